Source: an optimization exercise on an open RTL-to-GDS flow (aim: small area). Production flows keep margins and buffers that such runs may drop. The RTL was checked by simulation tests, not by an equivalence proof against the original design. Order is by start time. A run may have started before the one above it ended, and the first run may already hold edits. Not every run is shown, and edits may drop behaviour that the tests do not exercise. Power and IR drop assume default switching activity.

--- flow/design.v ---
module id_stage_pipe #(
    parameter int XLEN     = 32,
    parameter int NUM_REGS = 32,
    parameter int RAW      = $clog2(NUM_REGS),
    parameter int LINK_REG = 31
) (
    input  logic               clk,
    input  logic               reset,
    input  logic               if_valid,
    input  logic [31:0]        if_instr,
    input  logic [31:0]        if_pc,
    output logic               id_ready,
    input  logic               wb_we,
    input  logic [RAW-1:0]     wb_addr,
    input  logic [XLEN-1:0]    wb_data,
    input  logic               ex_ready,
    input  logic               flush,
    output logic               ex_valid,
    output logic [31:0]        ex_pc,
    output logic [5:0]         ex_op,
    output logic [5:0]         ex_funct,
    output logic [4:0]         ex_shamt,
    output logic [XLEN-1:0]    ex_rs_data,
    output logic [XLEN-1:0]    ex_rt_data,
    output logic [XLEN-1:0]    ex_imm,
    output logic [25:0]        ex_target,
    output logic [RAW-1:0]     ex_dst,
    output logic               ex_regwrite,
    output logic               ex_memread,
    output logic               ex_memwrite
);
    typedef struct packed {
        logic [31:0]     pc;
        logic [5:0]      op;
        logic [5:0]      funct;
        logic [4:0]      shamt;
        logic [XLEN-1:0] rs_data;
        logic [XLEN-1:0] rt_data;
        logic [XLEN-1:0] imm;
        logic [25:0]     target;
        logic [RAW-1:0]  dst;
        logic            regwrite;
        logic            memread;
        logic            memwrite;
    } ex_fields_t;
    localparam logic [RAW-1:0] LINK_ADDR = RAW'(LINK_REG);
    logic [XLEN-1:0] rf [NUM_REGS];
    ex_fields_t      dec;
    ex_fields_t      ex_reg;
    logic            ex_live;
    logic [5:0]      op;
    logic [15:0]     imm16;
    logic [RAW-1:0]  rs;
    logic [RAW-1:0]  rt;
    logic [RAW-1:0]  rd;
    logic            rs_used;
    logic            rt_used;
    logic            stall;
    assign op    = if_instr[31:26];
    assign imm16 = if_instr[15:0];
    assign rs    = if_instr[21 +: RAW];
    assign rt    = if_instr[16 +: RAW];
    assign rd    = if_instr[11 +: RAW];
    always_ff @(posedge clk or posedge reset) begin
        if (reset) begin
            for (int i = 0; i < NUM_REGS; i++) rf[i] <= '0;
        end else if (wb_we && wb_addr != '0) begin
            rf[wb_addr] <= wb_data;
        end
    end
    always_comb begin
        dec          = '0;
        dec.pc       = if_pc;
        dec.op       = op;
        dec.funct    = if_instr[5:0];
        dec.shamt    = if_instr[10:6];
        dec.target   = if_instr[25:0];
        dec.rs_data = rf[rs];
        if (wb_we && wb_addr == rs) dec.rs_data = wb_data;
        if (rs == '0) dec.rs_data = '0;
        dec.rt_data = rf[rt];
        if (wb_we && wb_addr == rt) dec.rt_data = wb_data;
        if (rt == '0) dec.rt_data = '0;
        case (op)
            6'h00: begin
                dec.dst      = rd;
                dec.regwrite = (if_instr[5:0] != 6'h08);
            end
            6'h08, 6'h09, 6'h0A, 6'h0B, 6'h0C, 6'h0D, 6'h0E, 6'h0F: begin
                dec.dst      = rt;
                dec.regwrite = 1'b1;
            end
            6'h23: begin
                dec.dst      = rt;
                dec.regwrite = 1'b1;
                dec.memread  = 1'b1;
            end
            6'h2B:   dec.memwrite = 1'b1;
            6'h03: begin
                dec.dst      = LINK_ADDR;
                dec.regwrite = 1'b1;
            end
            default: ;
        endcase
        case (op)
            6'h0C, 6'h0D, 6'h0E: dec.imm = XLEN'(imm16);
            6'h0F:               dec.imm = XLEN'({imm16, 16'h0000});
            default:             dec.imm = XLEN'($signed(imm16));
        endcase
    end
    always_comb begin
        rs_used = !(op == 6'h02 || op == 6'h03 || op == 6'h0F);
        rt_used = (op == 6'h00 || op == 6'h2B || op == 6'h04 || op == 6'h05);
        stall   = if_valid && ex_live && ex_reg.memread && ex_reg.dst != '0 &&
                  ((rs_used && ex_reg.dst == rs) || (rt_used && ex_reg.dst == rt));
    end
    assign id_ready = !stall && (!ex_live || ex_ready);
    always_ff @(posedge clk or posedge reset) begin
        if (reset) begin
            ex_live <= 1'b0;
            ex_reg  <= '0;
        end else if (flush) begin
            ex_live <= 1'b0;
        end else if (ex_live && !ex_ready) begin
            ex_live <= 1'b1;
        end else if (stall) begin
            ex_live <= 1'b0;
        end else if (if_valid) begin
            ex_live <= 1'b1;
            ex_reg  <= dec;
        end else begin
            ex_live <= 1'b0;
        end
    end
    assign ex_valid    = ex_live;
    assign ex_pc       = ex_reg.pc;
    assign ex_op       = ex_reg.op;
    assign ex_funct    = ex_reg.funct;
    assign ex_shamt    = ex_reg.shamt;
    assign ex_rs_data  = ex_reg.rs_data;
    assign ex_rt_data  = ex_reg.rt_data;
    assign ex_imm      = ex_reg.imm;
    assign ex_target   = ex_reg.target;
    assign ex_dst      = ex_reg.dst;
    assign ex_regwrite = ex_reg.regwrite;
    assign ex_memread  = ex_reg.memread;
    assign ex_memwrite = ex_reg.memwrite;
endmodule
--- flow/constraint.sdc ---
create_clock -name core_clock -period 5.0 [get_ports {clk}]
set_input_delay 1.0000 -clock core_clock [delete_from_list [all_inputs] [get_ports {clk}]]
set_output_delay 1.0000 -clock core_clock [all_outputs]
set_load 0.01 [all_outputs]
--- flow/config.mk ---
export PLATFORM = sky130hd
export DESIGN_NAME = id_stage_pipe
export DESIGN_NICKNAME = id_stage_pipe
export VERILOG_FILES = /design/flow/design.v
export SDC_FILE = /design/flow/constraint.sdc
export NUM_CORES = 4
export LEC_CHECK = 0
export CAP_MARGIN = 20
export CORE_MARGIN = 2
export CORE_UTILIZATION = 25
export PLACE_DENSITY = 0.3
export SLEW_MARGIN = 20
--- flow/run.sh ---
#!/bin/bash
# synth_recipe.tcl (not shown) runs the flow's synth.tcl, then flattens the netlist and writes it again
# the make line also repeats each setting of config.mk as NAME=value (left out here)
make -C /OpenROAD-flow-scripts/flow DESIGN_CONFIG=/design/flow/config.mk WORK_HOME=/design/flow/orfs CLKGATE_MAP_FILE= SYNTH_SCRIPT=/design/flow/synth_recipe.tcl finish
==> flow_summary.yaml, run 1 <==
run_status:
  status: "timing/DRC/antenna clean"
finish:
  area_growth_pct: 25.8
  seqCellArea_mm2: 0.0291
  multi_input_area_mm2: 0.0273
  drive_gt1_frac: 0.335
  largest_register_ffs: 992
  most-common-layout-cells: "dfrtp_1 (1161), mux2_2 (1019), a22oi_1 (600)"
  nets: 5535
  layout_commonest_cell: "dfrtp_1"
  nFillCells: 23400
  final_cells: 8585
sta:
  setup_tns_ns: 0
  setup_ws_ns: 0.932
  setup_viol: 0
  max_freq_ghz: 0.246
  skew_ns: 0.0297
  hold_viol_final: 0
  drv_slew: 0
  rsz0062_at_grt: "false"
  fin_crit_sh: 0.814
  tightest_slew_ns: 1.30
  min_period_ns: 4.07
  relSlewSlack: 0.113
global_route:
  grt-ovfl-total: 0
  gr-usage-all-layers: 0.345
  antenna_found_initial: 40
  grt_pass1_wl_mm: 540
  grt_pass1_vias: 51100
  grt_start_max_net_pins: 94
power:
  ir_worst_vdd_v: 0.000274
  p_per_area_mw_per_mm2: 411
  p_leak_nw: 31.0
critical_path:
  critPathCaptureType: "primary output"
  rr_startpoint: "ex_reg[5]$_DFFE_PP0P_"
  timing.critical_path.buf_inv: 1
  cpMaxStageDelayCell: "or4_1"
  critPathKind: "reg2out"
  r2r-end: "ex_reg[76]$_DFFE_PP0P_"
  path_delay_family: "simple AND/OR/NAND/NOR gates"
  worstRegToRegCells: 8
  crit_end: "id_ready"
  r2r_slack_ns: 1.79
  cp-start-kind: "register"
  crit_fanout: 5
  required_ns: 4.00
  path_cells: "or4_1 -> o2111ai_2 -> nand4b_1 -> o41ai_2 -> nor2_1 -> clkdlybuf4s50_1"
  worst-path-stages: 6
  cpPeakStageDelay_ns: 0.56
  arrival_ns: 3.07
  crit_path_start: "ex_reg[5]$_DFFE_PP0P_"
route:
  drc: 0
  viasPerCell: 6.15
  postRouteAntennaNets: 0
  post_drt_wl_per_cell_um: 48.4
  first_iter_violations: 7908
  drt_pre_antenna_iters: 6
  wl_mm: 416
  via_count: 52800
synth:
  synthArstFlopShare: 1.00
  syn-instance-count: 5023
  syn-num-nets: 5130
  seq_area_frac_synth: 0.503
  yosysUniqueCellTypes: 78
  synth_ff_type: "dfrtp_1"
  synth_area_per_cell_um2: 11.5
  synth_edf_count: 0
  yosys_warnings: 2
  ys_seq_elements: 1161
  netlist_area_mm2: 0.0577
clock_network:
  ctsHoldBuffers: 0
  cts_max_level: 4
  clk_latency_ns: 0.82
  cts_buffers: 155
  cts.clk_slew.worst_paths_ns: 0.05
  cts_tree: "built"
  cts_buffer_depth: 3
  cts_setup_buffers: 0
  cts_sinks: 1161
  cts-root-buf: "clkbuf_16"
  cts_resized: 0
hold_path:
  hold_class: "reg2reg"
die:
  row_count: 176
  die_area_mm2: 0.235
  initial_utilization: 0.251
  die_y_um: 484
  die_x_um: 484
  num_io_pins: 288
  core_mm2: 0.230
placed_design:
  gp_congestion: 0.935
  io_buffers: 287
  hpwl_mm: 274
  dp.cells: 8297
  place_worst_setup_slack_ns: 0.482
run:
  maxCapViolCount: 0
==> worst min path at each step <==
stage,from,to,depth (start not counted)
after floorplan,rf[1][14]$_DFFE_PP0P_,rf[1][14]$_DFFE_PP0P_,1
after detailed placement,ex_reg[49]$_DFFE_PP0P_,ex_reg[49]$_DFFE_PP0P_,2
final,ex_reg[49]$_DFFE_PP0P_,ex_reg[49]$_DFFE_PP0P_,2
after global placement,ex_reg[49]$_DFFE_PP0P_,ex_reg[49]$_DFFE_PP0P_,2
after global routing,ex_reg[40]$_DFFE_PP0P_,ex_reg[40]$_DFFE_PP0P_,2
after CTS,ex_reg[49]$_DFFE_PP0P_,ex_reg[49]$_DFFE_PP0P_,2
==> final cells by class <==
class / count / area share
timing repair buffer: 736 / 0.101
clock inverter: 45 / 0.00774
antenna: 14 / 0.000482
inverter: 15 / 0.000827
sequential: 1161 / 0.400
tap: 3026 / 0.0521
multi-input combinational: 3359 / 0.376
clock buffer: 229 / 0.0623
==> tightest hold or removal path, delay by kind of cell, from the launching register on <==
kind / cells / cell delay (ns)
flops: 1 / 0.34
simple gates: 2 / 0.10
==> synth_stat cells (18+ instances only) <==
master    number  area, µm²
a21oi_1      107        536
a221oi_1      86        753
a22o_1        93        815
a22oi_1      600       4500
a32oi_1       18        158
and3_1        46        288
buf_1         65        244
buf_2        110        551
buf_4         20        150
clkbuf_1     284       1070
dfrtp_1     1161      29100
mux2_2      1019      11500
mux2i_1       97        971
nand2_1      365       1370
nand2b_1      20        125
nand3_1       99        495
nand4_1      106        663
nor2_1       129        484
nor2b_1       21        131
nor3_1        78        390
nor4_1        25        156
o21ai_0      106        531
o21ai_1       48        240
or4_1         22        165
==> cell families (layout without fill, tap and decap cells) <==
family | Yosys count | count (layout) | synth area share
multiplexers | 1118 | 1118 | 0.216
XOR/XNOR | 20 | 20 | 0.00304
AO/OA/AOI/OAI | 1223 | 1223 | 0.154
other | 0 | 14 | 0
AND/OR/NAND/NOR | 998 | 998 | 0.0854
flip-flops | 1161 | 1161 | 0.503
buffers and inverters | 503 | 1025 | 0.0375
==> per-layer routing <==
layer | wire (µm) | vias to the layer above | track usage | share of wire
met2 | 179000 | 3338 | 0.513 | 0.43
met3 | 34900 | 936 | 0.0795 | 0.084
met5 | 90 | - | 0 | 0.00022
li1 | - | 20000 | - | -
met4 | 22500 | 12 | 0.160 | 0.054
met1 | 179000 | 28500 | 0.472 | 0.43
==> where the power goes <==
part           switching (mW)  internal [mW]  leakage, nW
logic                    2.63           2.40         13.7
registers                2.06           11.2         14.8
clock network            4.72           6.80         2.49
==> stage by stage <==
stage / hold slack, ns / cell area, µm² / power, mW / util
2_1_floorplan: 0.489 / 57700 / 15.2 / -
3_3_place_gp: 0.451 / 67500 / 18.3 / 0.294
3_5_place_dp: 0.457 / 67500 / 18.3 / 0.294
4_1_cts: 0.470 / 72600 / 30.0 / 0.316
5_1_grt: 0.488 / 72600 / 30.8 / 0.316
6_report: 0.463 / 72600 / 29.8 / 0.316
==> inputs of run 2 (changes only) <==
==> flow/design.v (replaced) <==
module id_stage_pipe #(
    parameter int XLEN     = 32,
    parameter int NUM_REGS = 32,
    parameter int RAW      = $clog2(NUM_REGS),
    parameter int LINK_REG = 31
) (
    input  logic               clk,
    input  logic               reset,
    input  logic               if_valid,
    input  logic [31:0]        if_instr,
    input  logic [31:0]        if_pc,
    output logic               id_ready,
    input  logic               wb_we,
    input  logic [RAW-1:0]     wb_addr,
    input  logic [XLEN-1:0]    wb_data,
    input  logic               ex_ready,
    input  logic               flush,
    output logic               ex_valid,
    output logic [31:0]        ex_pc,
    output logic [5:0]         ex_op,
    output logic [5:0]         ex_funct,
    output logic [4:0]         ex_shamt,
    output logic [XLEN-1:0]    ex_rs_data,
    output logic [XLEN-1:0]    ex_rt_data,
    output logic [XLEN-1:0]    ex_imm,
    output logic [25:0]        ex_target,
    output logic [RAW-1:0]     ex_dst,
    output logic               ex_regwrite,
    output logic               ex_memread,
    output logic               ex_memwrite
);
    localparam logic [RAW-1:0] LINK_ADDR = RAW'(LINK_REG);
    logic [XLEN-1:0]     rf [1:NUM_REGS-1];
    logic [NUM_REGS-1:1] written;
    logic [5:0]      op;
    logic [RAW-1:0]  rs;
    logic [RAW-1:0]  rt;
    assign op = if_instr[31:26];
    assign rs = if_instr[21 +: RAW];
    assign rt = if_instr[16 +: RAW];
    always_ff @(posedge clk or posedge reset) begin
        if (reset) written <= '0;
        else if (wb_we)
            for (int i = 1; i < NUM_REGS; i++)
                if (wb_addr == RAW'(i)) written[i] <= 1'b1;
    end
    always_ff @(posedge clk) begin
        if (wb_we)
            for (int i = 1; i < NUM_REGS; i++)
                if (wb_addr == RAW'(i)) rf[i] <= wb_data;
    end
    logic            byp_rs, byp_rt;
    logic [XLEN-1:0] rs_data, rt_data;
    assign byp_rs = wb_we && wb_addr == rs && rs != '0;
    assign byp_rt = wb_we && wb_addr == rt && rt != '0;
    logic [NUM_REGS-1:0] sel_rs, sel_rt;
    always_comb begin
        sel_rs[0] = byp_rs;
        sel_rt[0] = byp_rt;
        for (int i = 1; i < NUM_REGS; i++) begin
            sel_rs[i] = !byp_rs && written[i] && rs == RAW'(i);
            sel_rt[i] = !byp_rt && written[i] && rt == RAW'(i);
        end
    end
    for (genvar b = 0; b < XLEN; b++) begin : g_rd
        logic [NUM_REGS-1:0] col;
        assign col[0] = wb_data[b];
        for (genvar i = 1; i < NUM_REGS; i++) begin : g_col
            assign col[i] = rf[i][b];
        end
        id_rdbit u_rs (.sel(sel_rs), .d(col), .y(rs_data[b]));
        id_rdbit u_rt (.sel(sel_rt), .d(col), .y(rt_data[b]));
    end
    logic        ex_live;
    logic [31:0] ex_instr;
    logic [5:0]  eop;
    logic        ex_load;
    logic        rs_used, rt_used, stall;
    assign eop = ex_instr[31:26];
    assign ex_memread = (eop == 6'h23);
    always_comb begin
        rs_used = !(op == 6'h02 || op == 6'h03 || op == 6'h0F);
        rt_used = (op == 6'h00 || op == 6'h2B || op == 6'h04 || op == 6'h05);
        stall   = if_valid && ex_live && ex_memread && ex_instr[20:16] != '0 &&
                  ((rs_used && ex_instr[20:16] == rs) || (rt_used && ex_instr[20:16] == rt));
    end
    assign id_ready = !stall && (!ex_live || ex_ready);
    assign ex_load  = !ex_live || ex_ready;
    always_ff @(posedge clk or posedge reset) begin
        if (reset)                  ex_live <= 1'b0;
        else if (flush)             ex_live <= 1'b0;
        else if (ex_live && !ex_ready) ex_live <= 1'b1;
        else if (stall)             ex_live <= 1'b0;
        else                        ex_live <= if_valid;
    end
    always_ff @(posedge clk) begin
        if (ex_load) begin
            ex_pc      <= if_pc;
            ex_instr   <= if_instr;
            ex_rs_data <= rs_data;
            ex_rt_data <= rt_data;
        end
    end
    assign ex_valid  = ex_live;
    assign ex_op     = eop;
    assign ex_funct  = ex_instr[5:0];
    assign ex_shamt  = ex_instr[10:6];
    assign ex_target = ex_instr[25:0];
    always_comb begin
        ex_dst      = '0;
        ex_regwrite = 1'b0;
        ex_memwrite = 1'b0;
        case (eop)
            6'h00: begin
                ex_dst      = ex_instr[15:11];
                ex_regwrite = (ex_instr[5:0] != 6'h08);
            end
            6'h08, 6'h09, 6'h0A, 6'h0B, 6'h0C, 6'h0D, 6'h0E, 6'h0F, 6'h23: begin
                ex_dst      = ex_instr[20:16];
                ex_regwrite = 1'b1;
            end
            6'h2B:   ex_memwrite = 1'b1;
            6'h03: begin
                ex_dst      = LINK_ADDR;
                ex_regwrite = 1'b1;
            end
            default: ;
        endcase
        case (eop)
            6'h0C, 6'h0D, 6'h0E: ex_imm = XLEN'(ex_instr[15:0]);
            6'h0F:               ex_imm = XLEN'({ex_instr[15:0], 16'h0000});
            default:             ex_imm = XLEN'($signed(ex_instr[15:0]));
        endcase
    end
endmodule
module id_rdbit (
    input  logic [31:0] sel,
    input  logic [31:0] d,
    output logic        y
);
    logic [10:0] n;
    logic [2:0]  p;
    for (genvar k = 0; k < 10; k++) begin : g_t
        id_aoi222 u_t (.a0(sel[3*k]),   .b0(d[3*k]),
                       .a1(sel[3*k+1]), .b1(d[3*k+1]),
                       .a2(sel[3*k+2]), .b2(d[3*k+2]), .y(n[k]));
    end
    id_aoi22 u_t10 (.a0(sel[30]), .b0(d[30]), .a1(sel[31]), .b1(d[31]), .y(n[10]));
    id_nand4 u_p0 (.a(n[0]), .b(n[1]), .c(n[2]), .d(n[3]), .y(p[0]));
    id_nand4 u_p1 (.a(n[4]), .b(n[5]), .c(n[6]), .d(n[7]), .y(p[1]));
    id_nand3 u_p2 (.a(n[8]), .b(n[9]), .c(n[10]), .y(p[2]));
    id_or3   u_y  (.a(p[0]), .b(p[1]), .c(p[2]), .y(y));
endmodule
module id_aoi222 (
    input  logic a0, b0, a1, b1, a2, b2,
    output logic y
);
    assign y = ~((a0 & b0) | (a1 & b1) | (a2 & b2));
endmodule
module id_aoi22 (
    input  logic a0, b0, a1, b1,
    output logic y
);
    assign y = ~((a0 & b0) | (a1 & b1));
endmodule
module id_nand4 (
    input  logic a, b, c, d,
    output logic y
);
    assign y = ~(a & b & c & d);
endmodule
module id_nand3 (
    input  logic a, b, c,
    output logic y
);
    assign y = ~(a & b & c);
endmodule
module id_or3 (
    input  logic a, b, c,
    output logic y
);
    assign y = a | b | c;
endmodule
--- a/flow/config.mk
+++ b/flow/config.mk
@@ -7,6 +7,7 @@
 export LEC_CHECK = 0
 export CAP_MARGIN = 20
 export CORE_MARGIN = 2
-export CORE_UTILIZATION = 25
-export PLACE_DENSITY = 0.3
+export CORE_UTILIZATION = 45
+export PLACE_DENSITY = 0.55
 export SLEW_MARGIN = 20
+export SYNTH_HIERARCHICAL = 1
==> flow_summary.yaml, run 2 <==
run_status:
  status: "timing/DRC/antenna clean"
global_route:
  grt-ovfl-total: 0
  gr-usage-all-layers: 0.342
  antenna_found_initial: 22
  grt_start_max_net_pins: 54
  grt_pass1_vias: 32400
  grt_pass1_wl_mm: 246
power:
  p_leak_nw: 18.1
  ir_worst_vdd_v: 0.000318
  power_mw: 22.0
  p_per_area_mw_per_mm2: 394
synth:
  yosysMostFrequentCell: "edfxtp_1"
  yosysUniqueCellTypes: 43
  ys_seq_elements: 1152
  synthTopCellsByArea: "edfxtp_1 (74%), a222oi_1 (14%), nand4_1 (1.8%)"
  synth_edf_count: 1120
  synth_ff_type: "edfxtp_1"
  netlist_area_mm2: 0.0452
  synthArstFlopShare: 0.0278
  syn-instance-count: 2434
  yosys_warnings: 8
  synth_area_per_cell_um2: 18.6
  synth_top_area_frac: 0.745
  seq_area_frac_synth: 0.763
  syn-num-nets: 2541
  synth_common_cells: "edfxtp_1 (1120), a222oi_1 (640), nand4_1 (131)"
  synth_area_leader_cell: "edfxtp_1"
finish:
  nets: 3094
  area_growth_pct: 23.6
  largest_register: "rf"
  nFillCells: 7653
  drive_gt1_frac: 0.169
  largest_register_ffs: 992
  layout_commonest_cell: "edfxtp_1"
  most-common-layout-cells: "edfxtp_1 (1120), a222oi_1 (640), clkdlybuf4s50_1 (286)"
die:
  initial_utilization: 0.453
  die_x_um: 321
  row_count: 116
  core_mm2: 0.0997
  num_io_pins: 288
  die_y_um: 321
  die_area_mm2: 0.103
placed_design:
  hpwl_mm: 102
  io_buffers: 287
  gp_congestion: 0.880
clock_network:
  cts-root-buf: "clkbuf_16"
  clk_latency_ns: 0.71
  cts_buffers: 118
  cts_tree: "built"
  ctsHoldBuffers: 0
  cts_max_level: 3
  cts_sinks: 1152
  cts_resized: 0
  cts_buffer_depth: 3
  cts.clk_slew.worst_paths_ns: 0.07
  cts_setup_buffers: 0
sta:
  skew_ns: 0.0349
  fin_crit_sh: 0.904
  tightest_slew_ns: 1.32
  drv_slew: 0
  max_freq_ghz: 0.221
  min_period_ns: 4.52
  holdWs_ns: 0.481
  hold_viol_final: 0
  setup_viol: 0
  relSlewSlack: 0.122
  rsz0062_at_grt: "false"
critical_path:
  required_ns: 5.44
  critPathCaptureType: "register"
  crit_fanout: 32
  arrival_ns: 4.96
  cp-start-kind: "input port"
  critPathKind: "in2reg"
route:
  via_count: 33500
  viasPerCell: 7.63
  first_iter_violations: 8580
  post_drt_wl_per_cell_um: 41.1
  postRouteAntennaNets: 0
  drc: 0
  wl_mm: 180
  drt_pre_antenna_iters: 12
run:
  maxCapViolCount: 0
hold_path:
  hold_class: "reg2reg"
## run 2: changes by cell type in the layout (fill, tap and decap cells not counted), sizes merged, moves of 97 or more
cell    before   now
a21oi      107     3
a222oi      10   640
a22oi      600    64
buf        462   174
dfrtp     1161    32
edfxtp       0  1120
mux2      1019     0
mux2i       97     0
nand2      366    11
o21ai      154     1
## run 2: logic make-up (layout without fill, tap and decap cells)
logic type,Yosys count,count (layout),synth area share
other cells,0,5,0
compound gates,738,738,0.166
buf+inv,30,684,0.00369
flops,1152,1152,0.763
xor+xnor,18,18,0.00349
simple gates,496,496,0.0645
## run 2: report_power, final
part | switching [mW] | total (mW) | internal (mW) | leakage [nW]
logic | 0.944 | 1.62 | 0.673 | 5.43
clock network | 3.77 | 9.20 | 5.42 | 1.95
registers | 0.231 | 11.2 | 10.9 | 10.7
## run 2: modules after synthesis, one instance, submodules excluded, a selection
module         area [µm²]  flops+latches  times used
id_aoi22             12.5              0          64
id_aoi222            10.0              0         640
id_nand3             5.00              0          64
id_nand4             6.26              0         128
id_stage_pipe       36400           1152           1
id_or3               6.26              0          64
## run 2: final cells by class
cell class	instances	area [µm²]	area share
Timing Repair Buffer	460	4840	0.0868
Tap cell	1298	1620	0.0291
Clock buffer	146	3140	0.0563
Clock inverter	75	885	0.0159
Multi-Input combinational cell	1252	10800	0.194
Inverter	3	11.3	0.000202
Antenna cell	5	12.5	0.000224
Sequential cell	1152	34400	0.617
## run 2: metrics by stage
step | worst slack (ns) | cell area, µm² | std cells | util | TNS (ns)
floorplan | 0.104 | 45200 | 2434 | - | 0
global placement | -0.0936 | 51700 | 4165 | 0.519 | -0.133
detailed placement | -0.0687 | 51700 | 4165 | 0.519 | -0.0770
CTS | 0.670 | 55800 | 4386 | 0.559 | 0
global route | 0.384 | 55800 | 4388 | 0.559 | 0
finish | 0.482 | 55800 | 4391 | 0.560 | 0
## run 2: final timing paths
check | start | endpoint | cells past startpoint | slack [ns]
max in group asynchronous | reset | written[24]$_DFFE_PP0P_ | 3 | 3.90
max | if_instr[16] | ex_rt_data[28]$_DFFE_PP_ | 11 | 0.48
min reg2reg | written[25]$_DFFE_PP0P_ | written[25]$_DFFE_PP0P_ | 1 | 0.48
min | written[25]$_DFFE_PP0P_ | written[25]$_DFFE_PP0P_ | 1 | 0.48
max reg2reg | written[18]$_DFFE_PP0P_ | ex_rt_data[28]$_DFFE_PP_ | 5 | 2.20
min in group asynchronous | reset | written[8]$_DFFE_PP0P_ | 3 | 0.72
## run 2: layer usage
metal,vias to the layer above,global-route usage,routed length (µm)
met3,603,0.105,27900
met1,16800,0.459,63900
met5,-,0,57
met4,10,0.150,8840
met2,3156,0.514,79700
li1,12900,-,-
## run 2: critical path: stages
cell and delay [ns]:
clkdlybuf4s50_1 0.68, xnor2_1 0.16, nand3_1 0.17, o31ai_1 0.55, buf_4 0.21, nor2b_1 0.08
and3_1 0.18, buf_4 0.35, a222oi_1 0.48, nand4_1 0.51, or3_1 0.53
==> inputs of run 3 (changes only) <==
--- a/flow/design.v
+++ b/flow/design.v
@@ -138,17 +138,18 @@
     input  logic [31:0] d,
     output logic        y
 );
-    logic [10:0] n;
+    logic [11:0] n;
     logic [2:0]  p;
     for (genvar k = 0; k < 10; k++) begin : g_t
         id_aoi222 u_t (.a0(sel[3*k]),   .b0(d[3*k]),
                        .a1(sel[3*k+1]), .b1(d[3*k+1]),
                        .a2(sel[3*k+2]), .b2(d[3*k+2]), .y(n[k]));
     end
-    id_aoi22 u_t10 (.a0(sel[30]), .b0(d[30]), .a1(sel[31]), .b1(d[31]), .y(n[10]));
+    id_nand2 u_t10 (.a(sel[30]), .b(d[30]), .y(n[10]));
+    id_nand2 u_t11 (.a(sel[31]), .b(d[31]), .y(n[11]));
     id_nand4 u_p0 (.a(n[0]), .b(n[1]), .c(n[2]), .d(n[3]), .y(p[0]));
     id_nand4 u_p1 (.a(n[4]), .b(n[5]), .c(n[6]), .d(n[7]), .y(p[1]));
-    id_nand3 u_p2 (.a(n[8]), .b(n[9]), .c(n[10]), .y(p[2]));
+    id_nand4 u_p2 (.a(n[8]), .b(n[9]), .c(n[10]), .d(n[11]), .y(p[2]));
     id_or3   u_y  (.a(p[0]), .b(p[1]), .c(p[2]), .y(y));
 endmodule
 module id_aoi222 (
@@ -157,11 +158,11 @@
 );
     assign y = ~((a0 & b0) | (a1 & b1) | (a2 & b2));
 endmodule
-module id_aoi22 (
-    input  logic a0, b0, a1, b1,
+module id_nand2 (
+    input  logic a, b,
     output logic y
 );
-    assign y = ~((a0 & b0) | (a1 & b1));
+    assign y = ~(a & b);
 endmodule
 module id_nand4 (
     input  logic a, b, c, d,
@@ -169,12 +170,6 @@
 );
     assign y = ~(a & b & c & d);
 endmodule
-module id_nand3 (
-    input  logic a, b, c,
-    output logic y
-);
-    assign y = ~(a & b & c);
-endmodule
 module id_or3 (
     input  logic a, b, c,
     output logic y
==> flow/flow/run.sh (new file) <==
#!/bin/bash
# Own layout flow: the standard flow (standard.sh, unchanged synthesis) with
#  - port buffers made of the smallest plain buffer (buf_1) instead of the default pick,
#  - clock tree built from clkbuf_4/clkbuf_8 without dummy balancing loads.
# Each tool's full output stays in orfs/logs/; make's own output goes to flow_make.log.
set -euo pipefail
export BUFFER_PORTS_ARGS="-buffer_cell sky130_fd_sc_hd__buf_1"
export CTS_ARGS="-sink_clustering_enable -repair_clock_nets -dont_use_dummy_load -buf_list {sky130_fd_sc_hd__clkbuf_4 sky130_fd_sc_hd__clkbuf_8} -sink_clustering_size 20"
bash standard.sh finish > flow_make.log 2>&1
==> flow/standard.sh (new file) <==
#!/bin/bash
# synth_recipe.tcl (not shown) runs the flow's synth.tcl, then flattens the netlist and writes it again
# the make line also repeats each setting of config.mk as NAME=value (left out here)
make -C /OpenROAD-flow-scripts/flow DESIGN_CONFIG=/design/flow/config.mk WORK_HOME=/design/flow/orfs CLKGATE_MAP_FILE= SYNTH_SCRIPT=/design/flow/synth_recipe.tcl "${@:-finish}"
--- a/flow/config.mk
+++ b/flow/config.mk
@@ -5,9 +5,9 @@
 export SDC_FILE = /design/flow/constraint.sdc
 export NUM_CORES = 4
 export LEC_CHECK = 0
-export CAP_MARGIN = 20
+export CAP_MARGIN = 10
 export CORE_MARGIN = 2
 export CORE_UTILIZATION = 45
 export PLACE_DENSITY = 0.55
-export SLEW_MARGIN = 20
+export SLEW_MARGIN = 10
 export SYNTH_HIERARCHICAL = 1
removed: flow/run.sh
==> flow_summary.yaml, run 3 <==
die:
  initial_utilization: 0.455
  core_mm2: 0.0987
  die_area_mm2: 0.102
  num_io_pins: 288
  die_x_um: 320
  die_y_um: 320
  row_count: 115
finish:
  area_growth_pct: 16.4
  largest_register_ffs: 992
  seqCellArea_mm2: 0.0344
  largest_register: "rf"
  multi_input_area_mm2: 0.0106
  most-common-layout-cells: "edfxtp_1 (1120), a222oi_1 (640), buf_1 (285)"
  drive_gt1_frac: 0.170
  nets: 3265
  final_util: 0.530
  nFillCells: 7986
  layout_commonest_cell: "edfxtp_1"
run_status:
  status: "timing/DRC/antenna clean"
critical_path:
  critPathKind: "in2reg"
  required_ns: 5.57
  cpMaxStageDelayCell: "and3_2"
  critPathCaptureType: "register"
  arrival_ns: 4.65
  path_cells: "buf_1 -> xnor2_1 -> nand2_1 -> o31ai_1 -> nor2_1 -> and3_2 -> buf_4 -> a222oi_1 -> nand4_1 -> or3_1"
  cp-start-kind: "input port"
  cpPeakStageDelay_ns: 0.55
  crit_fanout: 18
global_route:
  antenna_found_initial: 10
  grt_pass1_vias: 33300
  grt_pass1_wl_mm: 245
  grt-ovfl-total: 0
  grt_start_max_net_pins: 130
  gr-usage-all-layers: 0.338
placed_design:
  hpwl_mm: 108
  gp_congestion: 0.946
  io_buffers: 287
route:
  postRouteAntennaNets: 0
  viasPerCell: 7.68
  via_count: 34100
  wl_mm: 177
  drc: 0
  first_iter_violations: 8500
  post_drt_wl_per_cell_um: 39.9
  drt_pre_antenna_iters: 17
clock_network:
  ctsHoldBuffers: 0
  cts-root-buf: "clkbuf_8"
  cts_tree: "built"
  cts_setup_buffers: 0
  cts_max_level: 4
  cts_sinks: 1152
  cts_buffers: 190
  clk_latency_ns: 0.87
  cts_buffer_depth: 3
  cts_resized: 0
  cts.clk_slew.worst_paths_ns: 0.06
synth:
  synth_area_per_cell_um2: 18.0
  synth_edf_count: 1120
  synth_area_leader_cell: "edfxtp_1"
  netlist_area_mm2: 0.0449
  synth_ff_type: "edfxtp_1"
  yosysUniqueCellTypes: 42
  synth_top_area_frac: 0.749
  syn-instance-count: 2498
  synthTopCellsByArea: "edfxtp_1 (75%), a222oi_1 (14%), nand4_1 (2.7%)"
  ys_seq_elements: 1152
  yosysMostFrequentCell: "edfxtp_1"
  seq_area_frac_synth: 0.767
  synth_common_cells: "edfxtp_1 (1120), a222oi_1 (640), nand4_1 (195)"
  synthArstFlopShare: 0.0278
  yosys_warnings: 8
  syn-num-nets: 2605
sta:
  rsz0062_at_grt: "false"
  fin_crit_sh: 0.816
  relSlewSlack: 0.152
  drv_slew: 0
  tightest_slew_ns: 1.27
  hold_viol_final: 0
  setup_tns_ns: 0
  skew_ns: 0.102
  max_freq_ghz: 0.245
  holdWs_ns: 0.240
  min_period_ns: 4.08
  setup_viol: 0
power:
  combPwrFrac: 0.064
  p_leak_nw: 16.8
  power_frac_seq: 0.586
  clkPwrFrac: 0.351
  switching_share: 0.232
  p_per_area_mw_per_mm2: 365
  switchingPower_mw: 4.43
  p_int_mw: 14.7
  ir_worst_vdd_v: 0.000243
run:
  maxCapViolCount: 0
hold_path:
  hold_class: "in2async"
[run 3: routing by layer]
layer | GRT usage | wire length, µm
met5 | 0 | 19
met3 | 0.113 | 28300
met4 | 0.170 | 9310
met2 | 0.490 | 75900
met1 | 0.457 | 63900
[run 3: worst paths after layout]
check / start / endpoint / slack, ns / cells after the start
hold / removal: reset / written[14]$_DFFE_PP0P_ / 0.24 / 3
setup reg to reg: written[14]$_DFFE_PP0P_ / ex_rs_data[10]$_DFFE_PP_ / 2.26 / 5
min in group core_clock: if_pc[25] / ex_pc[25]$_DFFE_PP_ / 0.32 / 1
hold reg to reg: written[13]$_DFFE_PP0P_ / written[13]$_DFFE_PP0P_ / 0.48 / 1
max in group asynchronous: reset / ex_live$_DFF_PP0_ / 4.35 / 3
setup / recovery: wb_addr[1] / ex_rs_data[10]$_DFFE_PP_ / 0.92 / 10
[run 3: power groups by stage]
stage,Clock [mW],Sequential [mW],Combinational [mW]
floorplan,0,11.3,0.469
global placement,0,11.4,1.18
detailed placement,0,11.4,1.20
CTS,6.77,11.2,1.20
global route,7.16,11.2,1.28
finish,6.69,11.2,1.22
[run 3: through the flow]
stage	setup slack (ns)	instances	instance area (µm²)	total power [mW]
CTS	1.03	4443	52300	19.1
detailed placement	0.245	4253	49700	12.5
global route	0.895	4444	52300	19.6
global placement	0.368	4253	49700	12.5
floorplan	0.104	2498	44900	11.8
finish	0.919	4446	52300	19.1
[run 3: cell families (layout without fill, tap and decap cells)]
logic type	Yosys count	after routing	synth area share
flops	1152	1152	0.767
compound gates	674	674	0.149
simple gates	624	624	0.0773
buf+inv	30	688	0.00371
xor+xnor	18	18	0.00351
other cells	0	3	0
[run 3: area by class of cell]
cell class                 count  area share
sequential                  1152       0.659
multi-input combinational   1316       0.203
timing repair buffer         495      0.0570
clock buffer                 190      0.0500
tap                         1287      0.0308
inverter                       3    0.000215
antenna                        3    0.000144
[run 3: critical path: cells and delay by family]
family | cells | cell delay (ns)
AND/OR/NAND/NOR | 5 | 1.53
AO/OA/AOI/OAI | 2 | 1.05
XOR/XNOR | 1 | 0.18
buffers and inverters | 2 | 0.87
[run 3: per-module statistics from Yosys (local to each module, per instance), excerpt]
module         copies in the design  area (µm²)  cells
id_aoi222                       640        10.0      1
id_stage_pipe                     1       36400   1474
id_or3                           64        6.26      1
id_nand4                        192        6.26      1
id_nand2                        128        3.75      1
==> inputs of run 4 (changes only) <==
--- a/flow/design.v
+++ b/flow/design.v
@@ -53,23 +53,39 @@
     logic [XLEN-1:0] rs_data, rt_data;
     assign byp_rs = wb_we && wb_addr == rs && rs != '0;
     assign byp_rt = wb_we && wb_addr == rt && rt != '0;
-    logic [NUM_REGS-1:0] sel_rs, sel_rt;
+    logic [3:0] hi_rs, hi_rt;
+    logic [7:0] lo_rs, lo_rt;
     always_comb begin
-        sel_rs[0] = byp_rs;
-        sel_rt[0] = byp_rt;
-        for (int i = 1; i < NUM_REGS; i++) begin
-            sel_rs[i] = !byp_rs && written[i] && rs == RAW'(i);
-            sel_rt[i] = !byp_rt && written[i] && rt == RAW'(i);
-        end
-    end
+        for (int j = 0; j < 4; j++) begin
+            hi_rs[j] = !byp_rs && rs[4:3] == 2'(j);
+            hi_rt[j] = !byp_rt && rt[4:3] == 2'(j);
+        end
+        for (int k = 0; k < 8; k++) begin
+            lo_rs[k] = rs[2:0] == 3'(k);
+            lo_rt[k] = rt[2:0] == 3'(k);
+        end
+    end
+    logic [NUM_REGS-1:0] sel_rs_lo, sel_rs_hi, sel_rt_lo, sel_rt_hi;
+    id_selgate u_sel_rs_lo (.hi(hi_rs), .lo(lo_rs), .byp(byp_rs), .written(written), .sel(sel_rs_lo));
+    id_selgate u_sel_rs_hi (.hi(hi_rs), .lo(lo_rs), .byp(byp_rs), .written(written), .sel(sel_rs_hi));
+    id_selgate u_sel_rt_lo (.hi(hi_rt), .lo(lo_rt), .byp(byp_rt), .written(written), .sel(sel_rt_lo));
+    id_selgate u_sel_rt_hi (.hi(hi_rt), .lo(lo_rt), .byp(byp_rt), .written(written), .sel(sel_rt_hi));
     for (genvar b = 0; b < XLEN; b++) begin : g_rd
         logic [NUM_REGS-1:0] col;
         assign col[0] = wb_data[b];
         for (genvar i = 1; i < NUM_REGS; i++) begin : g_col
             assign col[i] = rf[i][b];
         end
-        id_rdbit u_rs (.sel(sel_rs), .d(col), .y(rs_data[b]));
-        id_rdbit u_rt (.sel(sel_rt), .d(col), .y(rt_data[b]));
+        logic [NUM_REGS-1:0] s_rs, s_rt;
+        if (b < XLEN/2) begin : g_lo
+            assign s_rs = sel_rs_lo;
+            assign s_rt = sel_rt_lo;
+        end else begin : g_hi
+            assign s_rs = sel_rs_hi;
+            assign s_rt = sel_rt_hi;
+        end
+        id_rdbit u_rs (.sel(s_rs), .d(col), .y(rs_data[b]));
+        id_rdbit u_rt (.sel(s_rt), .d(col), .y(rt_data[b]));
     end
     logic        ex_live;
     logic [31:0] ex_instr;
@@ -133,6 +149,18 @@
         endcase
     end
 endmodule
+module id_selgate (
+    input  logic [3:0]  hi,
+    input  logic [7:0]  lo,
+    input  logic        byp,
+    input  logic [31:1] written,
+    output logic [31:0] sel
+);
+    assign sel[0] = byp;
+    for (genvar i = 1; i < 32; i++) begin : g_s
+        assign sel[i] = hi[i / 8] && lo[i % 8] && written[i];
+    end
+endmodule
 module id_rdbit (
     input  logic [31:0] sel,
     input  logic [31:0] d,
==> flow/flow/run.sh (replaced) <==
#!/bin/bash
# Own layout flow: the standard flow (standard.sh, unchanged synthesis) with
#  - port buffers made of the smallest plain buffer (buf_1) instead of the default pick,
#  - a clock tree of clkbuf_8 leaf clusters (up to 20 flops within 50 um), without dummy
#    balancing loads.
# Each tool's full output stays in orfs/logs/; make's own output goes to flow_make.log.
set -euo pipefail
export BUFFER_PORTS_ARGS="-buffer_cell sky130_fd_sc_hd__buf_1"
export CTS_ARGS="-sink_clustering_enable -repair_clock_nets -dont_use_dummy_load -buf_list {sky130_fd_sc_hd__clkbuf_8} -sink_clustering_size 20 -sink_clustering_max_diameter 50"
bash standard.sh finish > flow_make.log 2>&1
==> flow_summary.yaml, run 4 <==
finish:
  nets: 3181
  final_cells: 4377
  most-common-layout-cells: "edfxtp_1 (1120), a222oi_1 (640), buf_1 (287)"
  layout_commonest_cell: "edfxtp_1"
  final_util: 0.510
  drive_gt1_frac: 0.113
  largest_register_ffs: 992
  largest_register: "rf"
  area_growth_pct: 12.5
synth:
  yosys_warnings: 8
  synth_top_area_frac: 0.743
  synth_common_cells: "edfxtp_1 (1120), a222oi_1 (640), nand4_1 (198)"
  seq_area_frac_synth: 0.761
  ys_seq_elements: 1152
  synth_edf_count: 1120
  synth_ff_type: "edfxtp_1"
  synth_area_leader_cell: "edfxtp_1"
  syn-instance-count: 2545
  synthTopCellsByArea: "edfxtp_1 (74%), a222oi_1 (14%), nand4_1 (2.7%)"
  syn-num-nets: 2652
  netlist_area_mm2: 0.0453
  synthArstFlopShare: 0.0278
  yosysUniqueCellTypes: 42
  yosysMostFrequentCell: "edfxtp_1"
  synth_area_per_cell_um2: 17.8
sta:
  setup_ws_ns: 0.775
  fin_crit_sh: 0.845
  drv_slew: 0
  rsz0062_at_grt: "false"
  relSlewSlack: 0.226
  tightest_slew_ns: 1.16
  skew_ns: 0.0830
  setup_viol: 0
  setup_tns_ns: 0
  max_freq_ghz: 0.237
  min_period_ns: 4.23
  hold_viol_final: 0
die:
  die_area_mm2: 0.103
  row_count: 116
  die_y_um: 321
  num_io_pins: 288
  initial_utilization: 0.453
  core_mm2: 0.0999
  die_x_um: 321
route:
  post_drt_wl_per_cell_um: 37.6
  first_iter_violations: 7645
  drt_pre_antenna_iters: 14
  via_count: 32600
  drc: 0
  wl_mm: 165
  viasPerCell: 7.46
  postRouteAntennaNets: 0
critical_path:
  cp-start-kind: "input port"
  crit_fanout: 29
  required_ns: 5.58
  critPathCaptureType: "register"
  critPathKind: "in2reg"
  arrival_ns: 4.80
global_route:
  grt_pass1_wl_mm: 228
  gr-usage-all-layers: 0.310
  grt_start_max_net_pins: 68
  antenna_found_initial: 12
  grt-ovfl-total: 0
  grt_pass1_vias: 31600
clock_network:
  cts_sinks: 1152
  ctsHoldBuffers: 0
  cts_buffer_depth: 3
  cts_tree: "built"
  cts_max_level: 3
  cts.clk_slew.worst_paths_ns: 0.08
  cts-root-buf: "clkbuf_8"
  clk_latency_ns: 0.85
  cts_setup_buffers: 0
  cts_buffers: 120
  cts_resized: 0
hold_path:
  hold_class: "in2async"
placed_design:
  place_worst_setup_slack_ns: 0.0619
  gp_congestion: 0.947
  io_buffers: 287
  dp.cells: 4250
  hpwl_mm: 102
power:
  combPwrFrac: 0.071
  switching_share: 0.238
  ir_worst_vdd_v: 0.000194
  power_frac_seq: 0.636
  clkPwrFrac: 0.293
  p_leak_nw: 16.3
  p_per_area_mw_per_mm2: 346
  switchingPower_mw: 4.20
  p_int_mw: 13.4
run_status:
  status: "timing/DRC/antenna clean"
run:
  maxCapViolCount: 0
==> run 4: through the flow <==
| step | hold slack [ns] | power (mW) | instance area, µm² |
|---|---|---|---|
| final | 0.329 | 17.6 | 50900 |
| after CTS | 0.288 | 17.7 | 50900 |
| after floorplan | 0.480 | 11.8 | 45300 |
| after global placement | 0.526 | 12.6 | 49200 |
| after global routing | 0.292 | 18.1 | 50900 |
| after detailed placement | 0.533 | 12.6 | 49200 |
==> run 4: area by class of cell <==
class,instances,area [µm²]
antenna,7,17.5
tap,1298,1620
multi-input combinational,1357,10900
timing repair buffer,441,2310
sequential,1152,34400
inverter,2,7.51
clock buffer,120,1650
fill,8257,49000
==> run 4: power groups by stage <==
stage          Clock (mW)  Sequential (mW)  Combinational [mW]
6_report             5.16             11.2                1.26
3_5_place_dp            0             11.4                1.24
4_1_cts              5.25             11.2                1.24
2_1_floorplan           0             11.3               0.477
3_3_place_gp            0             11.4                1.22
5_1_grt              5.57             11.2                1.31
==> run 4: routing by layer <==
layer	global-route usage	wire [µm]
met5	0	11
met1	0.398	57500
met2	0.490	75800
met3	0.0570	19300
met4	0.190	12200
==> run 4: kinds of logic (layout without fill, tap and decap cells) <==
logic type | count (synthesis) | after routing | share of synthesized area
xor+xnor | 20 | 20 | 0.00387
other cells | 0 | 7 | 0
mux | 1 | 1 | 0.000221
compound gates | 670 | 670 | 0.147
buf+inv | 36 | 563 | 0.00476
simple gates | 666 | 666 | 0.0832
flops | 1152 | 1152 | 0.761
==> run 4: critical path, cell delays in order <==
cell	delay (ns)
buf_1	0.45
xnor2_1	0.18
nand4_1	0.16
a211oi_4	0.26
buf_4	0.50
nor3_1	0.09
buf_4	0.20
and3_1	0.44
a222oi_1	0.50
nand4_1	0.48
or3_1	0.51
==> run 4: Yosys stat by module, one instance, submodules excluded, excerpt <==
module         copies in the design  cells inside
id_stage_pipe                     1          1393
id_selgate                        4            32
id_aoi222                       640             1
id_nand4                        192             1
id_or3                           64             1
id_nand2                        128             1
==> run 4: path summary, 6_finish.rpt <==
check | from | slack, ns | end | cells after the start
worst max register to register | ex_live$_DFF_PP0_ | 2.17 | ex_rs_data[0]$_DFFE_PP_ | 2
max in group asynchronous | reset | 4.25 | written[28]$_DFFE_PP0P_ | 3
worst min-delay path | reset | 0.33 | ex_live$_DFF_PP0_ | 3
worst min register to register | written[15]$_DFFE_PP0P_ | 0.57 | written[15]$_DFFE_PP0P_ | 1
min in group core_clock | if_pc[12] | 0.34 | ex_pc[12]$_DFFE_PP_ | 1
worst max-delay path | wb_addr[2] | 0.77 | ex_rt_data[7]$_DFFE_PP_ | 11
==> inputs of run 5 (changes only) <==
--- a/flow/config.mk
+++ b/flow/config.mk
@@ -7,7 +7,7 @@
 export LEC_CHECK = 0
 export CAP_MARGIN = 10
 export CORE_MARGIN = 2
-export CORE_UTILIZATION = 45
-export PLACE_DENSITY = 0.55
+export CORE_UTILIZATION = 55
+export PLACE_DENSITY = 0.67
 export SLEW_MARGIN = 10
 export SYNTH_HIERARCHICAL = 1
==> flow_summary.yaml, run 5 <==
finish:
  layout_commonest_cell: "edfxtp_1"
  nFillCells: 5922
  largest_register_ffs: 992
  final_cells: 4103
  area_growth_pct: 10.7
  largest_register: "rf"
  drive_gt1_frac: 0.102
  final_util: 0.613
  most-common-layout-cells: "edfxtp_1 (1120), a222oi_1 (640), buf_1 (286)"
  nets: 3139
hold_path:
  hold_class: "in2async"
route:
  postRouteAntennaNets: 0
  routed.top_layer: "met5"
  wl_met3_mm: 28.3
  via_count: 33300
  viasPerCell: 8.11
  met1Wirelength_mm: 52.5
  drt_pre_antenna_iters: 15
  first_iter_violations: 9689
  drc: 0
  wl_mm: 157
  dr_wl_met2_mm: 69.7
  post_drt_wl_per_cell_um: 38.2
placed_design:
  hpwl_mm: 95.0
  io_buffers: 287
  dp.cells: 4002
  gp_congestion: 0.924
critical_path:
  r2r_slack_ns: 2.24
  cpMaxStageDelayCell: "nor3b_1"
  required_ns: 5.62
  cpPeakStageDelay_ns: 0.95
  critPathCaptureType: "register"
  worstRegToRegCells: 4
  r2r-end: "ex_rt_data[16]$_DFFE_PP_"
  cp-start-kind: "input port"
  crit_top_cell: "buf_4"
  timing.critical_path.buf_inv: 3
  path_delay_family: "simple AND/OR/NAND/NOR gates"
  arrival_ns: 4.76
  rr_startpoint: "written[18]$_DFFE_PP0P_"
  path_cells: "buf_1 -> nor3_1 -> buf_4 -> a211oi_4 -> nor3b_1 -> buf_4 -> and3_1 -> a222oi_1 -> nand4_1 -> or3_1"
  crit_fanout: 16
  critPathKind: "in2reg"
synth:
  seq_area_frac_synth: 0.761
  syn-instance-count: 2545
  yosysMostFrequentCell: "edfxtp_1"
  synth_ff_type: "edfxtp_1"
  ys_seq_elements: 1152
  netlist_area_mm2: 0.0453
  synth_area_per_cell_um2: 17.8
  yosysUniqueCellTypes: 42
  syn-num-nets: 2652
  synth_common_cells: "edfxtp_1 (1120), a222oi_1 (640), nand4_1 (198)"
  yosys_warnings: 8
  synth_edf_count: 1120
  synth_area_leader_cell: "edfxtp_1"
  synthArstFlopShare: 0.0278
  synth_top_area_frac: 0.743
  synthTopCellsByArea: "edfxtp_1 (74%), a222oi_1 (14%), nand4_1 (2.7%)"
run_status:
  status: "timing/DRC/antenna clean"
clock_network:
  cts_sinks: 1152
  cts.clk_slew.worst_paths_ns: 0.11
  clk_latency_ns: 0.77
  cts_resized: 0
  cts_buffer_depth: 3
  cts-root-buf: "clkbuf_8"
  ctsHoldBuffers: 0
  cts_setup_buffers: 0
  cts_max_level: 3
  cts_buffers: 98
  cts_tree: "built"
sta:
  skew_ns: 0.0853
  setup_tns_ns: 0
  max_freq_ghz: 0.241
  fin_crit_sh: 0.829
  hold_viol_final: 0
  drv_slew: 0
  min_period_ns: 4.14
  setup_viol: 0
  tightest_slew_ns: 1.28
  relSlewSlack: 0.144
  rsz0062_at_grt: "false"
global_route:
  grt_start_max_net_pins: 67
  gr-usage-all-layers: 0.358
  grt-ovfl-total: 0
  grt_pass1_vias: 31900
  grt_pass1_wl_mm: 219
  antenna_found_initial: 21
power:
  power_mw: 17.1
  ir_worst_vdd_v: 0.000195
  p_leak_nw: 16.0
  p_per_area_mw_per_mm2: 341
die:
  row_count: 105
  num_io_pins: 288
  die_x_um: 291
  die_area_mm2: 0.0846
  core_mm2: 0.0817
  die_y_um: 291
  initial_utilization: 0.554
run:
  maxCapViolCount: 0
==> run 5: cell count changes in the layout (fill, tap and decap cells not counted) <==
cell,change
clkbuf_8,-22
diode_2,-4
clkbuf_2,+1
buf_12,-6
buf_1,-1
nor3b_1,-3
nor3b_2,+3
buf_4,-14
==> run 5: power by group <==
group          leakage, nW  total [mW]  internal [mW]  switching (mW)
combinational         4.66        1.24          0.370           0.866
sequential            10.7        11.2           10.9           0.266
clock                0.705        4.65           1.74            2.91
total                 16.0        17.1           13.0            4.04
==> run 5: worst reg2reg max path, cell delays in order, from the launching register on <==
cell and delay (ns):
dfrtp_1 0.47, and3_1 0.58, a222oi_1 0.56, nand4_1 0.43
or3_1 0.49
==> run 5: cells by family (layout without fill, tap and decap cells) <==
family / after synthesis / in the layout / share of synthesized area
DFF: 1152 / 1152 / 0.761
AOI/OAI and AO/OA: 670 / 670 / 0.147
and+or+nand+nor: 666 / 666 / 0.0832
buffers and inverters: 36 / 521 / 0.00476
xor gates and xnor gates: 20 / 20 / 0.00387
muxes: 1 / 1 / 0.000221
other: 0 / 3 / 0
==> run 5: modules after synthesis, one instance, submodules excluded, excerpt <==
module         area [µm²]  copies in the design  cells  flip-flops and latches
id_nand4             6.26                   192      1                       0
id_nand2             3.75                   128      1                       0
id_aoi222            10.0                   640      1                       0
id_selgate            201                     4     32                       0
id_stage_pipe       36000                     1   1393                    1152
id_or3               6.26                    64      1                       0
==> run 5: worst max path at each step <==
stage	end	slack, ns	depth (start not counted)	from
finish	ex_rt_data[2]$_DFFE_PP_	0.86	10	if_instr[18]
global route	ex_rt_data[2]$_DFFE_PP_	0.83	9	wb_addr[3]
CTS	ex_rt_data[2]$_DFFE_PP_	1.16	9	wb_addr[3]
detailed placement	ex_rt_data[2]$_DFFE_PP_	0.38	9	wb_addr[3]
global placement	ex_rt_data[2]$_DFFE_PP_	0.40	9	wb_addr[0]
floorplan	rf[4][0]$_DFFE_PP_	0.75	4	wb_addr[4]
==> run 5: stage by stage <==
stage	hold WS (ns)	cell area (µm²)	setup slack (ns)
CTS	0.291	50100	1.16
global placement	0.513	48700	0.398
global route	0.353	50100	0.825
floorplan	0.480	45300	0.747
finish	0.328	50100	0.857
detailed placement	0.528	48700	0.383
==> run 5: routing by layer <==
layer,GRT usage,vias to the layer above
li1,-,13000
met1,0.474,16200
met2,0.546,3555
met3,0.134,557
met4,0.125,14
met5,0,-
==> run 5: area by class of cell <==
cell class              count  area, µm²  area share
multi-input cells        1357      10900       0.217
clock buffers              98       1350      0.0269
flip-flops and latches   1152      34400       0.687
repair buffers            421       2080      0.0416
diodes                      3       7.51    0.000150
inverters                   2       7.51    0.000150
well taps                1070       1340      0.0267
==> inputs of run 6 (changes only) <==
--- a/flow/config.mk
+++ b/flow/config.mk
@@ -7,7 +7,7 @@
 export LEC_CHECK = 0
 export CAP_MARGIN = 10
 export CORE_MARGIN = 2
-export CORE_UTILIZATION = 55
-export PLACE_DENSITY = 0.67
+export CORE_UTILIZATION = 65
+export PLACE_DENSITY = 0.77
 export SLEW_MARGIN = 10
 export SYNTH_HIERARCHICAL = 1
==> flow_summary.yaml, run 6 <==
critical_path:
  required_ns: 5.45
  cp-start-kind: "input port"
  arrival_ns: 4.56
  critPathKind: "in2reg"
  r2r-end: "ex_rt_data[24]$_DFFE_PP_"
  crit_fanout: 14
  r2r_slack_ns: 2.30
  worstRegToRegCells: 4
  crit_path_start: "if_instr[18]"
  crit_end: "ex_rt_data[21]$_DFFE_PP_"
  critPathCaptureType: "register"
  rr_startpoint: "written[20]$_DFFE_PP0P_"
clock_network:
  cts_max_level: 3
  cts_buffers: 94
  cts_setup_buffers: 0
  cts_tree: "built"
  cts-root-buf: "clkbuf_8"
  cts_sinks: 1152
  clk_latency_ns: 0.77
  cts_resized: 0
  ctsHoldBuffers: 0
  cts.clk_slew.worst_paths_ns: 0.12
  cts_buffer_depth: 3
route:
  drc: 0
  viasPerCell: 8.51
  wl_mm: 152
  first_iter_violations: 10400
  postRouteAntennaNets: 0
  post_drt_wl_per_cell_um: 38.3
  via_count: 33800
  drt_pre_antenna_iters: 17
die:
  num_io_pins: 288
  core_mm2: 0.0687
  row_count: 96
  die_area_mm2: 0.0718
  die_x_um: 268
  initial_utilization: 0.659
  die_y_um: 268
placed_design:
  hpwl_mm: 92.8
  gp_congestion: 0.970
  dp.cells: 3870
  placed_cell_area_mm2: 0.0486
  io_buffers: 287
synth:
  yosys_warnings: 8
  yosysUniqueCellTypes: 42
  synth_common_cells: "edfxtp_1 (1120), a222oi_1 (640), nand4_1 (198)"
  synth_edf_count: 1120
  synth_ff_type: "edfxtp_1"
  ys_seq_elements: 1152
  synthTopCellsByArea: "edfxtp_1 (74%), a222oi_1 (14%), nand4_1 (2.7%)"
  syn-instance-count: 2545
  synthArstFlopShare: 0.0278
  syn-num-nets: 2652
  synth_area_leader_cell: "edfxtp_1"
  seq_area_frac_synth: 0.761
  yosysMostFrequentCell: "edfxtp_1"
  netlist_area_mm2: 0.0453
  synth_top_area_frac: 0.743
  synth_area_per_cell_um2: 17.8
global_route:
  grt-ovfl-total: 0
  antenna_found_initial: 13
  grt_pass1_wl_mm: 213
  gr-usage-all-layers: 0.415
  grt_pass1_vias: 31900
  grt_start_max_net_pins: 68
sta:
  setup_viol: 0
  drv_slew: 0
  rsz0062_at_grt: "false"
  fin_crit_sh: 0.822
  skew_ns: 0.0736
  max_freq_ghz: 0.243
  tightest_slew_ns: 1.28
  holdWs_ns: 0.313
  hold_viol_final: 0
  relSlewSlack: 0.142
  min_period_ns: 4.11
  setup_tns_ns: 0
power:
  p_leak_nw: 16.1
  ir_worst_vdd_v: 0.000216
  p_per_area_mw_per_mm2: 339
finish:
  most-common-layout-cells: "edfxtp_1 (1120), a222oi_1 (640), buf_1 (284)"
  largest_register_ffs: 992
  final_area_mm2: 0.0499
  layout_commonest_cell: "edfxtp_1"
  final_cells: 3970
  nets: 3142
  area_growth_pct: 10.3
  final_util: 0.727
  drive_gt1_frac: 0.104
  largest_register: "rf"
hold_path:
  hold_class: "in2async"
run_status:
  status: "timing/DRC/antenna clean"
run:
  maxCapViolCount: 0
run 6: report_power, final:
part	internal [mW]	total (mW)	switching (mW)
Combinational	0.370	1.24	0.871
Clock	1.68	4.52	2.84
Sequential	10.9	11.2	0.252
Total	13.0	16.9	3.96
run 6: cells by family after synthesis:
family / after synthesis / share of synthesized area
flops: 1152 / 0.761
xor+xnor: 20 / 0.00387
simple gates: 666 / 0.0832
mux: 1 / 0.000221
compound gates: 670 / 0.147
buf+inv: 36 / 0.00476
run 6: how the worst min path moves through the flow:
| stage | to | slack, ns | depth (start not counted) |
|---|---|---|---|
| after floorplan | written[10]$_DFFE_PP0P_ | 0.48 | 1 |
| after global placement | written[28]$_DFFE_PP0P_ | 0.51 | 1 |
| after detailed placement | written[28]$_DFFE_PP0P_ | 0.52 | 1 |
| after CTS | written[6]$_DFFE_PP0P_ | 0.31 | 3 |
| after global routing | written[6]$_DFFE_PP0P_ | 0.36 | 3 |
| final | written[6]$_DFFE_PP0P_ | 0.31 | 3 |
run 6: worst max-delay path: stages:
cell and delay (ns):
buf_1 0.48, nor3_1 0.13, buf_4 0.24, a211oi_4 0.30, nor3_1 0.21, buf_4 0.26, and3_1 0.34, buf_4 0.27
a222oi_1 0.46, nand4_1 0.38, or3_1 0.46
run 6: layer usage:
layer  wire length (µm)  vias to the layer above  GRT usage
met5                114                        -          0
met4               7750                       16      0.152
met3              31700                      794      0.182
met2              65900                     4032      0.622
met1              46700                    16000      0.543
li1                   -                    13000          -
run 6: through the flow:
step	setup WS, ns	power (mW)
6_report	0.890	16.9
5_1_grt	0.840	17.3
4_1_cts	1.17	16.8
3_5_place_dp	0.432	12.5
3_3_place_gp	0.539	12.5
2_1_floorplan	0.747	11.8
run 6: modules after synthesis (local to each module, per instance), excerpt:
module	cell area (µm²)	times used
id_aoi222	10.0	640
id_nand4	6.26	192
id_stage_pipe	36000	1
id_nand2	3.75	128
id_or3	6.26	64
id_selgate	201	4
run 6: final cells by class:
class	count	area [µm²]
repair buffers	428	2140
well taps	931	1160
diodes	6	15.0
clock buffers	94	1290
fillers	4213	18800
inverters	2	7.51
flip-flops and latches	1152	34400
multi-input cells	1357	10900
==> inputs of run 7 (changes only) <==
==> flow/config.mk (replaced) <==
export PLATFORM = sky130hd
export DESIGN_NAME = id_stage_pipe
export DESIGN_NICKNAME = id_stage_pipe
export VERILOG_FILES = /design/flow/design.v
export SDC_FILE = /design/flow/constraint.sdc
export NUM_CORES = 4
export LEC_CHECK = 0
export CAP_MARGIN = 0
export CORE_MARGIN = 2
export CORE_UTILIZATION = 55
export PLACE_DENSITY = 0.67
export SLEW_MARGIN = 0
export SYNTH_HIERARCHICAL = 1
==> flow_summary.yaml, run 7 <==
run_status:
  status: "timing/DRC/antenna clean"
critical_path:
  cp-start-kind: "input port"
  arrival_ns: 4.76
  path_cells: "buf_1 -> nor3_1 -> buf_4 -> a211oi_4 -> nor3b_1 -> buf_4 -> and3_1 -> a222oi_1 -> nand4_1 -> or3_1"
  worst-path-stages: 10
  critPathCaptureType: "register"
  worstRegToRegCells: 4
  cpMaxStageDelayCell: "nor3b_1"
  cpPeakStageDelay_ns: 0.95
  path_delay_family: "simple AND/OR/NAND/NOR gates"
  crit_fanout: 16
  required_ns: 5.62
  crit_top_cell: "buf_4"
  critPathKind: "in2reg"
  timing.critical_path.buf_inv: 3
synth:
  netlist_area_mm2: 0.0453
  yosysMostFrequentCell: "edfxtp_1"
  yosys_warnings: 8
  synth_ff_type: "edfxtp_1"
  synthTopCellsByArea: "edfxtp_1 (74%), a222oi_1 (14%), nand4_1 (2.7%)"
  yosysUniqueCellTypes: 42
  syn-num-nets: 2652
  synth_top_area_frac: 0.743
  seq_area_frac_synth: 0.761
  ys_seq_elements: 1152
  syn-instance-count: 2545
  synth_edf_count: 1120
  synth_area_leader_cell: "edfxtp_1"
  synth_common_cells: "edfxtp_1 (1120), a222oi_1 (640), nand4_1 (198)"
  synth_area_per_cell_um2: 17.8
  synthArstFlopShare: 0.0278
finish:
  seqCellArea_mm2: 0.0344
  final_cells: 4103
  drive_gt1_frac: 0.102
  area_growth_pct: 10.7
  nets: 3139
  nFillCells: 5922
  layout_commonest_cell: "edfxtp_1"
  final_util: 0.613
  largest_register: "rf"
  largest_register_ffs: 992
  multi_input_area_mm2: 0.0109
  most-common-layout-cells: "edfxtp_1 (1120), a222oi_1 (640), buf_1 (286)"
placed_design:
  hpwl_mm: 95.0
  io_buffers: 287
  gp_congestion: 0.924
  place_worst_setup_slack_ns: 0.383
  dp.cells: 4002
die:
  row_count: 105
  die_x_um: 291
  die_area_mm2: 0.0846
  initial_utilization: 0.554
  die_y_um: 291
  core_mm2: 0.0817
  num_io_pins: 288
power:
  ir_worst_vdd_v: 0.000195
  switching_share: 0.236
  switchingPower_mw: 4.04
  clkPwrFrac: 0.272
  p_int_mw: 13.0
  combPwrFrac: 0.072
  power_frac_seq: 0.655
  p_per_area_mw_per_mm2: 341
  p_leak_nw: 16.0
sta:
  setup_ws_ns: 0.857
  drv_slew: 0
  holdWs_ns: 0.328
  fin_crit_sh: 0.829
  relSlewSlack: 0.144
  hold_viol_final: 0
  tightest_slew_ns: 1.28
  setup_tns_ns: 0
  setup_viol: 0
  rsz0062_at_grt: "false"
  max_freq_ghz: 0.241
  min_period_ns: 4.14
  skew_ns: 0.0853
clock_network:
  cts_sinks: 1152
  cts_buffers: 98
  cts_tree: "built"
  cts_resized: 0
  cts_max_level: 3
  cts_setup_buffers: 0
  cts-root-buf: "clkbuf_8"
  cts_buffer_depth: 3
  cts.clk_slew.worst_paths_ns: 0.11
  ctsHoldBuffers: 0
  clk_latency_ns: 0.77
run:
  maxCapViolCount: 0
route:
  viasPerCell: 8.11
  wl_mm: 157
  drt_pre_antenna_iters: 15
  drc: 0
  via_count: 33300
  postRouteAntennaNets: 0
  first_iter_violations: 9689
  post_drt_wl_per_cell_um: 38.2
global_route:
  grt_pass1_vias: 31900
  grt-ovfl-total: 0
  grt_start_max_net_pins: 67
  grt_pass1_wl_mm: 219
  gr-usage-all-layers: 0.358
  antenna_found_initial: 21
hold_path:
  hold_class: "in2async"
## run 7: layout make-up
type,instances,share of cell area
antenna,3,0.000150
clock buffer,98,0.0269
inverter,2,0.000150
multi-input combinational,1357,0.217
sequential,1152,0.687
tap,1070,0.0267
timing repair buffer,421,0.0416
## run 7: final timing paths
| check | startpoint | to | slack (ns) |
|---|---|---|---|
| min in group core_clock | if_pc[25] | ex_pc[25]$_DFFE_PP_ | 0.43 |
| setup / recovery | if_instr[18] | ex_rt_data[2]$_DFFE_PP_ | 0.86 |
| setup reg to reg | written[18]$_DFFE_PP0P_ | ex_rt_data[16]$_DFFE_PP_ | 2.24 |
| max in group asynchronous | reset | written[28]$_DFFE_PP0P_ | 4.26 |
| hold reg to reg | written[1]$_DFFE_PP0P_ | written[1]$_DFFE_PP0P_ | 0.55 |
| hold / removal | reset | written[10]$_DFFE_PP0P_ | 0.33 |
## run 7: routing by layer
metal | GRT usage | share of wire | up-vias | wire length, µm
li1 | - | - | 13000 | -
met1 | 0.474 | 0.33 | 16200 | 52500
met2 | 0.546 | 0.44 | 3555 | 69700
met3 | 0.134 | 0.18 | 557 | 28300
met4 | 0.125 | 0.039 | 14 | 6040
met5 | 0 | 0.00088 | - | 138
## run 7: cell families after synthesis
| kind of cell | Yosys count | synth area share |
|---|---|---|
| AO/OA/AOI/OAI | 670 | 0.147 |
| AND/OR/NAND/NOR | 666 | 0.0832 |
| buffers and inverters | 36 | 0.00476 |
| multiplexers | 1 | 0.000221 |
| flip-flops | 1152 | 0.761 |
| XOR/XNOR | 20 | 0.00387 |
## run 7: worst register-to-register path, cell delays in order, from the launching register on
cell and delay, ns:
dfrtp_1 0.47, and3_1 0.58, a222oi_1 0.56, nand4_1 0.43, or3_1 0.49
## run 7: modules after synthesis, one instance, submodules excluded, excerpt
module | flops+latches | cell area, µm² | copies in the design | cells inside
id_stage_pipe | 1152 | 36000 | 1 | 1393
id_selgate | 0 | 201 | 4 | 32
id_aoi222 | 0 | 10.0 | 640 | 1
id_nand4 | 0 | 6.26 | 192 | 1
id_or3 | 0 | 6.26 | 64 | 1
id_nand2 | 0 | 3.75 | 128 | 1
## run 7: power groups by stage
| stage | logic [mW] | registers (mW) | clock network [mW] |
|---|---|---|---|
| 2_1_floorplan | 0.477 | 11.3 | 0 |
| 3_3_place_gp | 1.16 | 11.4 | 0 |
| 3_5_place_dp | 1.19 | 11.4 | 0 |
| 4_1_cts | 1.19 | 11.2 | 4.66 |
| 5_1_grt | 1.28 | 11.2 | 4.99 |
| 6_report | 1.24 | 11.2 | 4.65 |
## run 7: stage by stage
stage / power [mW] / area (µm²)
2_1_floorplan: 11.8 / 45300
3_5_place_dp: 12.6 / 48700
6_report: 17.1 / 50100
4_1_cts: 17.0 / 50100
3_3_place_gp: 12.5 / 48700
5_1_grt: 17.5 / 50100
==> inputs of run 8 (changes only) <==
--- a/flow/design.v
+++ b/flow/design.v
@@ -38,16 +38,26 @@
     assign op = if_instr[31:26];
     assign rs = if_instr[21 +: RAW];
     assign rt = if_instr[16 +: RAW];
+    logic [3:0]          whi;
+    logic [7:0]          wlo;
+    logic [NUM_REGS-1:1] we_lo, we_hi;
+    always_comb begin
+        for (int j = 0; j < 4; j++) whi[j] = wb_we && wb_addr[4:3] == 2'(j);
+        for (int k = 0; k < 8; k++) wlo[k] = wb_addr[2:0] == 3'(k);
+    end
+    id_wgate u_we_lo (.hi(whi), .lo(wlo), .en(we_lo));
+    id_wgate u_we_hi (.hi(whi), .lo(wlo), .en(we_hi));
     always_ff @(posedge clk or posedge reset) begin
         if (reset) written <= '0;
-        else if (wb_we)
+        else
             for (int i = 1; i < NUM_REGS; i++)
-                if (wb_addr == RAW'(i)) written[i] <= 1'b1;
+                if (we_lo[i]) written[i] <= 1'b1;
     end
     always_ff @(posedge clk) begin
-        if (wb_we)
-            for (int i = 1; i < NUM_REGS; i++)
-                if (wb_addr == RAW'(i)) rf[i] <= wb_data;
+        for (int i = 1; i < NUM_REGS; i++) begin
+            if (we_lo[i]) rf[i][XLEN/2-1:0]    <= wb_data[XLEN/2-1:0];
+            if (we_hi[i]) rf[i][XLEN-1:XLEN/2] <= wb_data[XLEN-1:XLEN/2];
+        end
     end
     logic            byp_rs, byp_rt;
     logic [XLEN-1:0] rs_data, rt_data;
@@ -149,6 +159,15 @@
         endcase
     end
 endmodule
+module id_wgate (
+    input  logic [3:0]  hi,
+    input  logic [7:0]  lo,
+    output logic [31:1] en
+);
+    for (genvar i = 1; i < 32; i++) begin : g_e
+        assign en[i] = hi[i / 8] && lo[i % 8];
+    end
+endmodule
 module id_selgate (
     input  logic [3:0]  hi,
     input  logic [7:0]  lo,
--- a/flow/config.mk
+++ b/flow/config.mk
@@ -5,9 +5,9 @@
 export SDC_FILE = /design/flow/constraint.sdc
 export NUM_CORES = 4
 export LEC_CHECK = 0
-export CAP_MARGIN = 0
+export CAP_MARGIN = 10
 export CORE_MARGIN = 2
 export CORE_UTILIZATION = 55
 export PLACE_DENSITY = 0.67
-export SLEW_MARGIN = 0
+export SLEW_MARGIN = 10
 export SYNTH_HIERARCHICAL = 1
==> flow_summary.yaml, run 8 <==
global_route:
  grt_start_max_net_pins: 77
  grt_pass1_vias: 32400
  antenna_found_initial: 8
  grt-ovfl-total: 0
  gr-usage-all-layers: 0.376
  grt_pass1_wl_mm: 230
finish:
  nets: 3146
  layout_commonest_cell: "edfxtp_1"
  final_cells: 4117
  drive_gt1_frac: 0.0813
  nFillCells: 6142
  largest_register: "rf"
  largest_register_ffs: 992
  area_growth_pct: 9.98
  most-common-layout-cells: "edfxtp_1 (1120), a222oi_1 (640), buf_1 (287)"
power:
  p_per_area_mw_per_mm2: 349
  p_leak_nw: 16.1
  ir_worst_vdd_v: 0.000254
placed_design:
  hpwl_mm: 99.4
  io_buffers: 287
  gp_congestion: 1.02
  dp.cells: 3990
synth:
  synth_top_area_frac: 0.739
  synth-compound-area-share: 0.146
  synth_comb_area_leader: "compound AO/OA/AOI/OAI gates"
  synth_common_cells: "edfxtp_1 (1120), a222oi_1 (640), nand4_1 (196)"
  synthAdderAreaFrac: 0
  synthSimpleGateAreaFrac: 0.0888
  synth_xor_area_frac: 0.00385
  ys_seq_elements: 1152
  synth_ff_type: "edfxtp_1"
  syn-instance-count: 2576
  yosysUniqueCellTypes: 37
  synthArstFlopShare: 0.0278
  synth_edf_count: 1120
  yosysMostFrequentCell: "edfxtp_1"
  synth_area_per_cell_um2: 17.7
  yosys_warnings: 8
  seq_area_frac_synth: 0.756
  syn-num-nets: 2683
  synth_area_leader_cell: "edfxtp_1"
  netlist_area_mm2: 0.0455
  synth_mux_area_frac: 0
  synthTopCellsByArea: "edfxtp_1 (74%), a222oi_1 (14%), nand4_1 (2.7%)"
critical_path:
  cp-start-kind: "input port"
  critPathCaptureType: "register"
  r2r-end: "ex_rt_data[20]$_DFFE_PP_"
  required_ns: 5.49
  critPathKind: "in2reg"
  arrival_ns: 4.67
  worstRegToRegCells: 4
  r2r_slack_ns: 2.13
  crit_fanout: 33
  rr_startpoint: "written[2]$_DFFE_PP0P_"
route:
  via_count: 33500
  wl_mm: 164
  viasPerCell: 8.14
  post_drt_wl_per_cell_um: 39.8
  first_iter_violations: 8995
  postRouteAntennaNets: 0
  drt_pre_antenna_iters: 13
  drc: 0
sta:
  setup_tns_ns: 0
  min_period_ns: 4.18
  hold_viol_final: 0
  rsz0062_at_grt: "false"
  setup_viol: 0
  fin_crit_sh: 0.835
  max_freq_ghz: 0.240
  relSlewSlack: 0.114
  drv_slew: 0
  skew_ns: 0.0932
  tightest_slew_ns: 1.32
hold_path:
  hold_class: "in2reg"
  min_from: "if_instr[4]"
  min_path_cells: 1
  hold_end: "ex_instr[4]$_DFFE_PP_"
die:
  die_area_mm2: 0.0851
  die_y_um: 292
  num_io_pins: 288
  initial_utilization: 0.555
  row_count: 105
  core_mm2: 0.0820
  die_x_um: 292
run:
  maxCapViolCount: 0
clock_network:
  clk_latency_ns: 0.83
  cts_resized: 0
  cts_tree: "built"
  cts_sinks: 1152
  cts-root-buf: "clkbuf_8"
  cts_setup_buffers: 0
  cts_buffers: 117
  cts_max_level: 3
  cts.clk_slew.worst_paths_ns: 0.10
  ctsHoldBuffers: 0
  cts_buffer_depth: 3
run_status:
  status: "timing/DRC/antenna clean"
==> run 8: changes by cell type in the layout (fill, tap and decap cells not counted), sizes merged, moves of 3 or more <==
cell / before / now
and2: 0 / 63
and3: 127 / 131
clkbuf: 99 / 117
nand3: 5 / 2
diode: 3 / 10
nor2: 37 / 15
and3b: 5 / 9
nor3b: 11 / 15
nand2b: 7 / 3
buf: 420 / 376
==> run 8: how the worst max path moves through the flow <==
stage	start	to	slack (ns)
after floorplan	ex_ready	id_ready	0.94
after global placement	if_instr[21]	ex_rs_data[10]$_DFFE_PP_	0.37
after detailed placement	if_instr[21]	ex_rs_data[4]$_DFFE_PP_	0.24
after CTS	ex_instr[30]$_DFFE_PP_	ex_imm[5]	0.95
after global routing	if_instr[21]	ex_rs_data[16]$_DFFE_PP_	0.75
final	if_instr[21]	ex_rs_data[24]$_DFFE_PP_	0.82
==> run 8: Yosys stat by module, one instance, submodules excluded, a selection <==
module | cells inside | area (µm²) | copies in the design
id_aoi222 | 1 | 10.0 | 640
id_nand2 | 1 | 3.75 | 128
id_stage_pipe | 1362 | 35800 | 1
id_selgate | 32 | 201 | 4
id_nand4 | 1 | 6.26 | 192
id_wgate | 31 | 194 | 2
id_or3 | 1 | 6.26 | 64
==> run 8: final cells by class <==
cell class                 instances  area (µm²)  area share
multi-input combinational       1391       10900       0.218
timing repair buffer             376        1750      0.0349
antenna                           10        25.0    0.000500
clock buffer                     117        1610      0.0322
tap                             1070        1340      0.0267
sequential                      1152       34400       0.688
inverter                           1        3.75   0.0000750
==> run 8: routing by layer <==
layer | vias to the layer above | track usage | wire length, µm
met1 | 16400 | 0.500 | 53900
met5 | - | 0 | 11
met2 | 3473 | 0.577 | 73600
met4 | 2 | 0.205 | 10700
met3 | 633 | 0.0888 | 25700
li1 | 13000 | - | -
==> run 8: logic make-up after synthesis <==
group | Yosys count
compound gates | 670
xor+xnor | 20
buf+inv | 33
flops | 1152
simple gates | 701
==> run 8: critical path, cell delays in order <==
cell and delay [ns]:
buf_1 0.36, nor3_1 0.10, buf_4 0.22, a211oi_4 0.41
buf_4 0.55, and3b_1 0.43, and3_1 0.61, a222oi_1 0.50
nand4_1 0.15, or3_1 0.34
==> run 8: through the flow <==
| stage | hold slack (ns) | area (µm²) | util | total power [mW] | setup WS, ns |
|---|---|---|---|---|---|
| floorplan | 0.480 | 45500 | - | 11.8 | 0.940 |
| global placement | 0.503 | 48400 | 0.591 | 12.5 | 0.368 |
| detailed placement | 0.517 | 48400 | 0.591 | 12.6 | 0.242 |
| CTS | 0.320 | 50000 | 0.610 | 17.5 | 0.949 |
| global route | 0.341 | 50000 | 0.611 | 17.9 | 0.753 |
| finish | 0.360 | 50100 | 0.611 | 17.5 | 0.825 |
==> run 8: report_power, final <==
part	total, mW	internal [mW]	switching [mW]	leakage [nW]
registers	11.2	10.9	0.258	10.7
logic	1.24	0.369	0.874	4.55
clock network	5.07	2.06	3.00	0.841
==> inputs of run 9 (changes only) <==
--- a/flow/design.v
+++ b/flow/design.v
@@ -63,12 +63,15 @@
     logic [XLEN-1:0] rs_data, rt_data;
     assign byp_rs = wb_we && wb_addr == rs && rs != '0;
     assign byp_rt = wb_we && wb_addr == rt && rt != '0;
+    logic ex_hold, ex_load, byp_rs_g, byp_rt_g;
+    assign byp_rs_g = byp_rs && ex_load;
+    assign byp_rt_g = byp_rt && ex_load;
     logic [3:0] hi_rs, hi_rt;
     logic [7:0] lo_rs, lo_rt;
     always_comb begin
         for (int j = 0; j < 4; j++) begin
-            hi_rs[j] = !byp_rs && rs[4:3] == 2'(j);
-            hi_rt[j] = !byp_rt && rt[4:3] == 2'(j);
+            hi_rs[j] = ex_load && !byp_rs && rs[4:3] == 2'(j);
+            hi_rt[j] = ex_load && !byp_rt && rt[4:3] == 2'(j);
         end
         for (int k = 0; k < 8; k++) begin
             lo_rs[k] = rs[2:0] == 3'(k);
@@ -76,10 +79,10 @@
         end
     end
     logic [NUM_REGS-1:0] sel_rs_lo, sel_rs_hi, sel_rt_lo, sel_rt_hi;
-    id_selgate u_sel_rs_lo (.hi(hi_rs), .lo(lo_rs), .byp(byp_rs), .written(written), .sel(sel_rs_lo));
-    id_selgate u_sel_rs_hi (.hi(hi_rs), .lo(lo_rs), .byp(byp_rs), .written(written), .sel(sel_rs_hi));
-    id_selgate u_sel_rt_lo (.hi(hi_rt), .lo(lo_rt), .byp(byp_rt), .written(written), .sel(sel_rt_lo));
-    id_selgate u_sel_rt_hi (.hi(hi_rt), .lo(lo_rt), .byp(byp_rt), .written(written), .sel(sel_rt_hi));
+    id_selgate u_sel_rs_lo (.hi(hi_rs), .lo(lo_rs), .byp(byp_rs_g), .written(written), .sel(sel_rs_lo));
+    id_selgate u_sel_rs_hi (.hi(hi_rs), .lo(lo_rs), .byp(byp_rs_g), .written(written), .sel(sel_rs_hi));
+    id_selgate u_sel_rt_lo (.hi(hi_rt), .lo(lo_rt), .byp(byp_rt_g), .written(written), .sel(sel_rt_lo));
+    id_selgate u_sel_rt_hi (.hi(hi_rt), .lo(lo_rt), .byp(byp_rt_g), .written(written), .sel(sel_rt_hi));
     for (genvar b = 0; b < XLEN; b++) begin : g_rd
         logic [NUM_REGS-1:0] col;
         assign col[0] = wb_data[b];
@@ -94,13 +97,12 @@
             assign s_rs = sel_rs_hi;
             assign s_rt = sel_rt_hi;
         end
-        id_rdbit u_rs (.sel(s_rs), .d(col), .y(rs_data[b]));
-        id_rdbit u_rt (.sel(s_rt), .d(col), .y(rt_data[b]));
+        id_rdbit u_rs (.sel({ex_hold, s_rs}), .d({ex_rs_data[b], col}), .y(rs_data[b]));
+        id_rdbit u_rt (.sel({ex_hold, s_rt}), .d({ex_rt_data[b], col}), .y(rt_data[b]));
     end
     logic        ex_live;
     logic [31:0] ex_instr;
     logic [5:0]  eop;
-    logic        ex_load;
     logic        rs_used, rt_used, stall;
     assign eop = ex_instr[31:26];
     assign ex_memread = (eop == 6'h23);
@@ -112,6 +114,7 @@
     end
     assign id_ready = !stall && (!ex_live || ex_ready);
     assign ex_load  = !ex_live || ex_ready;
+    assign ex_hold  = !ex_load;
     always_ff @(posedge clk or posedge reset) begin
         if (reset)                  ex_live <= 1'b0;
         else if (flush)             ex_live <= 1'b0;
@@ -123,9 +126,9 @@
         if (ex_load) begin
             ex_pc      <= if_pc;
             ex_instr   <= if_instr;
-            ex_rs_data <= rs_data;
-            ex_rt_data <= rt_data;
-        end
+        end
+        ex_rs_data <= rs_data;
+        ex_rt_data <= rt_data;
     end
     assign ex_valid  = ex_live;
     assign ex_op     = eop;
@@ -181,22 +184,20 @@
     end
 endmodule
 module id_rdbit (
-    input  logic [31:0] sel,
-    input  logic [31:0] d,
+    input  logic [32:0] sel,
+    input  logic [32:0] d,
     output logic        y
 );
-    logic [11:0] n;
+    logic [10:0] n;
     logic [2:0]  p;
-    for (genvar k = 0; k < 10; k++) begin : g_t
+    for (genvar k = 0; k < 11; k++) begin : g_t
         id_aoi222 u_t (.a0(sel[3*k]),   .b0(d[3*k]),
                        .a1(sel[3*k+1]), .b1(d[3*k+1]),
                        .a2(sel[3*k+2]), .b2(d[3*k+2]), .y(n[k]));
     end
-    id_nand2 u_t10 (.a(sel[30]), .b(d[30]), .y(n[10]));
-    id_nand2 u_t11 (.a(sel[31]), .b(d[31]), .y(n[11]));
     id_nand4 u_p0 (.a(n[0]), .b(n[1]), .c(n[2]), .d(n[3]), .y(p[0]));
     id_nand4 u_p1 (.a(n[4]), .b(n[5]), .c(n[6]), .d(n[7]), .y(p[1]));
-    id_nand4 u_p2 (.a(n[8]), .b(n[9]), .c(n[10]), .d(n[11]), .y(p[2]));
+    id_nand3 u_p2 (.a(n[8]), .b(n[9]), .c(n[10]), .y(p[2]));
     id_or3   u_y  (.a(p[0]), .b(p[1]), .c(p[2]), .y(y));
 endmodule
 module id_aoi222 (
@@ -205,18 +206,18 @@
 );
     assign y = ~((a0 & b0) | (a1 & b1) | (a2 & b2));
 endmodule
-module id_nand2 (
-    input  logic a, b,
-    output logic y
-);
-    assign y = ~(a & b);
-endmodule
 module id_nand4 (
     input  logic a, b, c, d,
     output logic y
 );
     assign y = ~(a & b & c & d);
 endmodule
+module id_nand3 (
+    input  logic a, b, c,
+    output logic y
+);
+    assign y = ~(a & b & c);
+endmodule
 module id_or3 (
     input  logic a, b, c,
     output logic y
==> flow_summary.yaml, run 9 <==
run_status:
  status: "timing/DRC/antenna clean"
critical_path:
  crit_fanout: 16
  worstRegToRegCells: 7
  arrival_ns: 4.71
  worst-path-stages: 11
  required_ns: 5.66
  critPathKind: "in2reg"
  cpPeakStageDelay_ns: 0.83
  timing.critical_path.buf_inv: 2
  crit_path_start: "if_instr[18]"
  path_cells: "buf_1 -> nor3_2 -> a211oi_1 -> nand4_1 -> nand2_1 -> nor3_1 -> clkbuf_2 -> and3_1 -> a222oi_1 -> nand4_1 -> or3_1"
  r2r_slack_ns: 1.34
  critPathCaptureType: "register"
  r2r-end: "ex_rs_data[12]$_DFF_P_"
  crit_end: "ex_rt_data[7]$_DFF_P_"
  rr_startpoint: "ex_live$_DFF_PP0_"
  crit_top_cell: "nand4_1"
  cp-start-kind: "input port"
  path_delay_family: "simple AND/OR/NAND/NOR gates"
  cpMaxStageDelayCell: "and3_1"
synth:
  yosysUniqueCellTypes: 43
  yosys_warnings: 8
  ys_seq_elements: 1152
  synth_top_area_frac: 0.705
  syn-instance-count: 2515
  seq_area_frac_synth: 0.752
  synthArstFlopShare: 0.0278
  synth_common_cells: "edfxtp_1 (1056), a222oi_1 (704), nand4_1 (132)"
  synth_edf_count: 1056
  synthTopCellsByArea: "edfxtp_1 (71%), a222oi_1 (16%), dfxtp_1 (2.8%)"
  synth_ff_type: "edfxtp_1"
  netlist_area_mm2: 0.0450
  syn-num-nets: 2622
  synth_area_per_cell_um2: 17.9
  yosysMostFrequentCell: "edfxtp_1"
  synth_area_leader_cell: "edfxtp_1"
global_route:
  grt_pass1_vias: 32400
  antenna_found_initial: 16
  grt_pass1_wl_mm: 239
  gr-usage-all-layers: 0.402
  grt-ovfl-total: 0
  grt_start_max_net_pins: 66
sta:
  tightest_slew_ns: 1.43
  relSlewSlack: 0.0466
  setup_tns_ns: 0
  setup_ws_ns: 0.948
  hold_viol_final: 0
  rsz0062_at_grt: "false"
  min_period_ns: 4.05
  setup_viol: 0
  fin_crit_sh: 0.810
  max_freq_ghz: 0.247
  drv_slew: 0
  holdWs_ns: 0.392
  skew_ns: 0.0913
die:
  die_area_mm2: 0.0841
  die_x_um: 290
  core_mm2: 0.0807
  row_count: 104
  num_io_pins: 288
  die_y_um: 290
  initial_utilization: 0.557
clock_network:
  cts_setup_buffers: 0
  cts_sinks: 1152
  cts_tree: "built"
  cts.clk_slew.worst_paths_ns: 0.08
  cts_max_level: 3
  clk_latency_ns: 0.78
  cts_resized: 0
  cts_buffer_depth: 3
  cts-root-buf: "clkbuf_8"
  cts_buffers: 108
  ctsHoldBuffers: 0
placed_design:
  gp_congestion: 1.00
  placed_cell_area_mm2: 0.0480
  dp.cells: 3946
  io_buffers: 287
  hpwl_mm: 109
  place_worst_setup_slack_ns: 0.287
finish:
  nets: 3104
  largest_register: "rf"
  seqCellArea_mm2: 0.0338
  final_area_mm2: 0.0496
  final_util: 0.614
  drive_gt1_frac: 0.0902
  final_cells: 4066
  nFillCells: 5989
  area_growth_pct: 10.2
  multi_input_area_mm2: 0.0110
  layout_commonest_cell: "edfxtp_1"
  largest_register_ffs: 992
  most-common-layout-cells: "edfxtp_1 (1056), a222oi_1 (704), buf_1 (287)"
power:
  ir_worst_vdd_v: 0.000330
  p_int_mw: 13.1
  p_leak_nw: 16.1
  switching_share: 0.243
  combPwrFrac: 0.073
  p_per_area_mw_per_mm2: 349
  clkPwrFrac: 0.281
  power_frac_seq: 0.646
  switchingPower_mw: 4.21
  power_mw: 17.3
route:
  via_count: 34200
  drt_pre_antenna_iters: 14
  drc: 0
  viasPerCell: 8.42
  first_iter_violations: 10100
  postRouteAntennaNets: 0
  post_drt_wl_per_cell_um: 43.0
  wl_mm: 175
hold_path:
  hold_class: "in2reg"
run:
  maxCapViolCount: 0
==> run 9: cell count changes after synthesis, sizes merged, moves of 17 or more <==
cell,previous run,this run
nor2b,18,1
nand4,196,132
a222oi,640,704
nand3,2,70
nand2,138,11
dfxtp,0,64
edfxtp,1120,1056
==> run 9: logic make-up (layout without fill, tap and decap cells) <==
kind of cell | Yosys count | in the layout | share of synthesized area
XOR/XNOR | 20 | 20 | 0.00390
AND/OR/NAND/NOR | 573 | 573 | 0.0772
buffers and inverters | 35 | 515 | 0.00484
AO/OA/AOI/OAI | 734 | 734 | 0.162
multiplexers | 1 | 1 | 0.000223
flip-flops | 1152 | 1152 | 0.752
other | 0 | 11 | 0
==> run 9: metal layers <==
layer / part of all wire / up-vias / GRT usage / routed length [µm]
li1: - / 13000 / - / -
met1: 0.31 / 16700 / 0.502 / 54500
met2: 0.45 / 3713 / 0.615 / 77800
met3: 0.16 / 795 / 0.115 / 28000
met4: 0.082 / 10 / 0.269 / 14300
met5: 0.00037 / - / 0.00227 / 64
==> run 9: worst min-delay path by stage <==
stage / startpoint / endpoint / slack [ns] / cells after the start
4_1_cts: if_instr[3] / ex_instr[3]$_DFFE_PN_ / 0.35 / 1
3_5_place_dp: written[18]$_DFFE_PP0P_ / written[18]$_DFFE_PP0P_ / 0.51 / 1
5_1_grt: if_instr[2] / ex_instr[2]$_DFFE_PN_ / 0.38 / 1
6_report: if_instr[3] / ex_instr[3]$_DFFE_PN_ / 0.39 / 1
2_1_floorplan: written[10]$_DFFE_PP0P_ / written[10]$_DFFE_PP0P_ / 0.48 / 1
3_3_place_gp: written[19]$_DFFE_PP0P_ / written[19]$_DFFE_PP0P_ / 0.50 / 1
==> run 9: Yosys stat by module (local to each module, per instance), excerpt <==
| module | copies in the design | cells inside |
|---|---|---|
| id_aoi222 | 704 | 1 |
| id_nand3 | 64 | 1 |
| id_nand4 | 128 | 1 |
| id_or3 | 64 | 1 |
| id_selgate | 4 | 32 |
| id_stage_pipe | 1 | 1365 |
| id_wgate | 2 | 31 |
==> run 9: power by group through the flow <==
| stage | combinational, mW | sequential, mW | clock (mW) |
|---|---|---|---|
| 2_1_floorplan | 0.490 | 11.2 | 0 |
| 3_3_place_gp | 1.20 | 11.4 | 0 |
| 3_5_place_dp | 1.22 | 11.4 | 0 |
| 4_1_cts | 1.23 | 11.2 | 4.85 |
| 5_1_grt | 1.31 | 11.2 | 5.20 |
| 6_report | 1.27 | 11.2 | 4.86 |
==> run 9: final cells by class <==
| cell class | count | share of cell area |
|---|---|---|
| Multi-Input combinational cell | 1328 | 0.221 |
| Sequential cell | 1152 | 0.682 |
| Timing Repair Buffer | 404 | 0.0394 |
| Clock buffer | 108 | 0.0300 |
| Tap cell | 1060 | 0.0268 |
| Inverter | 3 | 0.000227 |
| Antenna cell | 11 | 0.000555 |
==> inputs of run 10 (changes only) <==
--- a/flow/design.v
+++ b/flow/design.v
@@ -30,7 +30,7 @@
     output logic               ex_memwrite
 );
     localparam logic [RAW-1:0] LINK_ADDR = RAW'(LINK_REG);
-    logic [XLEN-1:0]     rf [1:NUM_REGS-1];
+    logic [NUM_REGS-1:1][XLEN-1:0] rf;
     logic [NUM_REGS-1:1] written;
     logic [5:0]      op;
     logic [RAW-1:0]  rs;
@@ -40,25 +40,32 @@
     assign rt = if_instr[16 +: RAW];
     logic [3:0]          whi;
     logic [7:0]          wlo;
-    logic [NUM_REGS-1:1] we_lo, we_hi;
+    logic [NUM_REGS-1:1] we_lo, we_hi, wh_lo, wh_hi;
     always_comb begin
         for (int j = 0; j < 4; j++) whi[j] = wb_we && wb_addr[4:3] == 2'(j);
         for (int k = 0; k < 8; k++) wlo[k] = wb_addr[2:0] == 3'(k);
     end
-    id_wgate u_we_lo (.hi(whi), .lo(wlo), .en(we_lo));
-    id_wgate u_we_hi (.hi(whi), .lo(wlo), .en(we_hi));
+    id_wgate u_we_lo (.hi(whi), .lo(wlo), .en(we_lo), .hold(wh_lo));
+    id_wgate u_we_hi (.hi(whi), .lo(wlo), .en(we_hi), .hold(wh_hi));
     always_ff @(posedge clk or posedge reset) begin
         if (reset) written <= '0;
         else
             for (int i = 1; i < NUM_REGS; i++)
                 if (we_lo[i]) written[i] <= 1'b1;
     end
-    always_ff @(posedge clk) begin
-        for (int i = 1; i < NUM_REGS; i++) begin
-            if (we_lo[i]) rf[i][XLEN/2-1:0]    <= wb_data[XLEN/2-1:0];
-            if (we_hi[i]) rf[i][XLEN-1:XLEN/2] <= wb_data[XLEN-1:XLEN/2];
-        end
-    end
+    logic [NUM_REGS-1:1][XLEN-1:0] rf_nx;
+    for (genvar i = 1; i < NUM_REGS; i++) begin : g_wr
+        for (genvar b = 0; b < XLEN; b++) begin : g_b
+            if (b < XLEN/2) begin : g_lo
+                id_ao22 u_d (.a0(we_lo[i]), .b0(wb_data[b]), .a1(wh_lo[i]), .b1(rf[i][b]),
+                             .y(rf_nx[i][b]));
+            end else begin : g_hi
+                id_ao22 u_d (.a0(we_hi[i]), .b0(wb_data[b]), .a1(wh_hi[i]), .b1(rf[i][b]),
+                             .y(rf_nx[i][b]));
+            end
+        end
+    end
+    always_ff @(posedge clk) rf <= rf_nx;
     logic            byp_rs, byp_rt;
     logic [XLEN-1:0] rs_data, rt_data;
     assign byp_rs = wb_we && wb_addr == rs && rs != '0;
@@ -165,11 +172,19 @@
 module id_wgate (
     input  logic [3:0]  hi,
     input  logic [7:0]  lo,
-    output logic [31:1] en
+    output logic [31:1] en,
+    output logic [31:1] hold
 );
     for (genvar i = 1; i < 32; i++) begin : g_e
-        assign en[i] = hi[i / 8] && lo[i % 8];
-    end
+        assign en[i]   = hi[i / 8] && lo[i % 8];
+        assign hold[i] = !(hi[i / 8] && lo[i % 8]);
+    end
+endmodule
+module id_ao22 (
+    input  logic a0, b0, a1, b1,
+    output logic y
+);
+    assign y = (a0 & b0) | (a1 & b1);
 endmodule
 module id_selgate (
     input  logic [3:0]  hi,
==> flow_summary.yaml, run 10 <==
sta:
  skew_ns: 0.0883
  holdWs_ns: 0.309
  relSlewSlack: 0.0230
  tightest_slew_ns: 1.46
  max_freq_ghz: 0.232
  drv_slew: 0
  min_period_ns: 4.32
  rsz0062_at_grt: "false"
  setup_viol: 0
  hold_viol_final: 0
  fin_crit_sh: 0.863
  setup_tns_ns: 0
finish:
  final_cells: 5070
  layout_commonest_cell: "dfxtp_1"
  drive_gt1_frac: 0.0680
  largest_register_ffs: 992
  largest_register: "rf"
  nets: 4122
  area_growth_pct: 9.94
  most-common-layout-cells: "dfxtp_1 (1056), a22o_1 (992), a222oi_1 (704)"
synth:
  synth-compound-area-share: 0.363
  syn-instance-count: 3572
  synth_area_leader_cell: "dfxtp_1"
  ys_seq_elements: 1152
  syn-num-nets: 3679
  synth_ff_type: "dfxtp_1"
  synth_comb_area_leader: "compound AO/OA/AOI/OAI gates"
  synth_area_per_cell_um2: 12.3
  synth_mux_area_frac: 0
  synthTopCellsByArea: "dfxtp_1 (48%), a22o_1 (20%), a222oi_1 (16%)"
  yosys_warnings: 7
  yosysUniqueCellTypes: 40
  synth_xor_area_frac: 0.00398
  synth_top_area_frac: 0.481
  netlist_area_mm2: 0.0440
  synthAdderAreaFrac: 0
  synth_common_cells: "dfxtp_1 (1056), a22o_1 (992), a222oi_1 (704)"
  synthArstFlopShare: 0.0278
  yosysMostFrequentCell: "dfxtp_1"
  seq_area_frac_synth: 0.543
  synth_edf_count: 64
  synthSimpleGateAreaFrac: 0.0837
die:
  core_mm2: 0.0791
  row_count: 103
  die_x_um: 287
  num_io_pins: 288
  die_y_um: 287
  die_area_mm2: 0.0822
  initial_utilization: 0.556
critical_path:
  cpPeakStageDelay_ns: 0.95
  path_delay_family: "simple AND/OR/NAND/NOR gates"
  worst-path-stages: 10
  cpMaxStageDelayCell: "a222oi_1"
  timing.critical_path.buf_inv: 1
  critPathKind: "in2reg"
  required_ns: 5.65
  worstRegToRegCells: 8
  crit_top_cell: "nand4_1"
  arrival_ns: 4.97
  path_cells: "buf_1 -> nor2_1 -> a211oi_1 -> nand4_1 -> nand2_1 -> nor3b_1 -> and3_1 -> a222oi_1 -> nand4_1 -> or3_1"
  crit_fanout: 16
  critPathCaptureType: "register"
  cp-start-kind: "input port"
route:
  drc: 0
  post_drt_wl_per_cell_um: 38.1
  wl_met3_mm: 29.3
  dr_wl_met2_mm: 78.8
  postRouteAntennaNets: 0
  wl_mm: 193
  viasPerCell: 8.64
  met1Wirelength_mm: 67.2
  via_count: 43800
  drt_pre_antenna_iters: 17
  first_iter_violations: 12200
  routed.top_layer: "met5"
global_route:
  grt_pass1_vias: 41000
  grt_pass1_wl_mm: 277
  antenna_found_initial: 4
  grt-ovfl-total: 0
  grt_start_max_net_pins: 66
  gr-usage-all-layers: 0.447
run:
  maxCapViolCount: 0
power:
  p_leak_nw: 19.5
  ir_worst_vdd_v: 0.000285
  power_mw: 20.3
  p_per_area_mw_per_mm2: 420
run_status:
  status: "timing/DRC/antenna clean"
placed_design:
  dp.cells: 4956
  io_buffers: 287
  hpwl_mm: 126
  gp_congestion: 1.06
clock_network:
  ctsHoldBuffers: 0
  cts_buffers: 107
  cts_max_level: 3
  clk_latency_ns: 0.78
  cts_sinks: 1152
  cts_setup_buffers: 0
  cts_tree: "built"
  cts_buffer_depth: 3
  cts-root-buf: "clkbuf_8"
  cts_resized: 0
  cts.clk_slew.worst_paths_ns: 0.10
hold_path:
  hold_class: "in2async"
[run 10: cell count changes after synthesis, moves of 3 or more]
cell / delta
a22o_1: +992
xor2_1: +3
nand2_1: +61
dfxtp_1: +992
buf_2: -11
buf_6: +6
nor3_1: +4
clkbuf_1: +14
nand3_1: -6
xnor2_1: -3
and2_1: -16
or3_1: -3
edfxtp_1: -992
nor2b_1: +18
[run 10: kinds of logic (layout without fill, tap and decap cells)]
kind of cell,count (synthesis),in the layout
AOI/OAI and AO/OA,1725,1725
buffers and inverters,43,484
xor gates and xnor gates,20,20
DFF,1152,1152
other,0,7
and+or+nand+nor,632,632
[run 10: path summary, 6_finish.rpt]
check	startpoint	end	slack, ns
max	if_instr[24]	ex_rs_data[30]$_DFF_P_	0.68
min reg2reg	rf[879]$_DFF_P_	rf[879]$_DFF_P_	0.50
min	reset	written[2]$_DFFE_PP0P_	0.31
min in group core_clock	if_pc[16]	ex_pc[16]$_DFFE_PN_	0.39
max in group asynchronous	reset	written[31]$_DFFE_PP0P_	4.31
max reg2reg	ex_live$_DFF_PP0_	ex_rs_data[28]$_DFF_P_	1.51
[run 10: worst reg2reg max path: stages, from the launching register on]
cell and delay (ns):
dfrtp_1 0.44, nand2b_4 0.16, nand2_1 0.11, nor3_1 0.88, buf_4 0.35, and3_1 0.84
a222oi_1 0.26, nand4_1 0.29, or3_1 0.15
[run 10: report_power, final]
| group | internal [mW] | total (mW) | switching [mW] | leakage (nW) |
|---|---|---|---|---|
| Sequential | 11.0 | 12.8 | 1.71 | 9.81 |
| Combinational | 1.36 | 2.63 | 1.27 | 8.97 |
| Clock | 1.90 | 4.94 | 3.04 | 0.769 |
| Total | 14.3 | 20.3 | 6.02 | 19.5 |
[run 10: metal layers]
| layer | GRT usage | vias up |
|---|---|---|
| met1 | 0.586 | 21000 |
| met2 | 0.636 | 4551 |
| met3 | 0.122 | 1037 |
| met4 | 0.314 | 6 |
| li1 | - | 17100 |
| met5 | 0.0105 | - |
[run 10: layout make-up]
class,instances,area [µm²]
Fill cell,6481,30800
Sequential cell,1152,23900
Multi-Input combinational cell,2377,19900
Timing Repair Buffer,375,1780
Clock buffer,107,1470
Tap cell,1050,1310
Antenna cell,7,17.5
Inverter,2,7.51
[run 10: modules after synthesis (local to each module, per instance), a selection]
module	cells	cell area (µm²)
id_nand3	1	5.00
id_or3	1	6.26
id_ao22	1	8.76
id_selgate	32	201
id_nand4	1	6.26
id_wgate	66	352
[run 10: per-stage QoR]
step	util	worst slack [ns]	cell area, µm²
after detailed placement	0.592	0.308	46800
final	0.611	0.685	48300
after floorplan	-	0.657	44000
after global placement	0.592	0.310	46800
after global routing	0.611	0.616	48300
after CTS	0.611	1.03	48300
==> inputs of run 11 (changes only) <==
--- a/flow/design.v
+++ b/flow/design.v
@@ -40,29 +40,22 @@
     assign rt = if_instr[16 +: RAW];
     logic [3:0]          whi;
     logic [7:0]          wlo;
-    logic [NUM_REGS-1:1] we_lo, we_hi, wh_lo, wh_hi;
+    logic [NUM_REGS-1:1] we, wh;
     always_comb begin
         for (int j = 0; j < 4; j++) whi[j] = wb_we && wb_addr[4:3] == 2'(j);
         for (int k = 0; k < 8; k++) wlo[k] = wb_addr[2:0] == 3'(k);
     end
-    id_wgate u_we_lo (.hi(whi), .lo(wlo), .en(we_lo), .hold(wh_lo));
-    id_wgate u_we_hi (.hi(whi), .lo(wlo), .en(we_hi), .hold(wh_hi));
+    id_wgate u_we (.hi(whi), .lo(wlo), .en(we), .hold(wh));
     always_ff @(posedge clk or posedge reset) begin
         if (reset) written <= '0;
         else
             for (int i = 1; i < NUM_REGS; i++)
-                if (we_lo[i]) written[i] <= 1'b1;
+                if (we[i]) written[i] <= 1'b1;
     end
     logic [NUM_REGS-1:1][XLEN-1:0] rf_nx;
     for (genvar i = 1; i < NUM_REGS; i++) begin : g_wr
         for (genvar b = 0; b < XLEN; b++) begin : g_b
-            if (b < XLEN/2) begin : g_lo
-                id_ao22 u_d (.a0(we_lo[i]), .b0(wb_data[b]), .a1(wh_lo[i]), .b1(rf[i][b]),
-                             .y(rf_nx[i][b]));
-            end else begin : g_hi
-                id_ao22 u_d (.a0(we_hi[i]), .b0(wb_data[b]), .a1(wh_hi[i]), .b1(rf[i][b]),
-                             .y(rf_nx[i][b]));
-            end
+            id_ao22 u_d (.a0(we[i]), .b0(wb_data[b]), .a1(wh[i]), .b1(rf[i][b]), .y(rf_nx[i][b]));
         end
     end
     always_ff @(posedge clk) rf <= rf_nx;
==> flow_summary.yaml, run 11 <==
die:
  initial_utilization: 0.554
  core_mm2: 0.0787
  die_y_um: 286
  die_x_um: 286
  die_area_mm2: 0.0816
  row_count: 103
  num_io_pins: 288
synth:
  synth_ff_type: "dfxtp_1"
  yosysMostFrequentCell: "dfxtp_1"
  netlist_area_mm2: 0.0436
  ys_seq_elements: 1152
  yosys_warnings: 7
  synth_edf_count: 64
  seq_area_frac_synth: 0.547
  synth_area_leader_cell: "dfxtp_1"
  synth_common_cells: "dfxtp_1 (1056), a22o_1 (992), a222oi_1 (704)"
  synthArstFlopShare: 0.0278
  yosysUniqueCellTypes: 40
  synth_area_per_cell_um2: 12.4
  syn-instance-count: 3506
  synthTopCellsByArea: "dfxtp_1 (48%), a22o_1 (20%), a222oi_1 (16%)"
  syn-num-nets: 3613
  synth_top_area_frac: 0.485
finish:
  nets: 4102
  layout_commonest_cell: "dfxtp_1"
  most-common-layout-cells: "dfxtp_1 (1056), a22o_1 (992), a222oi_1 (704)"
  largest_register: "rf"
  final_util: 0.614
  final_area_mm2: 0.0484
  final_cells: 5061
  area_growth_pct: 10.9
  largest_register_ffs: 992
  drive_gt1_frac: 0.0786
clock_network:
  cts.clk_slew.worst_paths_ns: 0.09
  cts_sinks: 1152
  cts_tree: "built"
  cts_buffers: 107
  cts_buffer_depth: 3
  cts-root-buf: "clkbuf_8"
  cts_setup_buffers: 0
  cts_resized: 0
  cts_max_level: 3
  clk_latency_ns: 0.79
  ctsHoldBuffers: 0
critical_path:
  arrival_ns: 5.17
  worstRegToRegCells: 7
  critPathKind: "in2reg"
  required_ns: 5.69
  path_cells: "buf_1 -> nor3_1 -> a211oi_1 -> nand4_1 -> nand2_1 -> nor3b_2 -> and3_1 -> a222oi_1 -> nand4_1 -> or3_1"
  critPathCaptureType: "register"
  cpPeakStageDelay_ns: 1.10
  crit_top_cell: "nand4_1"
  crit_fanout: 16
  cpMaxStageDelayCell: "nor3b_2"
  cp-start-kind: "input port"
placed_design:
  place_worst_setup_slack_ns: 0.300
  io_buffers: 287
  hpwl_mm: 123
  placed_cell_area_mm2: 0.0468
  dp.cells: 4936
  gp_congestion: 0.985
power:
  p_per_area_mw_per_mm2: 419
  p_leak_nw: 19.6
  ir_worst_vdd_v: 0.000309
  power_mw: 20.3
sta:
  drv_slew: 0
  holdWs_ns: 0.323
  max_freq_ghz: 0.223
  rsz0062_at_grt: "false"
  setup_viol: 0
  skew_ns: 0.0843
  relSlewSlack: 0.000145
  setup_ws_ns: 0.523
  min_period_ns: 4.48
  fin_crit_sh: 0.895
  tightest_slew_ns: 1.49
  setup_tns_ns: 0
  hold_viol_final: 0
global_route:
  grt_pass1_vias: 39900
  grt_pass1_wl_mm: 274
  grt_start_max_net_pins: 66
  grt-ovfl-total: 0
  antenna_found_initial: 32
  gr-usage-all-layers: 0.443
route:
  viasPerCell: 8.58
  via_count: 43400
  first_iter_violations: 11200
  drc: 0
  postRouteAntennaNets: 0
  drt_pre_antenna_iters: 15
  wl_mm: 192
  post_drt_wl_per_cell_um: 37.9
hold_path:
  hold_class: "in2async"
run:
  maxCapViolCount: 1
run_status:
  check.faults: "capacitance limit"
  status: "failed layout checks"
run 11: cell count changes after synthesis, sizes merged:
cell and delta:
and2 -31, buf -4, nand2 -31
run 11: worst max-delay path: cells and delay by family:
kind / cells / cell delay (ns)
AND/OR/NAND/NOR: 7 / 3.54
AO/OA/AOI/OAI: 2 / 0.35
buffers and inverters: 1 / 0.25
run 11: cell type report:
class	count	area (µm²)
inverter	2	7.51
antenna	18	45.0
multi-input combinational	2315	19600
fill	6146	30400
clock buffer	107	1470
sequential	1152	23900
timing repair buffer	417	2090
tap	1050	1310
run 11: modules after synthesis (local to each module, per instance), excerpt:
module | flops+latches | times used | cells | area [µm²]
id_ao22 | 0 | 992 | 1 | 8.76
id_aoi222 | 0 | 704 | 1 | 10.0
id_nand3 | 0 | 64 | 1 | 5.00
id_nand4 | 0 | 128 | 1 | 6.26
id_or3 | 0 | 64 | 1 | 6.26
id_selgate | 0 | 4 | 32 | 201
id_stage_pipe | 1152 | 1 | 1360 | 25200
id_wgate | 0 | 1 | 66 | 352
run 11: final timing paths:
| path | start | to | slack [ns] |
|---|---|---|---|
| max | if_instr[18] | ex_rt_data[16]$_DFF_P_ | 0.52 |
| min | reset | written[28]$_DFFE_PP0P_ | 0.32 |
| max reg2reg | ex_live$_DFF_PP0_ | ex_rt_data[16]$_DFF_P_ | 1.29 |
| min reg2reg | rf[884]$_DFF_P_ | rf[884]$_DFF_P_ | 0.50 |
| max in group asynchronous | reset | written[13]$_DFFE_PP0P_ | 4.29 |
| min in group core_clock | if_instr[5] | ex_instr[5]$_DFFE_PN_ | 0.41 |
run 11: layer usage:
| layer | global-route usage | wire length [µm] | vias to the layer above |
|---|---|---|---|
| met5 | 0.0134 | 326 | - |
| met4 | 0.149 | 8270 | 24 |
| met3 | 0.211 | 36000 | 861 |
| met2 | 0.638 | 78500 | 4549 |
| met1 | 0.581 | 68700 | 20900 |
| li1 | - | - | 17100 |
run 11: logic make-up after synthesis:
kind of cell           Yosys count  share of synthesized area
AO/OA/AOI/OAI                 1725                      0.366
flip-flops                    1152                      0.547
XOR/XNOR                        20                    0.00402
AND/OR/NAND/NOR                570                     0.0773
buffers and inverters           39                    0.00542
run 11: power breakdown:
group	leakage, nW	internal, mW	switching, mW
Combinational	9.07	1.36	1.29
Clock	0.769	1.89	3.02
Sequential	9.81	11.0	1.66

-- afterwards: timing with drivers on the ports --
No port has a modelled driver above. Below, the same layouts with a new extraction and two added sets of constraints.
Step 1 sets driving cells, clkbuf_16 on the clock port and buf_2 on the other inputs (assumed; they add their load-dependent delay and slew).
Step 2, shift: input delay + t, output delay - t, t = (earliest + latest rising clock arrival at the registers) / 2. This alone moves slack from input paths to output paths.
a / b / c = no drivers / after step 1 / after step 2; a / b = the first two.
run | t, ns | setup WS [ns] | hold WS [ns] | worst register clock-pin slew, ns
run 1 | 0.897 | 0.932 / 0.839 / 0.173 | 0.463 / 0.463 / 0.463 | 0.07 / 0.07
run 2 | 0.758 | 0.482 / 0.525 / -0.233 | 0.481 / 0.481 / 0.481 | 0.07 / 0.07
run 3 | 0.884 | 0.919 / 0.936 / 0.051 | 0.240 / 0.199 / 0.484 | 0.07 / 0.07
run 4 | 0.873 | 0.775 / 0.803 / -0.070 | 0.329 / 0.294 / 0.566 | 0.12 / 0.12
run 5 | 0.789 | 0.857 / 0.885 / 0.096 | 0.328 / 0.296 / 0.546 | 0.12 / 0.12
run 6 | 0.780 | 0.890 / 0.913 / 0.133 | 0.313 / 0.273 / 0.547 | 0.12 / 0.12
run 7 | 0.789 | 0.857 / 0.885 / 0.096 | 0.328 / 0.296 / 0.546 | 0.12 / 0.12
run 8 | 0.838 | 0.825 / 0.833 / -0.005 | 0.360 / 0.331 / 0.550 | 0.12 / 0.12
run 9 | 0.791 | 0.948 / 0.966 / 0.175 | 0.392 / 0.350 / 0.539 | 0.11 / 0.11
run 10 | 0.809 | 0.685 / 0.721 / -0.088 | 0.309 / 0.264 / 0.500 | 0.12 / 0.12
run 11 | 0.811 | 0.523 / 0.529 / -0.283 | 0.323 / 0.274 / 0.497 | 0.12 / 0.12
For run 3, which loses most, drivers alone change the setup slack by +0.017 ns; drivers and shift together by -0.868 ns.
